This design comes from an exercise in tuning for small area on the open sky130 flow, not from production work. The RTL was checked by simulation tests, not by an equivalence proof against the original design. The runs stand in the order in which they began. Some may have run side by side, so a run need not build on the results above it, and the first need not be the original design. Not every run is shown, and edits may drop behaviour that the tests do not exercise. Power figures rest on the tool's default switching activity, not on a simulated workload.

<file path="design/flow/run.sh">
#!/bin/bash
# synth_recipe.tcl (not shown) runs the flow's synth.tcl, then flattens the netlist and writes it again
# the make line also repeats each setting of config.mk as NAME=value (left out here)
make -C /OpenROAD-flow-scripts/flow DESIGN_CONFIG=/design/flow/config.mk WORK_HOME=/design/flow/orfs CLKGATE_MAP_FILE= SYNTH_SCRIPT=/design/flow/synth_recipe.tcl finish
</file>
<file path="design/flow/config.mk">
export PLATFORM = sky130hd
export DESIGN_NAME = tage_predictor
export DESIGN_NICKNAME = tage_predictor
export VERILOG_FILES = /design/flow/design.v
export SDC_FILE = /design/flow/constraint.sdc
export NUM_CORES = 4
export LEC_CHECK = 0
export CAP_MARGIN = 20
export CELL_PAD_IN_SITES_GLOBAL_PLACEMENT = 2
export CORE_MARGIN = 2
export CORE_UTILIZATION = 30
export PLACE_DENSITY = 0.5
export SLEW_MARGIN = 20
</file>
<file path="design/flow/constraint.sdc">
create_clock -name core_clock -period 10.0 [get_ports {clk}]
set_input_delay 2.0000 -clock core_clock [delete_from_list [all_inputs] [get_ports {clk}]]
set_output_delay 2.0000 -clock core_clock [all_outputs]
set_load 0.01 [all_outputs]
</file>
<file path="design/flow/design.v">
`timescale 1ns/1ns
package tage_pkg;
	localparam int ADDR_W = 32;
	localparam int GHR_W = 16;
	localparam int NUM_TAGGED = 2;
	localparam int NUM_PROV = 3;    
	localparam int BASE_IDX_W = 8;
	localparam int TBL_IDX_W = 6;
	localparam int TAG_W = 8;
	localparam int HIST_LEN_1 = 4;
	localparam int HIST_LEN_2 = 12;
	localparam int CTR_W = 3;
	localparam logic [CTR_W-1:0] CTR_WEAK_T = 3'd4;
	localparam logic [CTR_W-1:0] CTR_WEAK_NT = 3'd3;
	localparam int U_W = 2;
	localparam logic [1:0] BASE_CTR_INIT = 2'd2;    
	localparam int ENTRY_W = 1 + TAG_W + CTR_W + U_W;
	localparam int E_U_LSB = 0;
	localparam int E_CTR_LSB = U_W;
	localparam int E_TAG_LSB = U_W + CTR_W;
	localparam int E_VALID = U_W + CTR_W + TAG_W;
	localparam int LOOKUP_W = BASE_IDX_W + NUM_TAGGED * (TBL_IDX_W + TAG_W);
	localparam int L_TAG_LSB = 0;
	localparam int L_IDX_LSB = NUM_TAGGED * TAG_W;
	localparam int L_BASE_LSB = NUM_TAGGED * (TAG_W + TBL_IDX_W);
	localparam int REQ_W = ADDR_W + GHR_W;
	localparam int HREQ_W = LOOKUP_W + ADDR_W;
	localparam int META_W = 4;
	localparam int RESP_W = 1 + META_W + ADDR_W;
	localparam int FB_W = ADDR_W + GHR_W + 1 + META_W;
endpackage
`timescale 1ns/1ns
import tage_pkg::*;
module tage_index_hash (
	input  logic [tage_pkg::ADDR_W-1:0]   i_pc,
	input  logic [tage_pkg::GHR_W-1:0]    i_ghr,
	output logic [tage_pkg::LOOKUP_W-1:0] o_lookup
);
	logic [TBL_IDX_W-1:0] idx_fold [NUM_TAGGED];
	logic [TAG_W-1:0]     tag_fold [NUM_TAGGED];
	always_comb
	begin
		for (int t = 0; t < NUM_TAGGED; t++)
		begin
			idx_fold[t] = '0;
			tag_fold[t] = '0;
			for (int b = 0; b < GHR_W; b++)
			begin
				if (b < ((t == 0) ? HIST_LEN_1 : HIST_LEN_2))
				begin
					idx_fold[t][b % TBL_IDX_W] = idx_fold[t][b % TBL_IDX_W] ^ i_ghr[b];
					tag_fold[t][b % TAG_W] = tag_fold[t][b % TAG_W] ^ i_ghr[b];
				end
			end
		end
	end
	always_comb
	begin
		o_lookup[L_BASE_LSB +: BASE_IDX_W] = i_pc[2 +: BASE_IDX_W];
		for (int t = 0; t < NUM_TAGGED; t++)
		begin
			o_lookup[L_IDX_LSB + t * TBL_IDX_W +: TBL_IDX_W] = i_pc[2 +: TBL_IDX_W] ^ idx_fold[t];
			o_lookup[L_TAG_LSB + t * TAG_W +: TAG_W] = i_pc[8 +: TAG_W] ^ tag_fold[t];
		end
	end
endmodule
`timescale 1ns/1ns
module tage_pipe_reg #(
	parameter int WIDTH = 1
) (
	input  logic             clk,
	input  logic             rst_n,
	input  logic [WIDTH-1:0] i_data,
	input  logic             i_valid,
	output logic             o_ready,
	output logic [WIDTH-1:0] o_data,
	output logic             o_valid,
	input  logic             i_ready
);
	assign o_ready = i_ready || !o_valid;
	always_ff @(posedge clk)
	begin
		if (!rst_n)
			o_valid <= 1'b0;
		else if (o_ready)
			o_valid <= i_valid;
	end
	always_ff @(posedge clk)
	begin
		if (o_ready && i_valid)
			o_data <= i_data;
	end
endmodule
`timescale 1ns/1ns
import tage_pkg::*;
module tage_base_table (
	input  logic                            clk,
	input  logic                            rst_n,
	input  logic [tage_pkg::BASE_IDX_W-1:0] i_rd_idx,
	output logic [1:0]                      o_rd_ctr,
	input  logic [tage_pkg::BASE_IDX_W-1:0] i_up_idx,
	output logic [1:0]                      o_up_ctr,
	input  logic                            i_wr_en,
	input  logic [1:0]                      i_wr_ctr
);
	logic [1:0] ctr_mem [2**BASE_IDX_W];
	assign o_rd_ctr = ctr_mem[i_rd_idx];    
	assign o_up_ctr = ctr_mem[i_up_idx];
	always_ff @(posedge clk)
	begin
		for (int i = 0; i < 2**BASE_IDX_W; i++)
		begin
			if (!rst_n)
				ctr_mem[i] <= BASE_CTR_INIT;
			else if (i_wr_en && (i_up_idx == BASE_IDX_W'(i)))
				ctr_mem[i] <= i_wr_ctr;
		end
	end
endmodule
`timescale 1ns/1ns
import tage_pkg::*;
module tage_tagged_table (
	input  logic                           clk,
	input  logic                           rst_n,
	input  logic [tage_pkg::TBL_IDX_W-1:0] i_rd_idx,
	output logic [tage_pkg::ENTRY_W-1:0]   o_rd_entry,
	input  logic [tage_pkg::TBL_IDX_W-1:0] i_up_idx,
	output logic [tage_pkg::ENTRY_W-1:0]   o_up_entry,
	input  logic                           i_wr_en,
	input  logic [tage_pkg::ENTRY_W-1:0]   i_wr_entry
);
	logic             valid_mem [2**TBL_IDX_W];
	logic [TAG_W-1:0] tag_mem [2**TBL_IDX_W];
	logic [CTR_W-1:0] ctr_mem [2**TBL_IDX_W];
	logic [U_W-1:0]   u_mem [2**TBL_IDX_W];
	assign o_rd_entry = {valid_mem[i_rd_idx], tag_mem[i_rd_idx], ctr_mem[i_rd_idx],
		u_mem[i_rd_idx]};
	assign o_up_entry = {valid_mem[i_up_idx], tag_mem[i_up_idx], ctr_mem[i_up_idx],
		u_mem[i_up_idx]};
	always_ff @(posedge clk)
	begin
		for (int i = 0; i < 2**TBL_IDX_W; i++)
		begin
			if (!rst_n)
			begin
				valid_mem[i] <= 1'b0;
				ctr_mem[i] <= CTR_WEAK_T;
				u_mem[i] <= '0;
			end
			else if (i_wr_en && (i_up_idx == TBL_IDX_W'(i)))
			begin
				valid_mem[i] <= i_wr_entry[E_VALID];
				ctr_mem[i] <= i_wr_entry[E_CTR_LSB +: CTR_W];
				u_mem[i] <= i_wr_entry[E_U_LSB +: U_W];
			end
		end
	end
	always_ff @(posedge clk)
	begin
		for (int i = 0; i < 2**TBL_IDX_W; i++)
		begin
			if (i_wr_en && (i_up_idx == TBL_IDX_W'(i)))
				tag_mem[i] <= i_wr_entry[E_TAG_LSB +: TAG_W];
		end
	end
endmodule
`timescale 1ns/1ns
import tage_pkg::*;
module tage_provider_select (
	input  logic [tage_pkg::HREQ_W-1:0]                    i_hashed,
	input  logic [1:0]                                     i_base_ctr,
	input  logic [tage_pkg::NUM_TAGGED*tage_pkg::ENTRY_W-1:0] i_entries,
	output logic [tage_pkg::RESP_W-1:0]                    o_resp
);
	logic [NUM_TAGGED-1:0] hit;
	logic [NUM_PROV-1:0]   pred_of;
	logic [1:0]            prov;
	logic [1:0]            alt;
	logic [ENTRY_W-1:0]    entry [NUM_TAGGED];
	always_comb
	begin
		pred_of[0] = i_base_ctr[1];    
		for (int t = 0; t < NUM_TAGGED; t++)
		begin
			entry[t] = i_entries[t * ENTRY_W +: ENTRY_W];
			hit[t] = entry[t][E_VALID] && (entry[t][E_TAG_LSB +: TAG_W] ==
				i_hashed[ADDR_W + L_TAG_LSB + t * TAG_W +: TAG_W]);
			pred_of[t + 1] = entry[t][E_CTR_LSB + CTR_W - 1];
		end
	end
	always_comb
	begin
		prov = '0;
		alt = '0;
		for (int t = 0; t < NUM_TAGGED; t++)
		begin
			if (hit[t])
			begin
				alt = prov;
				prov = 2'(t + 1);
			end
		end
	end
	assign o_resp = {pred_of[prov], prov, pred_of[alt], pred_of[prov], i_hashed[ADDR_W-1:0]};
endmodule
`timescale 1ns/1ns
import tage_pkg::*;
module tage_update_ctrl (
	input  logic [tage_pkg::FB_W-1:0]                         i_fb,
	input  logic                                              i_fb_valid,
	input  logic [tage_pkg::LOOKUP_W-1:0]                     i_lookup,
	input  logic [1:0]                                        i_base_ctr,
	input  logic [tage_pkg::NUM_TAGGED*tage_pkg::ENTRY_W-1:0] i_entries,
	output logic                                              o_base_wr_en,
	output logic [1:0]                                        o_base_ctr,
	output logic [tage_pkg::NUM_TAGGED-1:0]                   o_tbl_wr_en,
	output logic [tage_pkg::NUM_TAGGED*tage_pkg::ENTRY_W-1:0] o_tbl_entry
);
	logic [1:0]         prov;
	logic               alt_pred;
	logic               prov_pred;
	logic               outcome;
	logic               mispred;
	logic               alloc_req;
	logic               alloc_done;
	logic [ENTRY_W-1:0] in_e [NUM_TAGGED];
	logic [ENTRY_W-1:0] out_e [NUM_TAGGED];
	function automatic logic [CTR_W-1:0] ctr_step(input logic [CTR_W-1:0] c, input logic up);
		ctr_step = c;
		if (up && (c != '1))
			ctr_step = c + 1'b1;
		else if (!up && (c != '0))
			ctr_step = c - 1'b1;
	endfunction
	assign prov = i_fb[3:2];
	assign alt_pred = i_fb[1];
	assign prov_pred = i_fb[0];
	assign outcome = i_fb[META_W];
	assign mispred = prov_pred != outcome;
	assign alloc_req = mispred && (prov < 2'(NUM_TAGGED));    
	always_comb
	begin
		o_base_wr_en = i_fb_valid && (prov == '0);
		o_base_ctr = i_base_ctr;
		if (outcome && (i_base_ctr != 2'd3))
			o_base_ctr = i_base_ctr + 2'd1;
		else if (!outcome && (i_base_ctr != 2'd0))
			o_base_ctr = i_base_ctr - 2'd1;
	end
	always_comb
	begin
		alloc_done = 1'b0;
		for (int t = 0; t < NUM_TAGGED; t++)
		begin
			in_e[t] = i_entries[t * ENTRY_W +: ENTRY_W];
			out_e[t] = in_e[t];
			o_tbl_wr_en[t] = 1'b0;
			if (prov == 2'(t + 1))
			begin
				out_e[t][E_CTR_LSB +: CTR_W] = ctr_step(in_e[t][E_CTR_LSB +: CTR_W], outcome);
				if (alt_pred != prov_pred)
				begin
					if (!mispred && (in_e[t][E_U_LSB +: U_W] != '1))
						out_e[t][E_U_LSB +: U_W] = in_e[t][E_U_LSB +: U_W] + 1'b1;
					else if (mispred && (in_e[t][E_U_LSB +: U_W] != '0))
						out_e[t][E_U_LSB +: U_W] = in_e[t][E_U_LSB +: U_W] - 1'b1;
				end
				o_tbl_wr_en[t] = i_fb_valid;
			end
			else if (alloc_req && !alloc_done && (2'(t + 1) > prov) &&
				(!in_e[t][E_VALID] || (in_e[t][E_U_LSB +: U_W] == '0)))
			begin
				out_e[t] = {1'b1, i_lookup[L_TAG_LSB + t * TAG_W +: TAG_W],
					(outcome ? CTR_WEAK_T : CTR_WEAK_NT), U_W'(0)};
				o_tbl_wr_en[t] = i_fb_valid;
				alloc_done = 1'b1;
			end
		end
		if (alloc_req && !alloc_done)
		begin
			for (int t = 0; t < NUM_TAGGED; t++)
			begin
				if (2'(t + 1) > prov)
				begin
					out_e[t][E_U_LSB +: U_W] = in_e[t][E_U_LSB +: U_W] - 1'b1;
					o_tbl_wr_en[t] = i_fb_valid;
				end
			end
		end
		for (int t = 0; t < NUM_TAGGED; t++)
			o_tbl_entry[t * ENTRY_W +: ENTRY_W] = out_e[t];
	end
endmodule
`timescale 1ns/1ns
import tage_pkg::*;
module tage_predictor (
	input  logic                       clk,
	input  logic                       rst_n,
	input  logic [tage_pkg::REQ_W-1:0]  i_req,
	input  logic                       i_req_valid,
	output logic                       o_req_ready,
	output logic [tage_pkg::RESP_W-1:0] o_resp,
	output logic                       o_resp_valid,
	input  logic                       i_resp_ready,
	input  logic [tage_pkg::FB_W-1:0]   i_fb,
	input  logic                       i_fb_valid
);
	logic [LOOKUP_W-1:0] req_lookup;
	logic [LOOKUP_W-1:0] fb_lookup;
	logic [HREQ_W-1:0]   a_in;
	logic [HREQ_W-1:0]   a_out;
	logic                a_valid;
	logic                b_ready;
	logic [RESP_W-1:0]   b_in;
	logic [1:0] base_rd_ctr;
	logic [1:0] base_up_ctr;
	logic [1:0] base_wr_ctr;
	logic       base_wr_en;
	logic [NUM_TAGGED*ENTRY_W-1:0] rd_entries;
	logic [NUM_TAGGED*ENTRY_W-1:0] up_entries;
	logic [NUM_TAGGED*ENTRY_W-1:0] wr_entries;
	logic [NUM_TAGGED-1:0]         tbl_wr_en;
	tage_index_hash u_req_hash (
		.i_pc(i_req[GHR_W +: ADDR_W]),
		.i_ghr(i_req[0 +: GHR_W]),
		.o_lookup(req_lookup)
	);
	assign a_in = {req_lookup, i_req[GHR_W +: ADDR_W]};
	tage_pipe_reg #(.WIDTH(HREQ_W)) u_stage_a (
		.clk(clk),
		.rst_n(rst_n),
		.i_data(a_in),
		.i_valid(i_req_valid),
		.o_ready(o_req_ready),
		.o_data(a_out),
		.o_valid(a_valid),
		.i_ready(b_ready)
	);
	tage_base_table u_base (
		.clk(clk),
		.rst_n(rst_n),
		.i_rd_idx(a_out[ADDR_W + L_BASE_LSB +: BASE_IDX_W]),
		.o_rd_ctr(base_rd_ctr),
		.i_up_idx(fb_lookup[L_BASE_LSB +: BASE_IDX_W]),
		.o_up_ctr(base_up_ctr),
		.i_wr_en(base_wr_en),
		.i_wr_ctr(base_wr_ctr)
	);
	for (genvar t = 0; t < NUM_TAGGED; t++)
	begin : g_tbl
		tage_tagged_table u_tbl (
			.clk(clk),
			.rst_n(rst_n),
			.i_rd_idx(a_out[ADDR_W + L_IDX_LSB + t * TBL_IDX_W +: TBL_IDX_W]),
			.o_rd_entry(rd_entries[t * ENTRY_W +: ENTRY_W]),
			.i_up_idx(fb_lookup[L_IDX_LSB + t * TBL_IDX_W +: TBL_IDX_W]),
			.o_up_entry(up_entries[t * ENTRY_W +: ENTRY_W]),
			.i_wr_en(tbl_wr_en[t]),
			.i_wr_entry(wr_entries[t * ENTRY_W +: ENTRY_W])
		);
	end
	tage_provider_select u_select (
		.i_hashed(a_out),
		.i_base_ctr(base_rd_ctr),
		.i_entries(rd_entries),
		.o_resp(b_in)
	);
	tage_pipe_reg #(.WIDTH(RESP_W)) u_stage_b (
		.clk(clk),
		.rst_n(rst_n),
		.i_data(b_in),
		.i_valid(a_valid),
		.o_ready(b_ready),
		.o_data(o_resp),
		.o_valid(o_resp_valid),
		.i_ready(i_resp_ready)
	);
	tage_index_hash u_fb_hash (
		.i_pc(i_fb[FB_W-1 -: ADDR_W]),
		.i_ghr(i_fb[META_W + 1 +: GHR_W]),
		.o_lookup(fb_lookup)
	);
	tage_update_ctrl u_update (
		.i_fb(i_fb),
		.i_fb_valid(i_fb_valid),
		.i_lookup(fb_lookup),
		.i_base_ctr(base_up_ctr),
		.i_entries(up_entries),
		.o_base_wr_en(base_wr_en),
		.o_base_ctr(base_wr_ctr),
		.o_tbl_wr_en(tbl_wr_en),
		.o_tbl_entry(wr_entries)
	);
endmodule
</file>
==> notes.md, run 1 <==
initial drt markers 21700; remaining antenna violation count 0; share of layout cells above drive strength 1 0.153; Synth Flop Type dfxtp_1; Placed Area between 100000 and 150000 µm²; wire length per cell 50.0 µm; crit end category flip-flop; top-level port count 145; internal power 18.2 mW; global-route wire length before repair 1110 mm; initial antenna violation count 101; Async S/R FF share, synth 0; sequential share of power 0.415; CTS tree done; port buffer count 118; Final Cycle Share 0.857; Post-synth top cells 1291 x nand2_1, 1282 x dfxtp_1, 1200 x a22oi_1; CP dominant cell by count buf_4; Req. time, crit path 10.90 ns; Total Wirelength 864 mm; clk root buf clkbuf_16; Mapped Nets about 12000; worst r2r src u_stage_a.o_data[65]$_DFFE_PP_; Tmin final roughly 8.6 ns; Post-Syn Area 112000 µm²; Max-Cap Viols 0; status complete, no violations; crit path to g_tbl[0].u_tbl.ctr_mem[26][0]$_SDFFE_PN0P_; CP peak stage delay 1.09 ns; FF-to-FF path depth 13; cells along the critical path clkdlybuf4s50_1 -> xor3_1 -> nand2_1 -> buf_4 -> nor3_2 -> buf_4 -> a22oi_1 -> nand3_1 -> nor4_1 -> nand4_1 -> o21ai_1 -> ha_1 -> nor2b_1 -> a32o_4 -> buf_4 -> nand2_2 -> inv_2 -> buf_4 -> o21ai_0 -> a21oi_1; crit path launch type input pin; CP max FO 19; maximum clock path buffer count 4; Initial Utilization 0.301; Yosys top cell by area edfxtp_1; cell area after layout 136000 µm²; final-stage net count 12100; origin of the worst setup path i_fb[5]; flop2flop setup slack about 3.3 ns; Gate power share 0.162; Clock power frac 0.423; Crit Reg-Reg Endpoint u_stage_b.o_data[32]$_DFFE_PP_; worst vdd ir 136 µV; Max Slew Vio Count 0; post-synth cell types 107; Post-Syn Instances 11600; top-count cell post-synth nand2_1; Rel. slew slack 0.112; Clock Latency Late Sink between 0.9 and 1 ns; RSZ-0062 raised after global routing no; kind of critical path in -> reg; TritonCTS buffer count 300; P_leak 49.6 nW; sequential area share after synthesis 0.527; worst slew pin tran 1.33 ns; area of the core 372000 µm²; # rows around 220; Clk pin slew, worst setup/hold paths 0.06 ns; largest net degree at the start of global routing approximately 190; area growth from synthesis to layout 21.6%; Arr. time, crit path 9.46 ns; fmax 117 MHz; number of global-route vias before repair about 110k; Final Hold Viols 0; total grt overflow 0; clock sinks 2396; Layout Skew 0.108 ns; Synth Warn # 17; Slowest cell on crit path clkdlybuf4s50_1; Syn Area/Cell 9.62 µm²; Die ar. 379000 µm²; drc violations 0; Hold/Removal Path Class reg -> reg; Finish-stage setup viols 0; GRT Total Usage 0.439; Pwr Density 194 nW/µm²; DRT Pass-1 Iters 10; Post CTS Setup Buffer Count 0; NetSw 8.23 mW; Switching Fraction 0.312; hpwl dp 587 mm; proportion of netlist area held by the largest area contributor 0.298; Seq cells post-synth between 2000 and 2500; DR vias/cell approximately 6.9; Die Span X just over 600 µm; Die Y slightly above 600 µm; PostCTS Resize Cnt 0; H-tree depth 5; via count 119000; Hold-fix buffers, CTS 0; setup TNS 0 ns; synth top area cells edfxtp_1 30%, dfxtp_1 23%, a22oi_1 8.0%; number of flops mapped to enable cells by yosys 1114; gpl congestion just over 1
## critical path: cells and delay by family
family	cells	cell delay [ns]
xor+xnor	1	0.98
fa+ha+maj	1	0.32
buf+inv	6	2.52
simple gates	7	2.35
compound gates	5	1.15
## how the worst min path moves through the flow
stage,startpoint,to,slack [ns],cells past startpoint
after global placement,u_stage_a.o_data[24]$_DFFE_PP_,u_stage_b.o_data[24]$_DFFE_PP_,0.40,0
final,u_stage_a.o_data[27]$_DFFE_PP_,u_stage_b.o_data[27]$_DFFE_PP_,0.41,0
after CTS,u_stage_a.o_data[27]$_DFFE_PP_,u_stage_b.o_data[27]$_DFFE_PP_,0.41,0
after global routing,u_stage_a.o_data[24]$_DFFE_PP_,u_stage_b.o_data[24]$_DFFE_PP_,0.42,0
after floorplan,u_stage_a.o_data[0]$_DFFE_PP_,u_stage_b.o_data[0]$_DFFE_PP_,0.40,0
after detailed placement,u_stage_a.o_data[20]$_DFFE_PP_,u_stage_b.o_data[20]$_DFFE_PP_,0.41,0
## sequential cells by signal, indices dropped and copies added, names as in the netlist
| register | flops |
|---|---|
| u_base.ctr_mem | 512 |
| u_stage_b.o_valid | 1 |
| u_stage_a.o_valid | 1 |
| g_tbl.u_tbl.ctr_mem | 384 |
| g_tbl.u_tbl.valid_mem | 128 |
| u_stage_b.o_data | 36 |
| g_tbl.u_tbl.u_mem | 256 |
| u_stage_a.o_data | 54 |
| g_tbl.u_tbl.tag_mem | 1024 |
## kinds of logic (layout without fill, tap and decap cells)
logic type,Yosys count,count (layout),synth area share
adder cells (fa/ha/maj),15,15,0.00165
AO/OA/AOI/OAI,3651,3651,0.232
other,0,69,0
buffers and inverters,1152,1739,0.0419
flip-flops,2396,2396,0.527
AND/OR/NAND/NOR,4280,4280,0.183
multiplexers,71,71,0.00662
XOR/XNOR,81,81,0.00795
## final cells by class
class,count,area [µm²]
diodes,69,173
inverters,167,641
multi-input cells,8098,50100
clock buffers,418,8500
clock inverters,119,1190
flip-flops and latches,2396,59100
repair buffers,1035,10400
fillers,37400,236000
well taps,4972,6220
## layer usage
layer / wire length, µm / part of all wire / GRT usage / vias to the layer above
li1: - / - / - / 45600
met1: 330000 / 0.38 / 0.553 / 60300
met2: 355000 / 0.41 / 0.628 / 10300
met3: 99500 / 0.12 / 0.128 / 2803
met4: 78800 / 0.091 / 0.338 / 42
met5: 312 / 0.00036 / 0 / -
## cell usage in the layout, fill, tap and decap left out, types with 63 or more instances in the layout
cell type	instances
a21oi_1	328
a221oi_1	76
a22o_1	81
a22oi_1	1200
a32oi_1	116
and3_1	125
buf_12	183
buf_4	737
clkbuf_1	69
clkbuf_16	306
clkdlybuf4s50_1	108
clkinv_1	90
dfxtp_1	1282
diode_2	69
edfxtp_1	1114
nand2_1	1280
nand2_2	63
nand3_1	639
nand4_1	293
nor2_1	1002
nor2_2	87
nor3_1	191
nor3b_1	83
nor4_1	116
o211a_1	166
o211ai_1	333
o21ai_0	653
o22ai_1	147
o31ai_1	68
## power by group through the flow
stage | sequential (mW) | clock [mW] | combinational [mW]
after floorplan | 11.2 | 0 | 1.80
after global placement | 11.2 | 0 | 4.06
after CTS | 11.0 | 11.2 | 4.10
after detailed placement | 11.2 | 0 | 4.09
after global routing | 11.0 | 11.6 | 4.30
final | 11.0 | 11.2 | 4.27
## through the flow
step	hold slack (ns)	util	setup WS, ns	power (mW)	cells
floorplan	0.400	-	1.43	13.0	11600
global placement	0.400	0.339	0.476	15.2	16700
detailed placement	0.406	0.340	0.775	15.3	16700
CTS	0.414	0.366	1.73	26.3	17200
global route	0.419	0.366	1.47	26.8	17200
finish	0.413	0.366	1.43	26.4	17300
==> run 2, diff against run 1 <==
==> design/flow/design.v (replaced) <==
`timescale 1ns/1ns
package tage_pkg;
	localparam int ADDR_W = 32;
	localparam int GHR_W = 16;
	localparam int NUM_TAGGED = 2;
	localparam int NUM_PROV = 3;    
	localparam int BASE_IDX_W = 8;
	localparam int TBL_IDX_W = 6;
	localparam int TAG_W = 8;
	localparam int HIST_LEN_1 = 4;
	localparam int HIST_LEN_2 = 12;
	localparam int CTR_W = 3;
	localparam logic [CTR_W-1:0] CTR_WEAK_T = 3'd4;
	localparam logic [CTR_W-1:0] CTR_WEAK_NT = 3'd3;
	localparam int U_W = 2;
	localparam logic [1:0] BASE_CTR_INIT = 2'd2;    
	localparam int ENTRY_W = 1 + TAG_W + CTR_W + U_W;
	localparam int E_U_LSB = 0;
	localparam int E_CTR_LSB = U_W;
	localparam int E_TAG_LSB = U_W + CTR_W;
	localparam int E_VALID = U_W + CTR_W + TAG_W;
	localparam int LOOKUP_W = BASE_IDX_W + NUM_TAGGED * (TBL_IDX_W + TAG_W);
	localparam int L_TAG_LSB = 0;
	localparam int L_IDX_LSB = NUM_TAGGED * TAG_W;
	localparam int L_BASE_LSB = NUM_TAGGED * (TAG_W + TBL_IDX_W);
	localparam int REQ_W = ADDR_W + GHR_W;
	localparam int HREQ_W = LOOKUP_W + ADDR_W;
	localparam int META_W = 4;
	localparam int RESP_W = 1 + META_W + ADDR_W;
	localparam int FB_W = ADDR_W + GHR_W + 1 + META_W;
endpackage
`timescale 1ns/1ns
import tage_pkg::*;
module tage_index_hash (
	input  logic [7:0]  i_pc,     
	input  logic [7:0]  i_pct,    
	input  logic [11:0] i_ghr,
	output logic [5:0]  o_idx1,
	output logic [5:0]  o_idx2,
	output logic [7:0]  o_tag1,
	output logic [7:0]  o_tag2
);
	assign o_idx1 = i_pc[5:0] ^ {2'b00, i_ghr[3:0]};
	assign o_tag1 = i_pct ^ {4'b0000, i_ghr[3:0]};
	assign o_idx2 = i_pc[5:0] ^ i_ghr[5:0] ^ i_ghr[11:6];
	assign o_tag2 = i_pct ^ i_ghr[7:0] ^ {4'b0000, i_ghr[11:8]};
endmodule
`timescale 1ns/1ns
module tage_pipe_reg #(
	parameter int WIDTH = 1
) (
	input  logic             clk,
	input  logic             rst_n,
	input  logic [WIDTH-1:0] i_data,
	input  logic             i_valid,
	output logic             o_ready,
	output logic [WIDTH-1:0] o_data,
	output logic             o_valid,
	input  logic             i_ready
);
	assign o_ready = i_ready || !o_valid;
	always_ff @(posedge clk)
	begin
		if (!rst_n)
			o_valid <= 1'b0;
		else if (o_ready)
			o_valid <= i_valid;
	end
	always_ff @(posedge clk)
	begin
		if (o_ready)
			o_data <= i_data;
	end
endmodule
`timescale 1ns/1ns
module tage_base_table (
	input  logic         clk,
	input  logic         rst_n,
	input  logic [7:0]   i_rd_idx,
	output logic         o_rd_pred,
	input  logic [255:0] i_up_sel,     
	output logic [1:0]   o_up_ctr,
	input  logic         i_wr_en,
	input  logic [1:0]   i_wr_ctr
);
	logic [255:0] c0;
	logic [255:0] c1;
	logic [1:0]   wd;
	assign wd = rst_n ? i_wr_ctr : 2'd2;
	for (genvar i = 0; i < 256; i++)
	begin : g_e
		always_ff @(posedge clk)
		begin
			if (!rst_n || (i_wr_en && i_up_sel[i]))
			begin
				c0[i] <= wd[0];
				c1[i] <= wd[1];
			end
		end
	end
	assign o_up_ctr = {|(c1 & i_up_sel), |(c0 & i_up_sel)};
	logic [15:0] rd_lo;
	logic [15:0] col;
	always_comb
	begin
		for (int j = 0; j < 16; j++)
			rd_lo[j] = i_rd_idx[3:0] == 4'(j);
		for (int h = 0; h < 16; h++)
			col[h] = |(c1[h * 16 +: 16] & rd_lo);
	end
	assign o_rd_pred = col[i_rd_idx[7:4]];
endmodule
`timescale 1ns/1ns
import tage_pkg::*;
module tage_tagged_table (
	input  logic        clk,
	input  logic        rst_n,
	input  logic [5:0]  i_rd_idx,
	output logic        o_rd_valid,
	output logic [7:0]  o_rd_tag,
	output logic        o_rd_pred,
	input  logic [63:0] i_up_sel,      
	output logic        o_up_valid,
	output logic [2:0]  o_up_ctr,
	output logic [1:0]  o_up_u,
	input  logic        i_wr_en,       
	input  logic        i_wr_valid,
	input  logic [2:0]  i_wr_ctr,
	input  logic [1:0]  i_wr_u,
	input  logic        i_tag_en,
	input  logic [7:0]  i_wr_tag
);
	logic [63:0] v;
	logic [63:0] t [8];
	logic [63:0] c [3];
	logic [63:0] u [2];
	for (genvar i = 0; i < 64; i++)
	begin : g_e
		always_ff @(posedge clk)
		begin
			if (!rst_n || (i_wr_en && i_up_sel[i]))
			begin
				v[i] <= rst_n && i_wr_valid;
				c[0][i] <= i_wr_ctr[0];
				c[1][i] <= i_wr_ctr[1];
				c[2][i] <= i_wr_ctr[2];
				u[0][i] <= i_wr_u[0];
				u[1][i] <= i_wr_u[1];
			end
		end
		always_ff @(posedge clk)
		begin
			if (i_tag_en && i_up_sel[i])
			begin
				for (int b = 0; b < 8; b++)
					t[b][i] <= i_wr_tag[b];
			end
		end
	end
	logic [63:0] rd_sel;
	always_comb
	begin
		for (int j = 0; j < 64; j++)
			rd_sel[j] = i_rd_idx == 6'(j);
		o_rd_valid = |(v & rd_sel);
		for (int b = 0; b < 8; b++)
			o_rd_tag[b] = |(t[b] & rd_sel);
		o_rd_pred = |(c[2] & rd_sel);
		o_up_valid = |(v & i_up_sel);
		for (int b = 0; b < 3; b++)
			o_up_ctr[b] = |(c[b] & i_up_sel);
		for (int b = 0; b < 2; b++)
			o_up_u[b] = |(u[b] & i_up_sel);
	end
endmodule
`timescale 1ns/1ns
module tage_provider_select (
	input  logic       i_base_pred,
	input  logic [1:0] i_hit,
	input  logic [1:0] i_pred,        
	output logic [3:0] o_meta         
);
	logic prov_pred;
	logic alt_pred;
	assign prov_pred = i_hit[1] ? i_pred[1] : (i_hit[0] ? i_pred[0] : i_base_pred);
	assign alt_pred = (i_hit[1] && i_hit[0]) ? i_pred[0] : i_base_pred;
	assign o_meta = {i_hit[1], i_hit[0] && !i_hit[1], alt_pred, prov_pred};
endmodule
`timescale 1ns/1ns
import tage_pkg::*;
module tage_update_ctrl (
	input  logic       i_fb_valid,
	input  logic       i_outcome,
	input  logic [3:0] i_meta,         
	input  logic [1:0] i_base_ctr,
	input  logic [1:0] i_valid,        
	input  logic [5:0] i_ctr,          
	input  logic [3:0] i_u,            
	output logic       o_base_wr_en,
	output logic [1:0] o_base_ctr,
	output logic [1:0] o_wr_en,
	output logic [1:0] o_wr_valid,
	output logic [5:0] o_wr_ctr,
	output logic [3:0] o_wr_u,
	output logic [1:0] o_tag_en
);
	logic [1:0] prov;
	logic       alt_pred;
	logic       prov_pred;
	logic       mispred;
	logic       alloc_req;
	logic [1:0] cand;
	logic [1:0] is_prov;
	logic [1:0] free;
	logic [1:0] alloc;
	logic       age;
	assign prov = i_meta[3:2];
	assign alt_pred = i_meta[1];
	assign prov_pred = i_meta[0];
	assign mispred = prov_pred != i_outcome;
	assign alloc_req = mispred && !prov[1];
	assign o_base_wr_en = i_fb_valid && (prov == 2'd0);
	always_comb
	begin
		o_base_ctr = i_base_ctr;
		if (i_outcome && (i_base_ctr != 2'd3))
			o_base_ctr = i_base_ctr + 2'd1;
		else if (!i_outcome && (i_base_ctr != 2'd0))
			o_base_ctr = i_base_ctr - 2'd1;
	end
	assign cand[0] = prov == 2'd0;
	assign cand[1] = !prov[1];
	assign is_prov[0] = prov == 2'd1;
	assign is_prov[1] = prov == 2'd2;
	assign free[0] = !i_valid[0] || (i_u[1:0] == 2'd0);
	assign free[1] = !i_valid[1] || (i_u[3:2] == 2'd0);
	assign alloc[0] = alloc_req && cand[0] && free[0];
	assign alloc[1] = alloc_req && cand[1] && free[1] && !alloc[0];
	assign age = alloc_req && !free[1] && (prov[0] || !free[0]);
	always_comb
	begin
		for (int t = 0; t < 2; t++)
		begin
			logic [2:0] c;
			logic [1:0] u;
			c = i_ctr[t * 3 +: 3];
			u = i_u[t * 2 +: 2];
			o_wr_en[t] = i_fb_valid && (is_prov[t] || alloc[t] || (age && cand[t]));
			o_tag_en[t] = i_fb_valid && alloc[t];
			o_wr_valid[t] = alloc[t] || i_valid[t];
			o_wr_ctr[t * 3 +: 3] = c;
			o_wr_u[t * 2 +: 2] = u;
			if (alloc[t])
			begin
				o_wr_ctr[t * 3 +: 3] = i_outcome ? CTR_WEAK_T : CTR_WEAK_NT;
				o_wr_u[t * 2 +: 2] = 2'd0;
			end
			else if (is_prov[t])
			begin
				if (i_outcome && (c != 3'd7))
					o_wr_ctr[t * 3 +: 3] = c + 3'd1;
				else if (!i_outcome && (c != 3'd0))
					o_wr_ctr[t * 3 +: 3] = c - 3'd1;
				if (alt_pred != prov_pred)
				begin
					if (!mispred && (u != 2'd3))
						o_wr_u[t * 2 +: 2] = u + 2'd1;
					else if (mispred && (u != 2'd0))
						o_wr_u[t * 2 +: 2] = u - 2'd1;
				end
			end
			else
				o_wr_u[t * 2 +: 2] = u - 2'd1;    
		end
	end
endmodule
`timescale 1ns/1ns
import tage_pkg::*;
module tage_predictor (
	input  logic                       clk,
	input  logic                       rst_n,
	input  logic [tage_pkg::REQ_W-1:0]  i_req,
	input  logic                       i_req_valid,
	output logic                       o_req_ready,
	output logic [tage_pkg::RESP_W-1:0] o_resp,
	output logic                       o_resp_valid,
	input  logic                       i_resp_ready,
	input  logic [tage_pkg::FB_W-1:0]   i_fb,
	input  logic                       i_fb_valid
);
	logic [43:0] a_data;
	logic        a_valid;
	logic        b_ready;
	logic [35:0] b_data;
	tage_pipe_reg #(.WIDTH(44)) u_stage_a (
		.clk(clk),
		.rst_n(rst_n),
		.i_data({i_req[GHR_W +: ADDR_W], i_req[11:0]}),
		.i_valid(i_req_valid),
		.o_ready(o_req_ready),
		.o_data(a_data),
		.o_valid(a_valid),
		.i_ready(b_ready)
	);
	logic [31:0] a_pc;
	logic [11:0] a_ghr;
	logic [5:0]  r_idx1, r_idx2;
	logic [7:0]  r_tag1, r_tag2;
	assign a_pc = a_data[43:12];
	assign a_ghr = a_data[11:0];
	tage_index_hash u_req_hash (
		.i_pc(a_pc[9:2]),
		.i_pct(a_pc[15:8]),
		.i_ghr(a_ghr),
		.o_idx1(r_idx1),
		.o_idx2(r_idx2),
		.o_tag1(r_tag1),
		.o_tag2(r_tag2)
	);
	logic [31:0] f_pc;
	logic [5:0]  f_idx1, f_idx2;
	logic [7:0]  f_tag1, f_tag2;
	assign f_pc = i_fb[FB_W-1 -: ADDR_W];
	tage_index_hash u_fb_hash (
		.i_pc(f_pc[9:2]),
		.i_pct(f_pc[15:8]),
		.i_ghr(i_fb[META_W + 1 +: 12]),
		.o_idx1(f_idx1),
		.o_idx2(f_idx2),
		.o_tag1(f_tag1),
		.o_tag2(f_tag2)
	);
	logic [255:0] f_bsel;
	logic [63:0]  f_sel1, f_sel2;
	always_comb
	begin
		for (int j = 0; j < 256; j++)
			f_bsel[j] = f_pc[9:2] == 8'(j);
		for (int j = 0; j < 64; j++)
		begin
			f_sel1[j] = f_idx1 == 6'(j);
			f_sel2[j] = f_idx2 == 6'(j);
		end
	end
	logic       base_pred;
	logic [1:0] base_up_ctr;
	logic       base_wr_en;
	logic [1:0] base_wr_ctr;
	tage_base_table u_base (
		.clk(clk),
		.rst_n(rst_n),
		.i_rd_idx(a_pc[9:2]),
		.o_rd_pred(base_pred),
		.i_up_sel(f_bsel),
		.o_up_ctr(base_up_ctr),
		.i_wr_en(base_wr_en),
		.i_wr_ctr(base_wr_ctr)
	);
	logic [1:0] rd_valid;
	logic [7:0] rd_tag [2];
	logic [1:0] rd_pred;
	logic [1:0] up_valid;
	logic [5:0] up_ctr;
	logic [3:0] up_u;
	logic [1:0] wr_en;
	logic [1:0] wr_valid;
	logic [5:0] wr_ctr;
	logic [3:0] wr_u;
	logic [1:0] tag_en;
	tage_tagged_table u_tbl1 (
		.clk(clk),
		.rst_n(rst_n),
		.i_rd_idx(r_idx1),
		.o_rd_valid(rd_valid[0]),
		.o_rd_tag(rd_tag[0]),
		.o_rd_pred(rd_pred[0]),
		.i_up_sel(f_sel1),
		.o_up_valid(up_valid[0]),
		.o_up_ctr(up_ctr[2:0]),
		.o_up_u(up_u[1:0]),
		.i_wr_en(wr_en[0]),
		.i_wr_valid(wr_valid[0]),
		.i_wr_ctr(wr_ctr[2:0]),
		.i_wr_u(wr_u[1:0]),
		.i_tag_en(tag_en[0]),
		.i_wr_tag(f_tag1)
	);
	tage_tagged_table u_tbl2 (
		.clk(clk),
		.rst_n(rst_n),
		.i_rd_idx(r_idx2),
		.o_rd_valid(rd_valid[1]),
		.o_rd_tag(rd_tag[1]),
		.o_rd_pred(rd_pred[1]),
		.i_up_sel(f_sel2),
		.o_up_valid(up_valid[1]),
		.o_up_ctr(up_ctr[5:3]),
		.o_up_u(up_u[3:2]),
		.i_wr_en(wr_en[1]),
		.i_wr_valid(wr_valid[1]),
		.i_wr_ctr(wr_ctr[5:3]),
		.i_wr_u(wr_u[3:2]),
		.i_tag_en(tag_en[1]),
		.i_wr_tag(f_tag2)
	);
	logic [1:0] hit;
	logic [3:0] meta;
	assign hit[0] = rd_valid[0] && (rd_tag[0] == r_tag1);
	assign hit[1] = rd_valid[1] && (rd_tag[1] == r_tag2);
	tage_provider_select u_select (
		.i_base_pred(base_pred),
		.i_hit(hit),
		.i_pred(rd_pred),
		.o_meta(meta)
	);
	tage_pipe_reg #(.WIDTH(36)) u_stage_b (
		.clk(clk),
		.rst_n(rst_n),
		.i_data({meta, a_pc}),
		.i_valid(a_valid),
		.o_ready(b_ready),
		.o_data(b_data),
		.o_valid(o_resp_valid),
		.i_ready(i_resp_ready)
	);
	assign o_resp = {b_data[32], b_data};
	tage_update_ctrl u_update (
		.i_fb_valid(i_fb_valid),
		.i_outcome(i_fb[META_W]),
		.i_meta(i_fb[META_W-1:0]),
		.i_base_ctr(base_up_ctr),
		.i_valid(up_valid),
		.i_ctr(up_ctr),
		.i_u(up_u),
		.o_base_wr_en(base_wr_en),
		.o_base_ctr(base_wr_ctr),
		.o_wr_en(wr_en),
		.o_wr_valid(wr_valid),
		.o_wr_ctr(wr_ctr),
		.o_wr_u(wr_u),
		.o_tag_en(tag_en)
	);
endmodule
==> notes.md, run 2 <==
status complete, but fails checks; violated checks max-slew violations; Synth Flop Type edfxtp_1; CP max FO 64; TritonCTS buffer count 284; remaining antenna violation count 0; worst slew pin tran 1.51 ns; hpwl dp between 300 and 400 mm; most used cells in the layout excluding fill and tap cells 2384 x edfxtp_1, 682 x buf_4, 584 x a22oi_1; Tmin final 8.24 ns; via count 74600; worst vdd ir between 200 and 300 µV; Yosys top cell by area edfxtp_1; Hold-fix buffers, CTS 0; sequential share of power 0.501; worst setup margin 1.76 ns; top-level port count 145; Req. time, crit path 10.61 ns; post-synth cell types 86; fmax 121 MHz; Die ar. 331000 µm²; CP dominant cell by count buf_4; initial antenna violation count 43; total grt overflow 0; Slowest cell on crit path clkdlybuf4s50_1; Non-Filler Instances 11900; Max-Cap Viols 0; area of the core 325000 µm²; Synth Warn # 10; area growth from synthesis to layout 21.0%; Final Hold Viols 0; drc violations 0; most common cell after layout, fill and taps aside edfxtp_1; Rel. slew slack -0.00359; crit path launch type input pin; Arr. time, crit path ~8.9 ns; H-tree depth 5; synth top area cells edfxtp_1 73%, a22oi_1 4.5%, o21ai_0 2.2%; DR vias/cell 6.27; CP bufs+invs 5; Hold Worst Slack 0.417 ns; initial drt markers 12000; Die Span X 575 µm; CP peak stage delay 0.98 ns; sequential area share after synthesis 0.732; wire length per cell 45.6 µm; kind of cell adding the most delay to the critical path simple AND/OR/NAND/NOR gates; DRT Pass-1 Iters 7; Place WS 0.768 ns; number of flops mapped to enable cells by yosys 2384; Gate power share 0.150; Total Wirelength 542 mm; Hold/Removal Path Class reg -> reg; Final Cycle Share 0.824; port buffer count 118; Layout Skew about 0.074 ns; Async S/R FF share, synth 0; kind of critical path in -> reg; Post-synth top cells 2384 x edfxtp_1, 586 x a22oi_1, 437 x o21ai_0; Switching Fraction 0.305; Mapped Nets 6796; Seq cells post-synth 2386; Post-Syn Instances 6676; Clk pin slew, worst setup/hold paths approximately 0.060 ns; number of global-route vias before repair 70500; Clock Latency Late Sink 0.95 ns; Clock power frac 0.349; clock sinks 2386; NetSw around 9 mW; GRT Total Usage 0.318; gpl congestion 0.983; largest net degree at the start of global routing about 180; crit end category flip-flop; RSZ-0062 raised after global routing no; cells along the critical path clkdlybuf4s50_1 -> xor2_2 -> buf_4 -> nand2_1 -> nor2_1 -> a22o_1 -> a221oi_1 -> nand3_1 -> nor4_1 -> nand2_1 -> inv_1 -> ha_1 -> or2_1 -> a211oi_1 -> buf_4 -> o21ai_1 -> o311ai_0 -> a22oi_2 -> buf_4; Initial Utilization 0.302; final-stage net count 7460; Post CTS Setup Buffer Count 0; PostCTS Resize Cnt 0; dpl cells 11400; P_leak 37.9 nW; clk root buf clkbuf_16; share of layout cells above drive strength 1 0.174; Finish-stage setup viols 0; proportion of netlist area held by the largest area contributor 0.731; global-route wire length before repair 704 mm; Pwr Density 251 nW/µm²; Util after Layout 0.365; Die Y 575 µm; # rows 209; Post-Syn Area 97900 µm²; internal power ~21 mW; CTS tree done; biggest regs u_tbl1.t (512), u_tbl2.t (512); Max Slew Vio Count 13; Syn Area/Cell 14.7 µm²; maximum clock path buffer count 4; top-count cell post-synth edfxtp_1; flop2flop setup slack 2.92 ns
[run 2: cell types whose count changed after synthesis, moves of 166 or more]
| cell | change |
|---|---|
| nand3_1 | -233 |
| o21ai_0 | -217 |
| o211a_1 | -166 |
| edfxtp_1 | +1270 |
| nor2_1 | -727 |
| o211ai_1 | -302 |
| a22oi_1 | -614 |
| nand2_1 | -920 |
| clkbuf_1 | -394 |
| dfxtp_1 | -1280 |
| a21oi_1 | -216 |
[run 2: per-stage QoR]
stage,area (µm²),setup TNS (ns),total power [mW]
6_report,118000,0,29.7
5_1_grt,118000,0,30.4
4_1_cts,118000,0,29.7
3_5_place_dp,109000,0,19.4
3_3_place_gp,109000,0,19.3
2_1_floorplan,98000,-658.55,16.4
[run 2: layout make-up]
cell class	instances	area (µm²)
sequential	2386	71600
fill	31100	206000
antenna	18	45.0
clock inverter	151	1600
timing repair buffer	817	6610
clock buffer	355	7460
multi-input combinational	3828	25600
inverter	23	86.3
tap	4325	5410
[run 2: logic make-up (layout without fill, tap and decap cells)]
family                   Yosys count  count (layout)  synth area share
other                              0              18                 0
AND/OR/NAND/NOR                 1704            1704            0.0842
AO/OA/AOI/OAI                   1925            1925             0.141
XOR/XNOR                          75              75            0.0106
buffers and inverters            462            1346            0.0189
multiplexers                     110             110            0.0120
adder cells (fa/ha/maj)           14              14           0.00179
flip-flops                      2386            2386             0.732
[run 2: metal layers]
metal,GRT usage,part of all wire,vias up
met5,0.00545,0.00060,-
met4,0.0994,0.036,12
met3,0.0711,0.099,834
met2,0.485,0.44,4853
met1,0.449,0.42,40100
li1,-,-,28800
[run 2: path summary, 6_finish.rpt]
kind                                                      from                        endpoint  cells after the start
worst max-delay path                                  i_fb[23]       u_tbl2.c[1][22]$_DFFE_PP_                     19
worst min-delay path            u_stage_a.o_data[30]$_DFFE_PP_  u_stage_b.o_data[18]$_DFFE_PP_                      0
worst max register to register  u_stage_a.o_data[19]$_DFFE_PP_  u_stage_b.o_data[33]$_DFFE_PP_                     13
worst min register to register  u_stage_a.o_data[30]$_DFFE_PP_  u_stage_b.o_data[18]$_DFFE_PP_                      0
[run 2: worst reg2reg max path, stage by stage (launching register included)]
cell	delay [ns]
edfxtp_1	0.66
buf_4	0.42
nand2b_1	0.75
nor3_2	0.28
buf_4	0.33
and3_1	0.24
a2111oi_1	0.84
nor4bb_1	0.91
nand4_1	0.31
xnor2_1	0.19
nand4bb_1	0.23
nor4_1	0.92
nor4b_2	0.37
mux2_1	0.36
[run 2: power by group through the flow]
| stage | registers, mW | clock network (mW) | logic, mW |
|---|---|---|---|
| finish | 14.9 | 10.4 | 4.45 |
| global route | 15.0 | 10.8 | 4.60 |
| CTS | 14.8 | 10.5 | 4.38 |
| detailed placement | 15.0 | 0 | 4.37 |
| global placement | 15.0 | 0 | 4.33 |
| floorplan | 14.6 | 0 | 1.86 |
==> run 3, diff against run 2 <==
==> design/flow/design.v (replaced) <==
`timescale 1ns/1ns
package tage_pkg;
	localparam int ADDR_W = 32;
	localparam int GHR_W = 16;
	localparam int NUM_TAGGED = 2;
	localparam int NUM_PROV = 3;    
	localparam int BASE_IDX_W = 8;
	localparam int TBL_IDX_W = 6;
	localparam int TAG_W = 8;
	localparam int HIST_LEN_1 = 4;
	localparam int HIST_LEN_2 = 12;
	localparam int CTR_W = 3;
	localparam logic [CTR_W-1:0] CTR_WEAK_T = 3'd4;
	localparam logic [CTR_W-1:0] CTR_WEAK_NT = 3'd3;
	localparam int U_W = 2;
	localparam logic [1:0] BASE_CTR_INIT = 2'd2;    
	localparam int ENTRY_W = 1 + TAG_W + CTR_W + U_W;
	localparam int E_U_LSB = 0;
	localparam int E_CTR_LSB = U_W;
	localparam int E_TAG_LSB = U_W + CTR_W;
	localparam int E_VALID = U_W + CTR_W + TAG_W;
	localparam int LOOKUP_W = BASE_IDX_W + NUM_TAGGED * (TBL_IDX_W + TAG_W);
	localparam int L_TAG_LSB = 0;
	localparam int L_IDX_LSB = NUM_TAGGED * TAG_W;
	localparam int L_BASE_LSB = NUM_TAGGED * (TAG_W + TBL_IDX_W);
	localparam int REQ_W = ADDR_W + GHR_W;
	localparam int HREQ_W = LOOKUP_W + ADDR_W;
	localparam int META_W = 4;
	localparam int RESP_W = 1 + META_W + ADDR_W;
	localparam int FB_W = ADDR_W + GHR_W + 1 + META_W;
endpackage
`timescale 1ns/1ns
import tage_pkg::*;
module tage_index_hash (
	input  logic [7:0]  i_pc,     
	input  logic [7:0]  i_pct,    
	input  logic [11:0] i_ghr,
	output logic [5:0]  o_idx1,
	output logic [5:0]  o_idx2,
	output logic [7:0]  o_tag1,
	output logic [7:0]  o_tag2
);
	assign o_idx1 = i_pc[5:0] ^ {2'b00, i_ghr[3:0]};
	assign o_tag1 = i_pct ^ {4'b0000, i_ghr[3:0]};
	assign o_idx2 = i_pc[5:0] ^ i_ghr[5:0] ^ i_ghr[11:6];
	assign o_tag2 = i_pct ^ i_ghr[7:0] ^ {4'b0000, i_ghr[11:8]};
endmodule
`timescale 1ns/1ns
module tage_dec #(
	parameter int N = 6
) (
	input  logic [N-1:0]      i_bin,
	output logic [2**N-1:0]   o_sel
);
	always_comb
	begin
		for (int j = 0; j < 2**N; j++)
			o_sel[j] = i_bin == N'(j);
	end
endmodule
`timescale 1ns/1ns
module tage_aor2 #(
	parameter int W = 1,
	parameter int H = 16,
	parameter int L = 16
) (
	input  logic [L-1:0]     i_lo,
	input  logic [H-1:0]     i_hi,
	input  logic [W*H*L-1:0] i_data,
	output logic [W-1:0]     o_data
);
	always_comb
	begin
		for (int b = 0; b < W; b++)
		begin
			o_data[b] = 1'b0;
			for (int h = 0; h < H; h++)
				o_data[b] = o_data[b] | (i_hi[h] && |(i_data[b * H * L + h * L +: L] & i_lo));
		end
	end
endmodule
`timescale 1ns/1ns
module tage_aor #(
	parameter int W = 1,
	parameter int N = 64
) (
	input  logic [N-1:0]   i_sel,
	input  logic [W*N-1:0] i_data,
	output logic [W-1:0]   o_data
);
	always_comb
	begin
		for (int b = 0; b < W; b++)
			o_data[b] = |(i_data[b * N +: N] & i_sel);
	end
endmodule
`timescale 1ns/1ns
module tage_provider_select (
	input  logic       i_base_pred,
	input  logic [1:0] i_hit,
	input  logic [1:0] i_pred,        
	output logic [3:0] o_meta         
);
	logic prov_pred;
	logic alt_pred;
	assign prov_pred = i_hit[1] ? i_pred[1] : (i_hit[0] ? i_pred[0] : i_base_pred);
	assign alt_pred = (i_hit[1] && i_hit[0]) ? i_pred[0] : i_base_pred;
	assign o_meta = {i_hit[1], i_hit[0] && !i_hit[1], alt_pred, prov_pred};
endmodule
`timescale 1ns/1ns
import tage_pkg::*;
module tage_update_ctrl (
	input  logic       i_fb_valid,
	input  logic       i_outcome,
	input  logic [3:0] i_meta,         
	input  logic [1:0] i_base_ctr,
	input  logic [1:0] i_valid,        
	input  logic [5:0] i_ctr,          
	input  logic [3:0] i_u,            
	output logic       o_base_wr_en,
	output logic [1:0] o_base_ctr,
	output logic [1:0] o_wr_en,
	output logic [1:0] o_wr_valid,
	output logic [5:0] o_wr_ctr,
	output logic [3:0] o_wr_u,
	output logic [1:0] o_tag_en
);
	logic [1:0] prov;
	logic       alt_pred;
	logic       prov_pred;
	logic       mispred;
	logic       alloc_req;
	logic [1:0] cand;
	logic [1:0] is_prov;
	logic [1:0] free;
	logic [1:0] alloc;
	logic       age;
	assign prov = i_meta[3:2];
	assign alt_pred = i_meta[1];
	assign prov_pred = i_meta[0];
	assign mispred = prov_pred != i_outcome;
	assign alloc_req = mispred && !prov[1];
	assign o_base_wr_en = i_fb_valid && (prov == 2'd0);
	always_comb
	begin
		o_base_ctr = i_base_ctr;
		if (i_outcome && (i_base_ctr != 2'd3))
			o_base_ctr = i_base_ctr + 2'd1;
		else if (!i_outcome && (i_base_ctr != 2'd0))
			o_base_ctr = i_base_ctr - 2'd1;
	end
	assign cand[0] = prov == 2'd0;
	assign cand[1] = !prov[1];
	assign is_prov[0] = prov == 2'd1;
	assign is_prov[1] = prov == 2'd2;
	assign free[0] = !i_valid[0] || (i_u[1:0] == 2'd0);
	assign free[1] = !i_valid[1] || (i_u[3:2] == 2'd0);
	assign alloc[0] = alloc_req && cand[0] && free[0];
	assign alloc[1] = alloc_req && cand[1] && free[1] && !alloc[0];
	assign age = alloc_req && !free[1] && (prov[0] || !free[0]);
	always_comb
	begin
		for (int t = 0; t < 2; t++)
		begin
			logic [2:0] c;
			logic [1:0] u;
			c = i_ctr[t * 3 +: 3];
			u = i_u[t * 2 +: 2];
			o_wr_en[t] = i_fb_valid && (is_prov[t] || alloc[t] || (age && cand[t]));
			o_tag_en[t] = i_fb_valid && alloc[t];
			o_wr_valid[t] = alloc[t] || i_valid[t];
			o_wr_ctr[t * 3 +: 3] = c;
			o_wr_u[t * 2 +: 2] = u;
			if (alloc[t])
			begin
				o_wr_ctr[t * 3 +: 3] = i_outcome ? CTR_WEAK_T : CTR_WEAK_NT;
				o_wr_u[t * 2 +: 2] = 2'd0;
			end
			else if (is_prov[t])
			begin
				if (i_outcome && (c != 3'd7))
					o_wr_ctr[t * 3 +: 3] = c + 3'd1;
				else if (!i_outcome && (c != 3'd0))
					o_wr_ctr[t * 3 +: 3] = c - 3'd1;
				if (alt_pred != prov_pred)
				begin
					if (!mispred && (u != 2'd3))
						o_wr_u[t * 2 +: 2] = u + 2'd1;
					else if (mispred && (u != 2'd0))
						o_wr_u[t * 2 +: 2] = u - 2'd1;
				end
			end
			else
				o_wr_u[t * 2 +: 2] = u - 2'd1;    
		end
	end
endmodule
`timescale 1ns/1ns
import tage_pkg::*;
module tage_predictor (
	input  logic                       clk,
	input  logic                       rst_n,
	input  logic [tage_pkg::REQ_W-1:0]  i_req,
	input  logic                       i_req_valid,
	output logic                       o_req_ready,
	output logic [tage_pkg::RESP_W-1:0] o_resp,
	output logic                       o_resp_valid,
	input  logic                       i_resp_ready,
	input  logic [tage_pkg::FB_W-1:0]   i_fb,
	input  logic                       i_fb_valid
);
	logic [31:0] a_pc;
	logic [11:0] a_ghr;
	logic        a_valid;
	logic        a_ready;
	logic        b_ready;
	logic [31:0] b_pc;
	logic [3:0]  b_meta;
	logic        b_valid;
	logic [3:0]  meta;
	assign b_ready = i_resp_ready || !b_valid;
	assign a_ready = b_ready || !a_valid;
	assign o_req_ready = a_ready;
	always_ff @(posedge clk)
	begin
		if (!rst_n)
			a_valid <= 1'b0;
		else if (a_ready)
			a_valid <= i_req_valid;
	end
	always_ff @(posedge clk)
	begin
		if (a_ready)
		begin
			a_pc <= i_req[GHR_W +: ADDR_W];
			a_ghr <= i_req[11:0];
		end
	end
	always_ff @(posedge clk)
	begin
		if (!rst_n)
			b_valid <= 1'b0;
		else if (b_ready)
			b_valid <= a_valid;
	end
	always_ff @(posedge clk)
	begin
		if (b_ready)
		begin
			b_pc <= a_pc;
			b_meta <= meta;
		end
	end
	assign o_resp = {b_meta[0], b_meta, b_pc};
	assign o_resp_valid = b_valid;
	logic [11:0] r_idx;
	logic [15:0] r_tag;
	logic [31:0] f_pc;
	logic [11:0] f_idx;
	logic [15:0] f_tag;
	tage_index_hash u_req_hash (
		.i_pc(a_pc[9:2]),
		.i_pct(a_pc[15:8]),
		.i_ghr(a_ghr),
		.o_idx1(r_idx[5:0]),
		.o_idx2(r_idx[11:6]),
		.o_tag1(r_tag[7:0]),
		.o_tag2(r_tag[15:8])
	);
	assign f_pc = i_fb[FB_W-1 -: ADDR_W];
	tage_index_hash u_fb_hash (
		.i_pc(f_pc[9:2]),
		.i_pct(f_pc[15:8]),
		.i_ghr(i_fb[META_W + 1 +: 12]),
		.o_idx1(f_idx[5:0]),
		.o_idx2(f_idx[11:6]),
		.o_tag1(f_tag[7:0]),
		.o_tag2(f_tag[15:8])
	);
	logic [1:0] base_up_ctr;
	logic       base_wr_en;
	logic [1:0] base_wr_ctr;
	logic [1:0] up_valid;
	logic [5:0] up_ctr;
	logic [3:0] up_u;
	logic [1:0] wr_en;
	logic [1:0] wr_valid;
	logic [5:0] wr_ctr;
	logic [3:0] wr_u;
	logic [1:0] tag_en;
	tage_update_ctrl u_update (
		.i_fb_valid(i_fb_valid),
		.i_outcome(i_fb[META_W]),
		.i_meta(i_fb[META_W-1:0]),
		.i_base_ctr(base_up_ctr),
		.i_valid(up_valid),
		.i_ctr(up_ctr),
		.i_u(up_u),
		.o_base_wr_en(base_wr_en),
		.o_base_ctr(base_wr_ctr),
		.o_wr_en(wr_en),
		.o_wr_valid(wr_valid),
		.o_wr_ctr(wr_ctr),
		.o_wr_u(wr_u),
		.o_tag_en(tag_en)
	);
	logic [511:0] bc;
	logic [15:0]  fb_lo, fb_hi;
	logic [15:0]  bw_lo, bw_hi;
	logic [1:0]   bwd;
	logic [15:0]  rb_lo, rb_hi;
	logic         base_pred;
	tage_dec #(.N(4)) u_fb_lo (.i_bin(f_pc[5:2]), .o_sel(fb_lo));
	tage_dec #(.N(4)) u_fb_hi (.i_bin(f_pc[9:6]), .o_sel(fb_hi));
	assign bw_lo = fb_lo | {16{!rst_n}};
	assign bw_hi = (fb_hi & {16{base_wr_en}}) | {16{!rst_n}};
	assign bwd = rst_n ? base_wr_ctr : 2'd2;
	for (genvar i = 0; i < 256; i++)
	begin : g_b
		always_ff @(posedge clk)
		begin
			if (bw_hi[i / 16] && bw_lo[i % 16])
			begin
				bc[i] <= bwd[0];
				bc[256 + i] <= bwd[1];
			end
		end
	end
	tage_aor2 #(.W(2), .H(16), .L(16)) u_b_up (
		.i_lo(bw_lo),
		.i_hi(bw_hi),
		.i_data(bc),
		.o_data(base_up_ctr)
	);
	tage_dec #(.N(4)) u_rb_lo (.i_bin(a_pc[5:2]), .o_sel(rb_lo));
	tage_dec #(.N(4)) u_rb_hi (.i_bin(a_pc[9:6]), .o_sel(rb_hi));
	tage_aor2 #(.W(1), .H(16), .L(16)) u_b_rd (
		.i_lo(rb_lo),
		.i_hi(rb_hi),
		.i_data(bc[511:256]),
		.o_data(base_pred)
	);
	logic [1:0] rd_valid;
	logic [15:0] rd_tag;
	logic [1:0] rd_pred;
	for (genvar t = 0; t < 2; t++)
	begin : g_t
		logic [63:0]  v;
		logic [511:0] tg;     
		logic [191:0] c;
		logic [127:0] u;
		logic [7:0]   f_lo, f_hi;
		logic [7:0]   a_lo, a_hi;
		logic [7:0]   t_hi;
		logic [7:0]   r_lo, r_hi;
		tage_dec #(.N(3)) u_f_lo (.i_bin(f_idx[t * 6 +: 3]), .o_sel(f_lo));
		tage_dec #(.N(3)) u_f_hi (.i_bin(f_idx[t * 6 + 3 +: 3]), .o_sel(f_hi));
		tage_dec #(.N(3)) u_r_lo (.i_bin(r_idx[t * 6 +: 3]), .o_sel(r_lo));
		tage_dec #(.N(3)) u_r_hi (.i_bin(r_idx[t * 6 + 3 +: 3]), .o_sel(r_hi));
		assign a_lo = f_lo | {8{!rst_n}};
		assign a_hi = (f_hi & {8{wr_en[t]}}) | {8{!rst_n}};
		assign t_hi = f_hi & {8{tag_en[t]}};
		for (genvar i = 0; i < 64; i++)
		begin : g_e
			always_ff @(posedge clk)
			begin
				if (a_hi[i / 8] && a_lo[i % 8])
				begin
					v[i] <= rst_n && wr_valid[t];
					c[i] <= wr_ctr[t * 3];
					c[64 + i] <= wr_ctr[t * 3 + 1];
					c[128 + i] <= wr_ctr[t * 3 + 2];
					u[i] <= wr_u[t * 2];
					u[64 + i] <= wr_u[t * 2 + 1];
				end
			end
			for (genvar b = 0; b < 8; b++)
			begin : g_tb
				always_ff @(posedge clk)
				begin
					if (t_hi[i / 8] && f_lo[i % 8])
						tg[b * 64 + i] <= f_tag[t * 8 + b];
				end
			end
		end
		tage_aor2 #(.W(6), .H(8), .L(8)) u_up (
			.i_lo(f_lo),
			.i_hi(f_hi),
			.i_data({u, c, v}),
			.o_data({up_u[t * 2 +: 2], up_ctr[t * 3 +: 3], up_valid[t]})
		);
		tage_aor2 #(.W(10), .H(8), .L(8)) u_rd (
			.i_lo(r_lo),
			.i_hi(r_hi),
			.i_data({c[191:128], tg, v}),
			.o_data({rd_pred[t], rd_tag[t * 8 +: 8], rd_valid[t]})
		);
	end
	logic [1:0] hit;
	assign hit[0] = rd_valid[0] && (rd_tag[7:0] == r_tag[7:0]);
	assign hit[1] = rd_valid[1] && (rd_tag[15:8] == r_tag[15:8]);
	tage_provider_select u_select (
		.i_base_pred(base_pred),
		.i_hit(hit),
		.i_pred(rd_pred),
		.o_meta(meta)
	);
endmodule
==> design/flow/flow/run.sh (new file) <==
#!/bin/bash
# The standard layout, with a clock tree built from larger sink clusters than the default and
# without the dummy loads the tree builder adds to balance its branches.
set -euo pipefail
export CTS_ARGS="-sink_clustering_enable -repair_clock_nets -dont_use_dummy_load -sink_clustering_size 20 -sink_clustering_max_diameter 50 -buf_list sky130_fd_sc_hd__clkbuf_8"
bash standard.sh > flow.log 2>&1
==> design/flow/standard.sh (new file) <==
#!/bin/bash
# synth_recipe.tcl (not shown) runs the flow's synth.tcl, then flattens the netlist and writes it again
# the make line also repeats each setting of config.mk as NAME=value (left out here)
make -C /OpenROAD-flow-scripts/flow DESIGN_CONFIG=/design/flow/config.mk WORK_HOME=/design/flow/orfs CLKGATE_MAP_FILE= SYNTH_SCRIPT=/design/flow/synth_recipe.tcl "${@:-finish}"
--- a/design/flow/config.mk
+++ b/design/flow/config.mk
@@ -7,7 +7,8 @@
 export LEC_CHECK = 0
 export CAP_MARGIN = 20
-export CELL_PAD_IN_SITES_GLOBAL_PLACEMENT = 2
+export CELL_PAD_IN_SITES_GLOBAL_PLACEMENT = 0
 export CORE_MARGIN = 2
-export CORE_UTILIZATION = 30
-export PLACE_DENSITY = 0.5
-export SLEW_MARGIN = 20
+export CORE_UTILIZATION = 70
+export PLACE_DENSITY = 0.8
+export SLEW_MARGIN = 30
+export SYNTH_HIERARCHICAL = 1
removed: design/flow/run.sh
==> notes.md, run 3 <==
status complete, no violations; CP peak stage delay 1.04 ns; clock sinks 2386; Die Y 374 µm; Arr. time, crit path just over 8 ns; Clk pin slew, worst setup/hold paths 0.10 ns; Clock Latency Late Sink 0.99 ns; initial drt markers 9647; PostCTS Resize Cnt 0; Post CTS Setup Buffer Count 0; # rows 135; total grt overflow 0; maximum clock path buffer count 3; flop2flop setup slack roughly 4.5 ns; remaining antenna violation count 0; Util after Layout 0.740; Async S/R FF share, synth 0; Synth Flop Type edfxtp_1; total power around 20 mW; TritonCTS buffer count 168; area of the core 136000 µm²; Syn Area/Cell 16.6 µm²; gpl congestion 0.903; Place WS 1.58 ns; number of flops mapped to enable cells by yosys 2384; crit end category flip-flop; Mapped Nets 5893; Max Slew Vio Count 0; via count about 58000; drc violations 0; Layout Skew 0.122 ns; setup TNS 0 ns; Hold Startpoint a_pc[25]$_DFFE_PP_; Seq cells post-synth roughly 2400; Hold-fix buffers, CTS 0; hpwl dp 149 mm; Finish-stage setup viols 0; Final Cycle Share 0.768; most used cells in the layout excluding fill and tap cells 2384 x edfxtp_1, 1440 x a22oi_1, 384 x nor2_1; RSZ-0062 raised after global routing no; origin of the worst setup path i_fb[23]; H-tree depth 4; Die Span X about 370 µm; CTS tree done; Synth Warn # 14; worst vdd ir between 200 and 250 µV; Post-synth top cells 2384 x edfxtp_1, 1441 x a22oi_1, 386 x nor2_1; Die ar. about 140000 µm²; proportion of netlist area held by the largest area contributor 0.745; cells along the critical path clkdlybuf4s50_1 -> buf_4 -> xor2_1 -> and3b_2 -> buf_4 -> a22oi_1 -> nand4_1 -> a22oi_1 -> nand4_1 -> inv_1 -> ha_1 -> nand2b_1 -> a2111oi_4 -> buf_4 -> and2_2 -> buf_4 -> and3_1; top-level port count 145; post-synth cell types 68; crit path launch type input pin; most common cell after layout, fill and taps aside edfxtp_1; Rel. slew slack 0.207; Cells on Worst Hold Path 0; Total Wirelength approximately 240 mm; Req. time, crit path approximately 11 ns; kind of critical path in -> reg; DR vias/cell between 7 and 8; worst slew pin tran about 1.2 ns; Hold/Removal Path Class reg -> reg; final-stage net count 5920; FF-to-FF path depth 13; share of layout cells above drive strength 1 0.101; port buffer count approximately 120; Post-Syn Area 96000 µm²; fmax between 100 and 150 MHz; Yosys top cell by area edfxtp_1; Initial Utilization 0.707; worst r2r src a_pc[2]$_DFFE_PP_; wire length per cell 32.2 µm; max FFs per register 1024; largest register by flop count g_t.tg; Pwr Density 200 nW/µm²; Max-Cap Viols 0; Post-Syn Instances 5773; top-count cell post-synth edfxtp_1; Hold Worst Slack slightly above 0.4 ns; GRT Total Usage 0.345; global-route wire length before repair roughly 360 mm; largest net degree at the start of global routing 106; initial antenna violation count 7; Final Hold Viols 0; clk root buf clkbuf_8; worst setup margin roughly 2.3 ns; biggest regs g_t.tg (1024), bc (512), g_t.c (384); synth top area cells edfxtp_1 75%, a22oi_1 11%, nand4_1 2.2%; CP dominant cell by count buf_4; sequential area share after synthesis 0.746; area growth from synthesis to layout 4.69%; Slowest cell on crit path and3b_2; DRT Pass-1 Iters 6; Tmin final 7.68 ns; CP max FO 35; number of global-route vias before repair 56000; P_leak 31.6 nW
## run 3: cell types whose count changed after synthesis, moves of 157 or more
cell and change:
buf_6 +157, a22oi_1 +855, nand4_1 +193, o21ai_0 -434
nand2_1 -280, nand3_1 -403, clkbuf_1 -279, nor3_1 -176
## run 3: worst paths after layout
check,to
max,g_t[1].tg[129]$_DFFE_PP_
min,b_pc[25]$_DFFE_PP_
max reg2reg,b_meta[1]$_DFFE_PP_
min reg2reg,b_pc[25]$_DFFE_PP_
## run 3: worst max-delay path, delay by kind of cell
kind | cells | cell delay [ns]
AOI/OAI and AO/OA | 3 | 0.63
xor gates and xnor gates | 1 | 0.75
adders and majority gates | 1 | 0.26
buffers and inverters | 6 | 1.84
and+or+nand+nor | 6 | 2.70
## run 3: per-module statistics from Yosys, one instance, submodules excluded, excerpt
| module | cells inside | area (µm²) |
|---|---|---|
| tage_index_hash | 28 | 392 |
| tage_provider_select | 9 | 68.8 |
| tage_predictor | 3118 | 75700 |
| tage_update_ctrl | 119 | 862 |
## run 3: cell families (layout without fill, tap and decap cells)
family,count (synthesis),count (layout),share of synthesized area
other,0,4,0
adders and majority gates,14,14,0.00182
DFF,2386,2386,0.746
and+or+nand+nor,1159,1159,0.0701
xor gates and xnor gates,67,67,0.00932
AOI/OAI and AO/OA,1649,1649,0.136
buffers and inverters,490,515,0.0364
muxes,8,8,0.000886
## run 3: area by class of cell
| class | count | area, µm² |
|---|---|---|
| Tap cell | 1781 | 2230 |
| Clock buffer | 168 | 2310 |
| Multi-Input combinational cell | 2897 | 21400 |
| Antenna cell | 4 | 10.0 |
| Timing Repair Buffer | 301 | 2780 |
| Inverter | 46 | 173 |
| Fill cell | 7801 | 35300 |
| Sequential cell | 2386 | 71600 |
## run 3: layer usage
layer / routed length [µm] / vias to the layer above / GRT usage
li1: - / 23700 / -
met1: 83500 / 28500 / 0.474
met2: 114000 / 4746 / 0.539
met3: 36100 / 749 / 0.0894
met4: 10900 / 6 / 0.137
met5: 44 / - / 0
## run 3: report_power, final
| group | switching [mW] | leakage, nW | internal (mW) |
|---|---|---|---|
| clock | 2.81 | 1.21 | 1.50 |
| sequential | 0.275 | 21.5 | 12.4 |
| combinational | 2.31 | 8.85 | 0.857 |
| total | 5.40 | 31.6 | 14.7 |
## run 3: metrics by stage
stage          cells  instance area (µm²)
2_1_floorplan   5773                96000
3_3_place_gp    7408                98100
3_5_place_dp    7411                98200
4_1_cts         7579               101000
5_1_grt         7582               101000
6_report        7583               101000
==> run 4, diff against run 3 <==
==> design/flow/run.sh (new file) <==
#!/bin/bash
# synth_recipe.tcl (not shown) runs the flow's synth.tcl, then flattens the netlist and writes it again
# the make line also repeats each setting of config.mk as NAME=value (left out here)
make -C /OpenROAD-flow-scripts/flow DESIGN_CONFIG=/design/flow/config.mk WORK_HOME=/design/flow/orfs CLKGATE_MAP_FILE= SYNTH_SCRIPT=/design/flow/synth_recipe.tcl finish
--- a/design/flow/config.mk
+++ b/design/flow/config.mk
@@ -10,4 +10,7 @@
 export CORE_MARGIN = 2
 export CORE_UTILIZATION = 70
+export CTS_BUF_LIST = sky130_fd_sc_hd__clkbuf_8
+export CTS_CLUSTER_DIAMETER = 50
+export CTS_CLUSTER_SIZE = 20
 export PLACE_DENSITY = 0.8
 export SLEW_MARGIN = 30
removed: design/flow/flow/run.sh
removed: design/flow/standard.sh
==> notes.md, run 4 <==
status complete, no violations; share of layout cells above drive strength 1 0.117; Max-Cap Viols 0; Post-Syn Area 96000 µm²; Hold Startpoint a_pc[0]$_DFFE_PP_; Synth Flop Type edfxtp_1; number of flops mapped to enable cells by yosys 2384; Pwr Density 207 nW/µm²; Post-synth top cells 2384 x edfxtp_1, 1441 x a22oi_1, 386 x nor2_1; synth top area cells edfxtp_1 75%, a22oi_1 11%, nand4_1 2.2%; sequential area share after synthesis 0.746; Clk pin slew, worst setup/hold paths 0.11 ns; biggest regs g_t.tg (1024), bc (512), g_t.c (384); final-stage net count 5920; Max Slew Vio Count 0; Initial Utilization 0.707; Hold Worst Slack 0.426 ns; largest net degree at the start of global routing 106; via count slightly below 60000; Seq cells post-synth around 2400; port buffer count around 120; kind of critical path in -> reg; # rows between 100 and 150; crit path to g_t[0].c[3]$_DFFE_PP_; Hold-fix buffers, CTS 0; Hold/Removal Path Class reg -> reg; Clock Latency Late Sink just under 1 ns; number of global-route vias before repair 56400; Crit Reg-Reg Endpoint b_meta[1]$_DFFE_PP_; Clock power frac 0.249; most used cells in the layout excluding fill and tap cells 2384 x edfxtp_1, 1440 x a22oi_1, 384 x nor2_1; CTS tree done; DRT Pass-1 Iters 8; worst slew pin tran 1.06 ns; Die Span X 374 µm; P_leak 32.2 nW; drc violations 0; maximum clock path buffer count 3; internal power 15.2 mW; Yosys top cell by area edfxtp_1; clock sinks 2386; worst setup margin 2.34 ns; initial drt markers about 9500; fmax 131 MHz; crit path launch type input pin; Post CTS Setup Buffer Count 0; Async S/R FF share, synth 0; Die ar. 140000 µm²; top-level port count 145; Layout Skew around 0.048 ns; area growth from synthesis to layout 5.98%; RSZ-0062 raised after global routing no; Finish-stage setup viols 0; Synth Warn # 14; total power 21.1 mW; total grt overflow 0; sequential share of power 0.600; global-route wire length before repair about 360 mm; Req. time, crit path 10.60 ns; max FFs per register 1024; GRT Total Usage 0.348; worst r2r src a_pc[2]$_DFFE_PP_; origin of the worst setup path i_fb[25]; remaining antenna violation count 0; PostCTS Resize Cnt 0; largest register by flop count g_t.tg; Rel. slew slack 0.274; Tmin final approximately 7.7 ns; FF-to-FF path depth 13; Mapped Nets 5893; most common cell after layout, fill and taps aside edfxtp_1; Gate power share 0.151; top-count cell post-synth edfxtp_1; crit end category flip-flop; Filler cells 7622; Switching Fraction 0.278; initial antenna violation count 5; Die Y around 370 µm; Final Hold Viols 0; hpwl dp 149 mm; Non-Filler Instances 7702; clk root buf clkbuf_8; gpl congestion 0.903; Post-Syn Instances roughly 5800; Final Cycle Share 0.766; CP max FO 35; dpl cells around 7400; flop2flop setup slack 4.42 ns; DR vias/cell 7.53; setup TNS 0 ns; Total Wirelength 246 mm; H-tree depth 4; Arr. time, crit path about 8.3 ns; area of the core 136000 µm²; Syn Area/Cell approximately 17 µm²; wire length per cell 31.9 µm; Place WS 1.58 ns; proportion of netlist area held by the largest area contributor 0.745; NetSw 5.86 mW; post-synth cell types 68; TritonCTS buffer count roughly 170; worst vdd ir 198 µV
==> run 4: cell types whose count changed in the layout (fill, tap and decap cells not counted) <==
| cell | change |
|---|---|
| inv_1 | +10 |
| clkinv_1 | +8 |
| clkinv_8 | +8 |
| clkinv_4 | +12 |
| clkinvlp_4 | +17 |
| diode_2 | -2 |
| inv_6 | +21 |
| clkinv_2 | +15 |
| clkbuf_8 | +2 |
| inv_8 | +14 |
| bufinv_16 | +10 |
| inv_12 | +4 |
==> run 4: kinds of logic after synthesis <==
family / count (synthesis) / share of synthesized area
flops: 2386 / 0.746
compound gates: 1649 / 0.136
simple gates: 1159 / 0.0701
buf+inv: 490 / 0.0364
xor+xnor: 67 / 0.00932
fa+ha+maj: 14 / 0.00182
mux: 8 / 0.000886
==> run 4: area by class of cell <==
| class | count | area, µm² | share of cell area |
|---|---|---|---|
| sequential | 2386 | 71600 | 0.704 |
| multi-input combinational | 2897 | 21400 | 0.210 |
| timing repair buffer | 301 | 2780 | 0.0273 |
| clock buffer | 170 | 2340 | 0.0230 |
| tap | 1781 | 2230 | 0.0219 |
| clock inverter | 119 | 1210 | 0.0119 |
| inverter | 46 | 173 | 0.00170 |
| antenna | 2 | 5.00 | 0.0000492 |
==> run 4: per-layer routing <==
metal,global-route usage,share of wire,vias to the layer above
met5,0,0.00011,-
met4,0.140,0.045,4
met3,0.0913,0.15,788
met2,0.543,0.47,4824
met1,0.475,0.34,28500
li1,-,-,23900
==> run 4: worst min-delay path by stage <==
stage | endpoint | depth (start not counted)
floorplan | b_pc[0]$_DFFE_PP_ | 0
global placement | b_pc[22]$_DFFE_PP_ | 0
detailed placement | b_pc[1]$_DFFE_PP_ | 0
CTS | b_pc[0]$_DFFE_PP_ | 0
global route | b_pc[25]$_DFFE_PP_ | 0
finish | b_pc[0]$_DFFE_PP_ | 0
==> run 4: per-module statistics from Yosys, one instance, submodules excluded, excerpt <==
module	cells	cell area, µm²	copies in the design
tage_index_hash	28	392	2
tage_predictor	3118	75700	1
tage_provider_select	9	68.8	1
tage_update_ctrl	119	862	1
==> run 4: power by group through the flow <==
stage	clock network (mW)	logic (mW)	registers, mW
2_1_floorplan	0	1.87	12.8
3_3_place_gp	0	2.94	12.8
3_5_place_dp	0	3.07	12.9
4_1_cts	5.25	3.09	12.6
5_1_grt	5.59	3.33	12.7
6_report	5.25	3.18	12.7
==> run 4: through the flow <==
step,util,instance area (µm²)
CTS,0.749,102000
finish,0.749,102000
global placement,0.722,98100
detailed placement,0.723,98200
floorplan,-,96000
global route,0.749,102000
==> run 4: worst max-delay path, stage by stage <==
cell and delay (ns):
clkdlybuf4s50_1 0.46, buf_4 0.29, xor2_1 0.76, and3b_2 0.66
buf_4 0.38, a22oi_1 0.19, nand4_1 0.14, a22oi_1 0.36
nand4_1 0.34, inv_1 0.14, ha_1 0.27, nor2b_1 0.09
nor4_1 0.18, buf_4 0.20, o31a_1 0.87, a21boi_2 0.25
nor2_1 0.65
==> run 5, diff against run 4 <==
--- a/design/flow/design.v
+++ b/design/flow/design.v
@@ -70,11 +70,30 @@
 	output logic [W-1:0]     o_data
 );
+	function automatic logic or_and(input logic [L-1:0] a, input logic [L-1:0] b);
+		logic r;
+		logic [L+1:0] t;
+		t = {2'b00, a & b};
+		r = 1'b0;
+		for (int k = 0; k < L; k = k + 3)
+			r = r | (|t[k +: 3]);
+		or_and = r;
+	endfunction
+	function automatic logic or_and_h(input logic [H-1:0] a, input logic [H-1:0] b);
+		logic r;
+		logic [H+1:0] t;
+		t = {2'b00, a & b};
+		r = 1'b0;
+		for (int k = 0; k < H; k = k + 3)
+			r = r | (|t[k +: 3]);
+		or_and_h = r;
+	endfunction
 	always_comb
 	begin
 		for (int b = 0; b < W; b++)
 		begin
-			o_data[b] = 1'b0;
+			logic [H-1:0] g;
 			for (int h = 0; h < H; h++)
-				o_data[b] = o_data[b] | (i_hi[h] && |(i_data[b * H * L + h * L +: L] & i_lo));
+				g[h] = or_and(i_data[b * H * L + h * L +: L], i_lo);
+			o_data[b] = or_and_h(g, i_hi);
 		end
 	end
@@ -92,5 +111,11 @@
 	begin
 		for (int b = 0; b < W; b++)
-			o_data[b] = |(i_data[b * N +: N] & i_sel);
+		begin
+			logic [N+1:0] t;
+			t = {2'b00, i_data[b * N +: N] & i_sel};
+			o_data[b] = 1'b0;
+			for (int k = 0; k < N; k = k + 3)
+				o_data[b] = o_data[b] | (|t[k +: 3]);
+		end
 	end
 endmodule
@@ -121,5 +146,4 @@
 	output logic [1:0] o_base_ctr,
 	output logic [1:0] o_wr_en,
-	output logic [1:0] o_wr_valid,
 	output logic [5:0] o_wr_ctr,
 	output logic [3:0] o_wr_u,
@@ -169,5 +193,4 @@
 			o_wr_en[t] = i_fb_valid && (is_prov[t] || alloc[t] || (age && cand[t]));
 			o_tag_en[t] = i_fb_valid && alloc[t];
-			o_wr_valid[t] = alloc[t] || i_valid[t];
 			o_wr_ctr[t * 3 +: 3] = c;
 			o_wr_u[t * 2 +: 2] = u;
@@ -285,5 +308,4 @@
 	logic [3:0] up_u;
 	logic [1:0] wr_en;
-	logic [1:0] wr_valid;
 	logic [5:0] wr_ctr;
 	logic [3:0] wr_u;
@@ -300,5 +322,4 @@
 		.o_base_ctr(base_wr_ctr),
 		.o_wr_en(wr_en),
-		.o_wr_valid(wr_valid),
 		.o_wr_ctr(wr_ctr),
 		.o_wr_u(wr_u),
@@ -367,5 +388,4 @@
 				if (a_hi[i / 8] && a_lo[i % 8])
 				begin
-					v[i] <= rst_n && wr_valid[t];
 					c[i] <= wr_ctr[t * 3];
 					c[64 + i] <= wr_ctr[t * 3 + 1];
@@ -375,4 +395,6 @@
 				end
 			end
+			always_ff @(posedge clk)
+				v[i] <= rst_n && (v[i] || (t_hi[i / 8] && f_lo[i % 8]));
 			for (genvar b = 0; b < 8; b++)
 			begin : g_tb
==> design/flow/flow/run.sh (new file) <==
#!/bin/bash
# The standard layout (standard.sh) with three changes to how it is made:
#  - synthesis maps logic with an area-oriented ABC script (flow/abc_area_map.script) in place
#    of ORFS's abc_speed.script; everything else in synthesis is unchanged, so the registers
#    and their names are the standard synthesis's;
#  - the clock tree uses larger sink clusters and no dummy balancing loads;
#  - port buffers are the smallest buffer cell.
# Each tool's log is in orfs/logs/ (ORFS's per-step logs); make's output is in flow.log.
set -euo pipefail
W=$PWD
rm -rf "$W/scripts_area"
cp -r "$FLOW_HOME/scripts" "$W/scripts_area"
cp "$W/flow/abc_area_map.script" "$W/scripts_area/abc_speed.script"
export SCRIPTS_DIR="$W/scripts_area"
export CTS_ARGS="-sink_clustering_enable -repair_clock_nets -dont_use_dummy_load -sink_clustering_size 16 -sink_clustering_max_diameter 45 -buf_list sky130_fd_sc_hd__clkbuf_8"
export BUFFER_PORTS_ARGS="-buffer_cell sky130_fd_sc_hd__buf_1"
bash standard.sh > flow.log 2>&1
==> design/flow/flow/abc_area_map.script (new file) <==
&get -n
&st
&dch -f
&nf -R 1000
&put
topo
==> design/flow/standard.sh (new file) <==
#!/bin/bash
# synth_recipe.tcl (not shown) runs the flow's synth.tcl, then flattens the netlist and writes it again
# the make line also repeats each setting of config.mk as NAME=value (left out here)
make -C /OpenROAD-flow-scripts/flow DESIGN_CONFIG=/design/flow/config.mk WORK_HOME=/design/flow/orfs CLKGATE_MAP_FILE= SYNTH_SCRIPT=/design/flow/synth_recipe.tcl "${@:-finish}"
--- a/design/flow/config.mk
+++ b/design/flow/config.mk
@@ -10,7 +10,4 @@
 export CORE_MARGIN = 2
 export CORE_UTILIZATION = 70
-export CTS_BUF_LIST = sky130_fd_sc_hd__clkbuf_8
-export CTS_CLUSTER_DIAMETER = 50
-export CTS_CLUSTER_SIZE = 20
 export PLACE_DENSITY = 0.8
 export SLEW_MARGIN = 30
removed: design/flow/run.sh
==> notes.md, run 5 <==
status complete, no violations; Hold Worst Slack 0.418 ns; Post CTS Setup Buffer Count 0; Switching Fraction 0.263; setup TNS 0 ns; largest net degree at the start of global routing roughly 170; Filler cells roughly 7000; hpwl dp 144 mm; total grt overflow 0; internal power 14.5 mW; maximum clock path buffer count 3; Post-Syn Area 89300 µm²; clock sinks 2386; Arr. time, crit path between 8 and 9 ns; crit end category flip-flop; biggest regs g_t.tg (1024), bc (512), g_t.c (384); Yosys top cell by area edfxtp_1; clk root buf clkbuf_8; Rel. slew slack 0.245; DR vias/cell 7.90; most common cell after layout, fill and taps aside edfxtp_1; drc violations 0; gpl congestion 1.00; TritonCTS buffer count between 150 and 200; final-stage net count 5658; Clock Latency Late Sink 0.98 ns; crit path launch type input pin; Multi-input gate area approximately 19000 µm²; proportion of netlist area held by the largest area contributor 0.759; Finish-stage setup viols 0; worst vdd ir 162 µV; Syn Area/Cell 17.7 µm²; port buffer count 118; worst slew pin tran ~1.1 ns; Gate power share 0.142; Req. time, crit path 10.56 ns; share of layout cells above drive strength 1 0.0883; Final Hold Viols 0; Clock power frac 0.233; Clk pin slew, worst setup/hold paths 0.08 ns; PostCTS Resize Cnt 0; flop2flop setup slack between 3 and 4 ns; kind of critical path in -> reg; P_leak 30.5 nW; Total Wirelength 241 mm; post-synth cell types 33; GRT Total Usage 0.368; FF-to-FF path depth 16; Max-Cap Viols 0; Hold-fix buffers, CTS 0; Post-synth top cells 2256 x edfxtp_1, 831 x a222oi_1, 445 x nor2_1; top-count cell post-synth edfxtp_1; CP max FO 34; most used cells in the layout excluding fill and tap cells 2256 x edfxtp_1, 831 x a222oi_1, 437 x nor2_1; NetSw slightly above 5 mW; Seq cells post-synth 2386; # rows about 130; max FFs per register 1024; Synth Flop Type edfxtp_1; Cells on Worst Hold Path 0; Initial Utilization 0.703; Die Span X 361 µm; remaining antenna violation count 0; Post-Syn Instances 5056; sequential area share after synthesis 0.788; area of the core 127000 µm²; fmax 124 MHz; Max Slew Vio Count 0; RSZ-0062 raised after global routing no; wire length per cell 33.5 µm; register area 70300 µm²; number of global-route vias before repair 55600; number of flops mapped to enable cells by yosys 2256; Mapped Nets 5176; Hold/Removal Path Class reg -> reg; synth top area cells edfxtp_1 76%, a222oi_1 9.3%, dfxtp_1 2.9%; CTS tree done; global-route wire length before repair between 300 and 400 mm; H-tree depth 4; initial drt markers 12600; sequential share of power 0.626; Pwr Density 203 nW/µm²; initial antenna violation count 16; Synth Warn # 14; Tmin final 8.04 ns; area growth from synthesis to layout 8.30%; via count 56900; largest register by flop count g_t.tg; Layout Skew 0.101 ns; Final Cycle Share 0.804; Die Y 361 µm; DRT Pass-1 Iters 13; Die ar. 130000 µm²; top-level port count approximately 150; Async S/R FF share, synth 0
run 5: cell types whose count changed after synthesis, sizes merged, moves of 34 or more:
cell,change
a222oi,+831
dfxtp,+128
nand3,+336
buf,-381
a22oi,-1184
clkbuf,-47
nand4,-342
inv,-46
o21a,+128
edfxtp,-128
clkinv,+51
a221oi,-34
nor2,+51
and4,+46
run 5: per-module statistics from Yosys (local to each module, per instance), a selection:
module | times used | cells
tage_update_ctrl | 1 | 111
tage_provider_select | 1 | 9
tage_predictor | 1 | 3156
tage_index_hash | 2 | 30
run 5: worst paths after layout:
path	from	end
max reg2reg	a_pc[4]$_DFFE_PP_	b_meta[1]$_DFFE_PP_
min	a_pc[0]$_DFFE_PP_	b_pc[0]$_DFFE_PP_
min reg2reg	a_pc[0]$_DFFE_PP_	b_pc[0]$_DFFE_PP_
max	i_fb[25]	g_t[1].tg[136]$_DFFE_PP_
run 5: critical path: stages:
cell      delay [ns]
buf_1           0.44
xor2_1          0.21
buf_4           0.25
xor2_1          0.66
nor2_4          0.28
buf_16          0.25
buf_4           0.22
a222oi_1        0.35
nand3_1         0.13
a222oi_1        0.80
nand3_1         0.46
nand2b_1        0.29
nand3_1         0.41
nor2_4          0.91
buf_4           0.35
and3_1          0.51
run 5: kinds of logic after synthesis:
| family | after synthesis | synth area share |
|---|---|---|
| adder cells (fa/ha/maj) | 14 | 0.00196 |
| multiplexers | 4 | 0.000476 |
| AO/OA/AOI/OAI | 1320 | 0.133 |
| AND/OR/NAND/NOR | 1198 | 0.0663 |
| buffers and inverters | 67 | 0.00349 |
| flip-flops | 2386 | 0.788 |
| XOR/XNOR | 67 | 0.00657 |
run 5: per-layer routing:
| layer | global-route usage | vias up | routed length, µm |
|---|---|---|---|
| met1 | 0.494 | 27700 | 79300 |
| met2 | 0.552 | 5003 | 109000 |
| met5 | 0 | - | 114 |
| met3 | 0.119 | 908 | 40000 |
| li1 | - | 23300 | - |
| met4 | 0.179 | 18 | 13200 |
run 5: per-stage QoR:
step                      power [mW]  setup WS [ns]  area [µm²]  std cells   util
after floorplan                 13.9          0.104       89300       5056      -
after global placement          15.0           1.32       93800       6999  0.738
after detailed placement        15.1           1.49       93900       7001  0.739
after CTS                       19.5           2.44       96600       7194  0.760
after global routing            20.1           1.97       96700       7200  0.761
final                           19.6           1.96       96700       7205  0.761
run 5: power groups by stage:
stage | sequential [mW] | clock [mW] | combinational (mW)
final | 12.3 | 4.57 | 2.78
after global routing | 12.3 | 4.89 | 2.89
after CTS | 12.3 | 4.58 | 2.65
after detailed placement | 12.5 | 0 | 2.64
after global placement | 12.4 | 0 | 2.55
after floorplan | 12.5 | 0 | 1.45
run 5: area by class of cell:
type,count,share of cell area
multi-input cells,2603,0.200
well taps,1662,0.0215
repair buffers,303,0.0213
inverters,51,0.00199
diodes,7,0.000181
clock buffers,193,0.0275
flip-flops and latches,2386,0.727
==> run 6, diff against run 5 <==
--- a/design/flow/flow/run.sh
+++ b/design/flow/flow/run.sh
@@ -13,5 +13,5 @@
 cp "$W/flow/abc_area_map.script" "$W/scripts_area/abc_speed.script"
 export SCRIPTS_DIR="$W/scripts_area"
-export CTS_ARGS="-sink_clustering_enable -repair_clock_nets -dont_use_dummy_load -sink_clustering_size 16 -sink_clustering_max_diameter 45 -buf_list sky130_fd_sc_hd__clkbuf_8"
+export CTS_ARGS="-sink_clustering_enable -repair_clock_nets -dont_use_dummy_load -sink_clustering_size 14 -sink_clustering_max_diameter 40 -buf_list sky130_fd_sc_hd__clkbuf_8"
 export BUFFER_PORTS_ARGS="-buffer_cell sky130_fd_sc_hd__buf_1"
 bash standard.sh > flow.log 2>&1
--- a/design/flow/config.mk
+++ b/design/flow/config.mk
@@ -6,9 +6,9 @@
 export NUM_CORES = 4
 export LEC_CHECK = 0
-export CAP_MARGIN = 20
+export CAP_MARGIN = 15
 export CELL_PAD_IN_SITES_GLOBAL_PLACEMENT = 0
 export CORE_MARGIN = 2
 export CORE_UTILIZATION = 70
 export PLACE_DENSITY = 0.8
-export SLEW_MARGIN = 30
+export SLEW_MARGIN = 15
 export SYNTH_HIERARCHICAL = 1
==> notes.md, run 6 <==
status complete, no violations; Rel. slew slack 0.0682; Clk pin slew, worst setup/hold paths 0.09 ns; Hold-fix buffers, CTS 0; crit path launch type input pin; Hold Worst Slack 0.412 ns; number of global-route vias before repair 56100; dpl cells 7000; Gate power share 0.137; cell area after layout about 97000 µm²; Switching Fraction 0.262; synth top area cells edfxtp_1 76%, a222oi_1 9.3%, dfxtp_1 2.9%; sequential area share after synthesis 0.788; Clock Latency Late Sink 0.98 ns; number of flops mapped to enable cells by yosys 2256; Hold/Removal Path Class reg -> reg; post-synth cell types 33; total power between 20 and 25 mW; worst slew pin tran 1.39 ns; Slowest cell on crit path and3_2; global-route wire length before repair 352 mm; initial antenna violation count 12; Final Hold Viols 0; largest net degree at the start of global routing approximately 170; worst vdd ir 182 µV; Clock power frac 0.249; Max-Cap Viols 0; CP max FO 38; PostCTS Resize Cnt 0; sequential share of power 0.614; top-level port count 145; kind of cell adding the most delay to the critical path simple AND/OR/NAND/NOR gates; Initial Utilization 0.703; clock sinks 2386; Post-Syn Instances 5056; wire length per cell 33.4 µm; Mapped Nets 5176; cells along the critical path buf_1 -> xor2_1 -> buf_4 -> xor2_1 -> and3_2 -> buf_4 -> a22oi_1 -> nand3_1 -> a222oi_1 -> nand3_1 -> clkinv_1 -> ha_1 -> nand2b_1 -> nor2_1 -> nand2_1 -> a21oi_1 -> a21boi_0 -> nor2_1; Yosys top cell by area edfxtp_1; total grt overflow 0; DR vias/cell 7.89; area growth from synthesis to layout 8.71%; hpwl dp 144 mm; Die Span X 361 µm; setup TNS 0 ns; Synth Flop Type edfxtp_1; Die Y 361 µm; Seq cells post-synth between 2000 and 2500; Post-Syn Area roughly 89000 µm²; flop2flop setup slack 3.63 ns; # rows 131; Tmin final 8.26 ns; Max Slew Vio Count 0; Post-synth top cells 2256 x edfxtp_1, 831 x a222oi_1, 445 x nor2_1; Place WS 1.16 ns; drc violations 0; Layout Skew just over 0.1 ns; proportion of netlist area held by the largest area contributor 0.759; port buffer count 118; Pwr Density between 200 and 250 nW/µm²; crit end category flip-flop; maximum clock path buffer count 3; initial drt markers 12400; GRT Total Usage 0.369; Req. time, crit path 10.57 ns; fmax 121 MHz; via count ~57000; kind of critical path in -> reg; Die ar. around 130000 µm²; area of the core 127000 µm²; biggest regs g_t.tg (1024), bc (512), g_t.c (384); Post CTS Setup Buffer Count 0; CP peak stage delay 1.05 ns; Finish-stage setup viols 0; remaining antenna violation count 0; max FFs per register 1024; most used cells in the layout excluding fill and tap cells 2256 x edfxtp_1, 831 x a222oi_1, 438 x nor2_1; gpl congestion 1.00; NetSw roughly 5.2 mW; Async S/R FF share, synth 0; final-stage net count approximately 5700; largest register by flop count g_t.tg; clk root buf clkbuf_8; Syn Area/Cell 17.7 µm²; Total Wirelength 242 mm; Non-Filler Instances 7242; H-tree depth 4; Placed Area between 90000 and 100000 µm²; Util after Layout 0.764; RSZ-0062 raised after global routing no; DRT Pass-1 Iters 12; top-count cell post-synth edfxtp_1; Final Cycle Share 0.826; CP bufs+invs 4; internal power roughly 15 mW; TritonCTS buffer count 232; Synth Warn # 14; worst setup margin 1.74 ns; P_leak 30.7 nW; most common cell after layout, fill and taps aside edfxtp_1; CTS tree done; share of layout cells above drive strength 1 0.0919; Arr. time, crit path 8.83 ns
## run 6: final timing paths
kind,from,end,cells after the start
max,i_fb[25],g_t[0].u[2]$_DFFE_PP_,18
min,a_pc[23]$_DFFE_PP_,b_pc[23]$_DFFE_PP_,0
max reg2reg,a_pc[4]$_DFFE_PP_,b_meta[1]$_DFFE_PP_,16
min reg2reg,a_pc[23]$_DFFE_PP_,b_pc[23]$_DFFE_PP_,0
## run 6: cells by family after synthesis
group | synth area share
buf+inv | 0.00349
simple gates | 0.0663
xor+xnor | 0.00657
mux | 0.000476
fa+ha+maj | 0.00196
compound gates | 0.133
flops | 0.788
## run 6: Yosys stat by module (local to each module, per instance), excerpt
module | times used | flops+latches
tage_index_hash | 2 | 0
tage_predictor | 1 | 2386
tage_provider_select | 1 | 0
tage_update_ctrl | 1 | 0
## run 6: layout make-up
cell class | count | area, µm²
sequential | 2386 | 70300
antenna | 10 | 25.0
clock buffer | 232 | 3190
timing repair buffer | 298 | 1940
tap | 1662 | 2080
inverter | 51 | 191
fill | 6964 | 30000
multi-input combinational | 2603 | 19300
## run 6: routing by layer
metal / GRT usage / wire length, µm / vias up
met4: 0.176 / 13000 / 12
met5: 0.00481 / 149 / -
li1: - / - / 23300
met1: 0.490 / 78700 / 27700
met3: 0.126 / 40700 / 933
met2: 0.556 / 110000 / 5153
## run 6: power groups by stage
| stage | Sequential (mW) | Clock (mW) | Combinational (mW) |
|---|---|---|---|
| final | 12.3 | 4.99 | 2.75 |
| after global placement | 12.4 | 0 | 2.55 |
| after CTS | 12.3 | 4.99 | 2.65 |
| after global routing | 12.3 | 5.33 | 2.87 |
| after detailed placement | 12.5 | 0 | 2.64 |
| after floorplan | 12.5 | 0 | 1.45 |
==> run 7, diff against run 6 <==
--- a/design/flow/flow/run.sh
+++ b/design/flow/flow/run.sh
@@ -13,5 +13,5 @@
 cp "$W/flow/abc_area_map.script" "$W/scripts_area/abc_speed.script"
 export SCRIPTS_DIR="$W/scripts_area"
-export CTS_ARGS="-sink_clustering_enable -repair_clock_nets -dont_use_dummy_load -sink_clustering_size 14 -sink_clustering_max_diameter 40 -buf_list sky130_fd_sc_hd__clkbuf_8"
+export CTS_ARGS="-sink_clustering_enable -repair_clock_nets -dont_use_dummy_load -sink_clustering_size 16 -sink_clustering_max_diameter 45 -buf_list sky130_fd_sc_hd__clkbuf_8"
 export BUFFER_PORTS_ARGS="-buffer_cell sky130_fd_sc_hd__buf_1"
 bash standard.sh > flow.log 2>&1
--- a/design/flow/config.mk
+++ b/design/flow/config.mk
@@ -6,9 +6,9 @@
 export NUM_CORES = 4
 export LEC_CHECK = 0
-export CAP_MARGIN = 15
+export CAP_MARGIN = 20
 export CELL_PAD_IN_SITES_GLOBAL_PLACEMENT = 0
 export CORE_MARGIN = 2
-export CORE_UTILIZATION = 70
-export PLACE_DENSITY = 0.8
-export SLEW_MARGIN = 15
+export CORE_UTILIZATION = 78
+export PLACE_DENSITY = 0.86
+export SLEW_MARGIN = 30
 export SYNTH_HIERARCHICAL = 1
==> notes.md, run 7 <==
status complete, no violations; crit end category flip-flop; crit path launch type input pin; largest register by flop count g_t.tg; Req. time, crit path between 10 and 15 ns; Pwr Density 204 nW/µm²; P_leak 30.5 nW; fmax 124 MHz; gpl congestion 0.964; Mapped Nets 5176; Clock power frac 0.232; Die Span X 342 µm; Syn Area/Cell 17.7 µm²; dpl cells 6858; # rows 124; number of flops mapped to enable cells by yosys roughly 2300; Final Cycle Share 0.805; Clock Latency Late Sink 0.94 ns; Clk pin slew, worst setup/hold paths 0.09 ns; TritonCTS buffer count 190; initial antenna violation count 11; WL met1 75.8 mm; H-tree depth 4; uppermost routed layer met5; Finish-stage setup viols 0; Final Hold Viols 0; maximum clock path buffer count 3; final-stage net count 5662; Gate power share 0.145; max FFs per register 1024; GRT Total Usage 0.427; Synth Flop Type edfxtp_1; top-level port count 145; kind of critical path in -> reg; CP max FO 37; worst vdd ir 170 µV; post-synth cell types 33; synth top area cells edfxtp_1 76%, a222oi_1 9.3%, dfxtp_1 2.9%; clk root buf clkbuf_8; internal power between 10 and 15 mW; remaining antenna violation count 0; initial drt markers 14800; Max Slew Vio Count 0; PostCTS Resize Cnt 0; RSZ-0062 raised after global routing no; Initial Utilization 0.784; Arr. time, crit path about 8.6 ns; global-route wire length before repair 363 mm; share of layout cells above drive strength 1 0.0903; top-count cell post-synth edfxtp_1; Post-Syn Instances 5056; Total Wirelength 251 mm; Hold/Removal Path Class reg -> reg; met3 routed WL between 40 and 50 mm; Yosys top cell by area edfxtp_1; area of the core ~110000 µm²; via count between 50000 and 60000; met2 routed WL 114 mm; setup TNS 0 ns; Synth Warn # 14; CTS tree done; clock sinks 2386; Post CTS Setup Buffer Count 0; Post-Syn Area roughly 89000 µm²; most used cells in the layout excluding fill and tap cells 2256 x edfxtp_1, 831 x a222oi_1, 434 x nor2_1; sequential area share after synthesis 0.788; Non-Filler Instances 7057; Rel. slew slack 0.213; port buffer count 118; Die ar. 117000 µm²; area growth from synthesis to layout 8.11%; wire length per cell 35.5 µm; biggest regs g_t.tg (1024), bc (512), g_t.c (384); hpwl dp 152 mm; drc violations 0; number of global-route vias before repair 57500; Placed Area 93800 µm²; Die Y 342 µm; sequential share of power 0.623; total grt overflow 0; worst slew pin tran approximately 1.2 ns; cell area after layout 96500 µm²; proportion of netlist area held by the largest area contributor 0.759; largest net degree at the start of global routing 89; Layout Skew around 0.084 ns; Switching Fraction 0.266; Tmin final 8.05 ns; DR vias/cell approximately 8.3; DRT Pass-1 Iters 15; most common cell after layout, fill and taps aside edfxtp_1; Hold-fix buffers, CTS 0; Max-Cap Viols 0; Hold Worst Slack 0.424 ns; Post-synth top cells 2256 x edfxtp_1, 831 x a222oi_1, 445 x nor2_1; Async S/R FF share, synth 0; Seq cells post-synth 2386; NetSw around 5.2 mW
run 7: cell types whose count changed in the layout (fill, tap and decap cells not counted), sizes merged:
| cell | change |
|---|---|
| clkinv | -2 |
| diode | -5 |
| clkbuf | -42 |
| inv | +2 |
| buf | +12 |
run 7: layout make-up:
| cell class | count | area, µm² |
|---|---|---|
| Clock buffer | 190 | 2620 |
| Fill cell | 5055 | 17300 |
| Timing Repair Buffer | 310 | 2120 |
| Tap cell | 1512 | 1890 |
| Multi-Input combinational cell | 2603 | 19400 |
| Sequential cell | 2386 | 70300 |
| Antenna cell | 5 | 12.5 |
| Inverter | 51 | 195 |
run 7: stage by stage:
step | setup WS (ns) | utilization | power (mW)
finish | 1.95 | 0.848 | 19.7
global route | 1.91 | 0.848 | 20.1
CTS | 2.33 | 0.847 | 19.5
detailed placement | 1.29 | 0.824 | 15.2
global placement | 1.22 | 0.822 | 15.0
floorplan | 0.104 | - | 13.9
run 7: routing by layer:
layer / up-vias / track usage
li1: 23200 / -
met1: 28100 / 0.573
met2: 6348 / 0.643
met3: 1204 / 0.131
met4: 6 / 0.224
met5: - / 0
run 7: power groups by stage:
| stage | Sequential [mW] | Combinational [mW] | Clock, mW |
|---|---|---|---|
| floorplan | 12.5 | 1.45 | 0 |
| global placement | 12.4 | 2.53 | 0 |
| detailed placement | 12.5 | 2.69 | 0 |
| CTS | 12.3 | 2.70 | 4.53 |
| global route | 12.3 | 2.94 | 4.85 |
| finish | 12.3 | 2.86 | 4.58 |
run 7: final timing paths:
| check | startpoint | end | slack [ns] | cells after the start |
|---|---|---|---|---|
| max | i_fb[23] | g_t[1].tg[289]$_DFFE_PP_ | 1.95 | 15 |
| min | a_pc[31]$_DFFE_PP_ | b_pc[31]$_DFFE_PP_ | 0.42 | 0 |
| max reg2reg | a_pc[3]$_DFFE_PP_ | b_meta[0]$_DFFE_PP_ | 3.54 | 13 |
| min reg2reg | a_pc[31]$_DFFE_PP_ | b_pc[31]$_DFFE_PP_ | 0.42 | 0 |
run 7: kinds of logic (layout without fill, tap and decap cells):
logic type                 after synthesis  in the layout  synth area share
AOI/OAI and AO/OA                     1320           1320             0.133
buffers and inverters                   67            551           0.00349
xor gates and xnor gates                67             67           0.00657
and+or+nand+nor                       1198           1198            0.0663
other                                    0              5                 0
DFF                                   2386           2386             0.788
muxes                                    4              4          0.000476
adders and majority gates               14             14           0.00196
run 7: worst max-delay path, stage by stage:
cell      delay, ns
buf_1          0.31
xor2_2         0.67
xor2_1         0.63
and3b_2        0.59
a22oi_1        0.32
nand3_1        0.17
a222oi_1       0.84
nand3_1        0.39
clkinv_1       0.12
ha_1           0.19
nand2b_1       0.26
nand3_1        0.42
nor2_4         0.75
buf_16         0.26
and3_1         0.55
run 7: Yosys stat by module (local to each module, per instance), excerpt:
module                cells inside  flip-flops and latches  area (µm²)  times used
tage_update_ctrl               111                       0         682           1
tage_index_hash                 30                       0         255           2
tage_provider_select             9                       0        62.6           1
tage_predictor                3156                    2386       74300           1

what the ideal ports hide:
How much do the figures lean on ideal ports? The routed layouts below were timed once more, with nothing changed but the port constraints.
Step 1, drivers: a clkbuf_16 drives clk and a buf_2 each remaining input, both assumed.
Step 2 times the ports against the registers' clock, not the clock port: input delays grow and output delays shrink by t, the midpoint of the rising clock arrivals with the driver on.
Three values: no drivers, after step 1, after step 2; two values: the first two.
| run | t (ns) | setup slack, ns | worst setup path after step 2 | latest minus earliest clock arrival (ns) | pins driven straight from the clock port |
|---|---|---|---|---|---|
| run 1 | 1.052 | 1.435 / 1.520 / 0.468 | input to register | 0.108 / 0.108 | 1 |
| run 2 | 1.022 | 1.757 / 1.759 / 0.737 | input to register | 0.074 / 0.074 | 1 |
| run 3 | 1.003 | 2.324 / 2.343 / 1.340 | input to register | 0.122 / 0.122 | 1 |
| run 4 | 1.027 | 2.344 / 2.367 / 1.339 | input to register | 0.050 / 0.049 | 1 |
| run 5 | 1.009 | 1.960 / 2.018 / 1.009 | input to register | 0.113 / 0.112 | 1 |
| run 6 | 1.010 | 1.737 / 1.795 / 0.785 | input to register | 0.104 / 0.103 | 1 |
| run 7 | 0.982 | 1.949 / 2.001 / 1.019 | input to register | 0.084 / 0.084 | 1 |
For run 2, which loses most, drivers alone change the setup slack by +0.002 ns; drivers and shift together by -1.020 ns.
